What follows belongs to an exercise in optimizing a design on an open flow for small area; a production flow would make more cautious choices.
Only simulation tests tie the RTL to the original design; equivalence was not proved.
Order is by start time. A run may have started before the one above it ended, and the first run may already hold edits.
The series may have gaps, and a smaller design here may also do less where the tests do not look.
No activity file was given, so power comes from the tool's default toggle rates.

==> flow/design.v <==
module pipe_id_regfwd #(
    parameter int XLEN = 32,
    parameter int RA_W = 5,
    parameter int CW   = 8
) (
    input  logic            clock,
    input  logic            resetn,
    input  logic            i_valid,
    input  logic [XLEN-1:0] i_pc4,
    input  logic [RA_W-1:0] i_rs,
    input  logic [RA_W-1:0] i_rt,
    input  logic [RA_W-1:0] i_wr,
    input  logic [15:0]     i_imm,
    input  logic            i_sext,
    input  logic            i_use_rs,
    input  logic            i_use_rt,
    input  logic            i_wreg,
    input  logic            i_m2reg,
    input  logic [2:0]      i_brmode,
    input  logic [CW-1:0]   i_ctrl,
    input  logic            i_flush,
    input  logic [XLEN-1:0] ealu,
    input  logic            m_wreg,
    input  logic            m_m2reg,
    input  logic [RA_W-1:0] m_rn,
    input  logic [XLEN-1:0] malu,
    input  logic [XLEN-1:0] mmo,
    input  logic            w_wreg,
    input  logic [RA_W-1:0] w_rn,
    input  logic [XLEN-1:0] w_data,
    output logic            o_stall,
    output logic            o_redirect,
    output logic [XLEN-1:0] o_target,
    output logic            x_valid,
    output logic            x_wreg,
    output logic            x_m2reg,
    output logic [RA_W-1:0] x_rn,
    output logic [XLEN-1:0] x_a,
    output logic [XLEN-1:0] x_b,
    output logic [XLEN-1:0] x_imm,
    output logic [CW-1:0]   x_ctrl
);
    localparam int NREG = 2**RA_W;
    localparam logic [2:0] BR_BEQ  = 3'b001;
    localparam logic [2:0] BR_BNE  = 3'b010;
    localparam logic [2:0] BR_BLTZ = 3'b011;
    localparam logic [2:0] BR_BGEZ = 3'b100;
    localparam logic [2:0] BR_JR   = 3'b101;
    function automatic logic [XLEN-1:0] fwd_sel(
        input logic [RA_W-1:0] src,
        input logic [XLEN-1:0] rf_val,
        input logic            ex_ok,
        input logic [RA_W-1:0] ex_rn,
        input logic [XLEN-1:0] ex_alu,
        input logic            mem_wr,
        input logic            mem_ld,
        input logic [RA_W-1:0] mem_rn,
        input logic [XLEN-1:0] mem_alu,
        input logic [XLEN-1:0] mem_ld_data
    );
        if (src == '0)
            fwd_sel = '0;
        else if (ex_ok && (ex_rn == src))
            fwd_sel = ex_alu;
        else if (mem_wr && (mem_rn == src))
            fwd_sel = mem_ld ? mem_ld_data : mem_alu;
        else
            fwd_sel = rf_val;
    endfunction
    logic [XLEN-1:0] rf [NREG];
    logic                   vld_p1;
    logic                   wreg_p1;
    logic                   m2reg_p1;
    logic [RA_W-1:0]        rn_p1;
    logic [XLEN-1:0]        a_p1;
    logic [XLEN-1:0]        b_p1;
    logic [XLEN-1:0]        imm_p1;
    logic [CW-1:0]          ctrl_p1;
    logic [XLEN-1:0]        rs_rf_p0;
    logic [XLEN-1:0]        rt_rf_p0;
    logic signed [XLEN-1:0] a_p0;
    logic signed [XLEN-1:0] b_p0;
    logic [XLEN-1:0]        imm_p0;
    logic [XLEN-1:0]        br_tgt_p0;
    logic                   ex_ok_p0;
    logic                   stall_p0;
    logic                   cond_p0;
    logic                   take_p0;
    logic                   jr_p0;
    logic                   bubble_p0;
    always_comb begin
        rs_rf_p0 = rf[i_rs];
        rt_rf_p0 = rf[i_rt];
        if (w_wreg && (w_rn == i_rs))
            rs_rf_p0 = w_data;
        if (w_wreg && (w_rn == i_rt))
            rt_rf_p0 = w_data;
    end
    assign ex_ok_p0 = vld_p1 & wreg_p1 & ~m2reg_p1;
    always_comb begin
        a_p0 = fwd_sel(i_rs, rs_rf_p0, ex_ok_p0, rn_p1, ealu,
                       m_wreg, m_m2reg, m_rn, malu, mmo);
        b_p0 = fwd_sel(i_rt, rt_rf_p0, ex_ok_p0, rn_p1, ealu,
                       m_wreg, m_m2reg, m_rn, malu, mmo);
    end
    assign stall_p0 = i_valid & vld_p1 & m2reg_p1 & wreg_p1 &
                      (rn_p1 != '0) &
                      ((i_use_rs & (rn_p1 == i_rs)) |
                       (i_use_rt & (rn_p1 == i_rt)));
    assign imm_p0    = {{(XLEN-16){i_sext & i_imm[15]}}, i_imm};
    assign br_tgt_p0 = i_pc4 + (imm_p0 << 2);
    always_comb begin
        cond_p0 = 1'b0;
        jr_p0   = 1'b0;
        case (i_brmode)
            BR_BEQ:  cond_p0 = (a_p0 == b_p0);
            BR_BNE:  cond_p0 = (a_p0 != b_p0);
            BR_BLTZ: cond_p0 = a_p0[XLEN-1];
            BR_BGEZ: cond_p0 = ~a_p0[XLEN-1];
            BR_JR: begin
                cond_p0 = 1'b1;
                jr_p0   = 1'b1;
            end
            default: cond_p0 = 1'b0;
        endcase
    end
    assign take_p0   = cond_p0 & i_valid & ~stall_p0;
    assign bubble_p0 = stall_p0 | i_flush | ~i_valid;
    assign o_stall    = stall_p0;
    assign o_redirect = take_p0;
    assign o_target   = !take_p0 ? i_pc4 :
                            (jr_p0 ? a_p0 : br_tgt_p0);
    always_ff @(posedge clock or negedge resetn) begin
        if (!resetn) begin
            for (int i = 0; i < NREG; i++)
                rf[i] <= '0;
        end else if (w_wreg && (w_rn != '0)) begin
            rf[w_rn] <= w_data;
        end
    end
    always_ff @(posedge clock or negedge resetn) begin
        if (!resetn) begin
            vld_p1   <= 1'b0;
            wreg_p1  <= 1'b0;
            m2reg_p1 <= 1'b0;
            rn_p1    <= '0;
            a_p1     <= '0;
            b_p1     <= '0;
            imm_p1   <= '0;
            ctrl_p1  <= '0;
        end else if (bubble_p0) begin
            vld_p1   <= 1'b0;
            wreg_p1  <= 1'b0;
            m2reg_p1 <= 1'b0;
            rn_p1    <= '0;
            a_p1     <= '0;
            b_p1     <= '0;
            imm_p1   <= '0;
            ctrl_p1  <= '0;
        end else begin
            vld_p1   <= 1'b1;
            wreg_p1  <= i_wreg;
            m2reg_p1 <= i_m2reg;
            rn_p1    <= i_wr;
            a_p1     <= a_p0;
            b_p1     <= b_p0;
            imm_p1   <= imm_p0;
            ctrl_p1  <= i_ctrl;
        end
    end
    assign x_valid = vld_p1;
    assign x_wreg  = wreg_p1;
    assign x_m2reg = m2reg_p1;
    assign x_rn    = rn_p1;
    assign x_a     = a_p1;
    assign x_b     = b_p1;
    assign x_imm   = imm_p1;
    assign x_ctrl  = ctrl_p1;
endmodule
==> flow/run.sh <==
#!/bin/bash
# synth_recipe.tcl (not shown) runs the flow's synth.tcl, then flattens the netlist and writes it again
# the make line also repeats each setting of config.mk as NAME=value (left out here)
make -C /OpenROAD-flow-scripts/flow DESIGN_CONFIG=/design/flow/config.mk WORK_HOME=/design/flow/orfs CLKGATE_MAP_FILE= SYNTH_SCRIPT=/design/flow/synth_recipe.tcl finish
==> flow/config.mk <==
export PLATFORM = sky130hd
export DESIGN_NAME = pipe_id_regfwd
export DESIGN_NICKNAME = pipe_id_regfwd
export VERILOG_FILES = /design/flow/design.v
export SDC_FILE = /design/flow/constraint.sdc
export NUM_CORES = 4
export LEC_CHECK = 0
export CAP_MARGIN = 20
export CORE_MARGIN = 2
export CORE_UTILIZATION = 40
export SETUP_SLACK_MARGIN = 0.5
export SLEW_MARGIN = 20
==> flow/constraint.sdc <==
create_clock -name core_clock -period 10.0 [get_ports {clock}]
set_input_delay 2.0000 -clock core_clock [delete_from_list [all_inputs] [get_ports {clock}]]
set_output_delay 2.0000 -clock core_clock [all_outputs]
set_load 0.01 [all_outputs]
==> impl_metrics.tcl, run 1 <==
set metrics [dict create \
    dp_hpwl_mm 242 \
    ys_async_sr_fraction_pct 100 \
    grt_max_degree 160 \
    core_region_area_um2 150000 \
    port_buffers 369 \
    vias 59300 \
    grt_pass1_vias 55800 \
    holdWs_ns 0.530 \
    drc 0 \
    p_leak_uw 0.0328 \
    outcome "timing/DRC/antenna clean" \
    syn_inst 5616 \
    fmax_mhz 103 \
    cts_tree "built" \
    p_comb_share_pct 19.8 \
    cp-startpoint "i_rt[2]" \
    yosysWarnings 2 \
    insertion_delay_ns 0.82 \
    clkSinkCount 1089 \
    startpoint_type "primary input" \
    rows 142 \
    total_power_uw 13600 \
    dieArea_um2 154000 \
    synth_area_per_cell_um2 10.7 \
    switching_share_pct 32.5 \
    rr_worst_depth 12 \
    arrival_ns 7.73 \
    cts_hold_buffers 0 \
    crit_path_end_kind "output pin" \
    min_to "rf[14][20]$_DFFE_PN0P_" \
    ios 370 \
    period_share_pct 97.3 \
    antenna_left 0 \
    layout-drive-gt1-share_pct 31.7 \
    setup_ws_ns 0.271 \
    ff2ff_setup_slack_ns 6.03 \
    finalSetupViolCount 0 \
    slew_viol_final 0 \
    cap_violations 0 \
    reg2reg_to "b_p1[0]$_DFF_PN0_" \
    viasPerCell 7.26 \
    antenna_found_initial 38 \
    seq_area_um2 27300 \
    fin_area_um2 73600 \
    cts_root_buf "clkbuf_16" \
    first_iter_violations 10500 \
    wirelength_mm 363 \
    seq_area_frac_synth_pct 45.2 \
    clkPwrFrac_pct 35.2 \
    skew_ns 0.0502 \
    worst_pin_slew_ns 1.29 \
    drt-wirelength-per-cell_um 44.4 \
    switchingPower_uw 4420 \
    overflow 0 \
    sequentialPowerShare_pct 45.0 \
    r2r_start "rn_p1[2]$_DFF_PN0_" \
    setup_tns_ns 0 \
    grt_pass1_wl_mm 484 \
    placed_area_um2 68500 \
    fill_cells 13700 \
    power.density_nw_per_um2 185 \
    h-tree-depth 3 \
    clkSlewWorstSetupHoldPaths_ns 0.07 \
    cts_buffers 121 \
    rsz0062_at_grt "true" \
    hold_depth 1 \
    syn_to_final_growth_pct 22.0 \
    crit_fanout 18 \
    synth_nets 5870 \
    irDropWorstVdd_v 0.000146 \
    first_pass_iters 10 \
    dieHeight_um 392 \
    globalplace.congestion 1.06 \
    finalHoldViolCount 0 \
    crit_type "primary input to output pin" \
    die_w_um 392 \
    dp_slack_ns -0.431 \
    synth_area_um2 60300 \
    critPathRequiredTime_ns 8.00 \
    hp-class "register to register" \
    min-delay-start "rf[14][20]$_DFFE_PN0P_" \
    synth_ff_type "dfrtp_1" \
    fin_nets 6291 \
    ys_ff_latch 1089 \
    internal-power_uw 9170 \
    synth_cell_types 101 \
    timing.slew.headroom_pct 13.5 \
    cts_buffer_depth 3 \
    track_usage_pct 45.8 \
    multi_input_area_um2 31400 \
    period_needed_ns 9.73 \
    initial_utilization_pct 40.3 \
    synth_edf_count 0 \
]
[per-layer routing]
layer  wire (um)  up-vias  share of wire (%)  global-route usage [%]
met5         327        -              0.090                    1.08
met4       34000       18                9.4                    33.8
met3       54100     1691                 15                    20.0
met2      146000     5520                 40                    64.5
met1      128000    29800                 35                    55.1
li1            -    22300                  -                       -
[worst max-delay path by stage]
stage / end / slack [ns] / cells after the start
after global routing: o_target[30] / 0.31 / 21
after global placement: o_target[3] / -0.51 / 20
after CTS: o_target[3] / 0.50 / 21
after detailed placement: o_target[3] / -0.43 / 20
final: o_target[17] / 0.27 / 21
after floorplan: o_target[25] / 2.13 / 17
[power groups by stage]
stage	clock network, uW	logic [uW]	registers (uW)
final	4790	2680	6120
after global routing	4970	2770	6140
after CTS	4790	2560	6030
after detailed placement	0	2520	6100
after global placement	0	2480	6100
after floorplan	0	1400	5710
[stage by stage]
step	cells	util, %
finish	8174	49.1
global placement	7886	45.7
global route	8156	49.1
CTS	8126	48.8
floorplan	5616	-
detailed placement	7888	45.7
[cell type report]
| cell class | count | area share, % |
|---|---|---|
| timing repair buffer | 860 | 10.9 |
| antenna | 20 | 0.0680 |
| sequential | 1089 | 37.0 |
| clock buffer | 169 | 4.71 |
| inverter | 25 | 0.128 |
| clock inverter | 55 | 1.01 |
| multi-input combinational | 3940 | 42.7 |
| tap | 2016 | 3.43 |
[cells in the final DEF (no fill, tap or decap), drive strengths merged, types with 25 or more instances in the layout]
master	instances
a2111oi	95
a21oi	129
a221oi	89
a22o	67
a22oi	352
a31oi	33
and2	55
and3	343
buf	503
clkbuf	170
clkdlybuf4s50	332
clkinv	27
dfrtp	1089
ha	29
inv	33
mux2	1027
mux2i	39
nand2	162
nand2b	25
nand3	406
nand3b	27
nand4	185
nor2	231
nor3	39
nor4	56
o21ai	113
xnor2	51
xor2	25
[kinds of logic (layout without fill, tap and decap cells)]
logic type,count (synthesis),in the layout,synth area share [%]
adders and majority gates,30,30,0.635
DFF,1089,1089,45.2
and+or+nand+nor,1650,1654,15.1
other,0,20,0
xor gates and xnor gates,76,76,1.13
muxes,1066,1066,20.0
AOI/OAI and AO/OA,1114,1114,13.8
buffers and inverters,591,1109,4.13
[what timing repair did]
action | in CTS | in global routing
cloned | 4 | 2
pin swaps | 18 | 13
resized for setup | 67 | 50
endpoints found under the setup margin | 31 | 31
setup buffers | 10 | 25
[critical path, cell delays in order]
cell,delay (ns)
buf_6,0.21
buf_4,0.20
buf_4,0.18
nor3_4,0.07
buf_4,0.26
buf_4,0.28
and3_1,0.18
a2111oi_0,0.49
nand3_1,0.17
or4_1,0.71
a31oi_2,0.56
nand4_1,0.18
o32ai_1,0.27
a31oi_1,0.15
nor3b_1,0.29
mux2i_2,0.15
a21oi_4,0.19
buf_4,0.15
buf_12,0.17
mux2_4,0.32
clkdlybuf4s50_1,0.48
[synthesized netlist by cell type (19+ instances only)]
cell type | number | area [um^2]
a2111oi_0 | 89 | 780
a211oi_1 | 24 | 180
a21o_1 | 19 | 143
a21oi_1 | 128 | 641
a221oi_1 | 89 | 780
a22o_1 | 67 | 587
a22oi_1 | 352 | 2640
a31oi_1 | 33 | 206
and2_1 | 53 | 332
and3_1 | 342 | 2140
buf_1 | 67 | 251
buf_2 | 36 | 180
buf_4 | 26 | 195
clkbuf_1 | 418 | 1570
dfrtp_1 | 1089 | 27300
ha_1 | 29 | 363
inv_1 | 24 | 90.1
mux2_2 | 1001 | 11300
mux2_4 | 26 | 390
mux2i_1 | 39 | 390
nand2_1 | 161 | 604
nand2b_1 | 25 | 156
nand3_1 | 405 | 2030
nand3b_1 | 25 | 188
nand4_1 | 185 | 1160
nor2_1 | 222 | 833
nor3_1 | 36 | 180
nor4_1 | 56 | 350
o21ai_0 | 110 | 551
o22ai_1 | 21 | 131
or4_1 | 19 | 143
xnor2_1 | 49 | 429
xor2_1 | 25 | 219
[sequential cells by signal, summed over array words and instances, names as in the netlist]
signal and cells:
wreg_p1 1, rn_p1 5, b_p1 32, imm_p1 17, m2reg_p1 1, a_p1 32
rf 992, vld_p1 1, ctrl_p1 8
==> inputs of run 2 (changes only) <==
==> flow/design.v (replaced) <==
module pipe_id_regfwd #(
    parameter int XLEN = 32,
    parameter int RA_W = 5,
    parameter int CW   = 8
) (
    input  logic            clock,
    input  logic            resetn,
    input  logic            i_valid,
    input  logic [XLEN-1:0] i_pc4,
    input  logic [RA_W-1:0] i_rs,
    input  logic [RA_W-1:0] i_rt,
    input  logic [RA_W-1:0] i_wr,
    input  logic [15:0]     i_imm,
    input  logic            i_sext,
    input  logic            i_use_rs,
    input  logic            i_use_rt,
    input  logic            i_wreg,
    input  logic            i_m2reg,
    input  logic [2:0]      i_brmode,
    input  logic [CW-1:0]   i_ctrl,
    input  logic            i_flush,
    input  logic [XLEN-1:0] ealu,
    input  logic            m_wreg,
    input  logic            m_m2reg,
    input  logic [RA_W-1:0] m_rn,
    input  logic [XLEN-1:0] malu,
    input  logic [XLEN-1:0] mmo,
    input  logic            w_wreg,
    input  logic [RA_W-1:0] w_rn,
    input  logic [XLEN-1:0] w_data,
    output logic            o_stall,
    output logic            o_redirect,
    output logic [XLEN-1:0] o_target,
    output logic            x_valid,
    output logic            x_wreg,
    output logic            x_m2reg,
    output logic [RA_W-1:0] x_rn,
    output logic [XLEN-1:0] x_a,
    output logic [XLEN-1:0] x_b,
    output logic [XLEN-1:0] x_imm,
    output logic [CW-1:0]   x_ctrl
);
    localparam int NREG = 2**RA_W;
    localparam int NSRC = NREG - 1 + 4;
    localparam logic [2:0] BR_BEQ  = 3'b001;
    localparam logic [2:0] BR_BNE  = 3'b010;
    localparam logic [2:0] BR_BLTZ = 3'b011;
    localparam logic [2:0] BR_BGEZ = 3'b100;
    localparam logic [2:0] BR_JR   = 3'b101;
    logic [XLEN-1:0] rf [1:NREG-1];
    logic [NREG-1:1] rf_vld;
    always_ff @(posedge clock or negedge resetn) begin
        if (!resetn)
            rf_vld <= '0;
        else
            for (int i = 1; i < NREG; i++)
                if (w_wreg && (w_rn == i[RA_W-1:0]))
                    rf_vld[i] <= 1'b1;
    end
    always_ff @(posedge clock) begin
        for (int i = 1; i < NREG; i++)
            if (w_wreg && (w_rn == i[RA_W-1:0]))
                rf[i] <= w_data;
    end
    logic            vld_p1, wreg_p1, m2reg_p1;
    logic [RA_W-1:0] rn_p1;
    logic [XLEN-1:0] a_p1, b_p1;
    logic [16:0]     imm_p1;
    logic [CW-1:0]   ctrl_p1;
    logic ex_ok;
    assign ex_ok = vld_p1 & wreg_p1 & ~m2reg_p1;
    function automatic logic [NSRC-1:0] op_sel(
        input logic [RA_W-1:0] src,
        input logic            ex_ok_f,
        input logic [RA_W-1:0] ex_rn,
        input logic            mem_wr,
        input logic            mem_ld,
        input logic [RA_W-1:0] mem_rn,
        input logic            wb_wr,
        input logic [RA_W-1:0] wb_rn,
        input logic [NREG-1:1] vld
    );
        logic nz, he, hm, hw, fwd;
        logic [NSRC-1:0] s;
        nz  = (src != '0);
        he  = ex_ok_f & (ex_rn == src);
        hm  = mem_wr & (mem_rn == src);
        hw  = wb_wr & (wb_rn == src);
        fwd = he | hm | hw;
        for (int i = 1; i < NREG; i++)
            s[i-1] = ~fwd & vld[i] & (src == i[RA_W-1:0]);
        s[31] = nz & he;
        s[32] = nz & ~he & hm & mem_ld;
        s[33] = nz & ~he & hm & ~mem_ld;
        s[34] = nz & ~he & ~hm & hw;
        op_sel = s;
    endfunction
    logic [NSRC-1:0] sel_a, sel_b;
    assign sel_a = op_sel(i_rs, ex_ok, rn_p1, m_wreg, m_m2reg, m_rn, w_wreg, w_rn, rf_vld);
    assign sel_b = op_sel(i_rt, ex_ok, rn_p1, m_wreg, m_m2reg, m_rn, w_wreg, w_rn, rf_vld);
    logic [XLEN-1:0] a_p0, b_p0;
    for (genvar k = 0; k < XLEN; k++) begin : g_bit
        logic [NSRC-1:0] dk;
        for (genvar i = 1; i < NREG; i++) begin : g_ent
            assign dk[i-1] = rf[i][k];
        end
        assign dk[31] = ealu[k];
        assign dk[32] = mmo[k];
        assign dk[33] = malu[k];
        assign dk[34] = w_data[k];
        sel_or35 u_a (.s(sel_a), .d(dk), .y(a_p0[k]));
        sel_or35 u_b (.s(sel_b), .d(dk), .y(b_p0[k]));
    end
    logic stall_p0;
    assign stall_p0 = i_valid & vld_p1 & m2reg_p1 & wreg_p1 &
                      (rn_p1 != '0) &
                      ((i_use_rs & (rn_p1 == i_rs)) |
                       (i_use_rt & (rn_p1 == i_rt)));
    logic        sx;
    logic [XLEN-1:0] imm_ext, br_tgt;
    logic        cond, jr, take;
    assign sx      = i_sext & i_imm[15];
    assign imm_ext = {{(XLEN-16){sx}}, i_imm};
    assign br_tgt  = i_pc4 + (imm_ext << 2);
    always_comb begin
        cond = 1'b0;
        jr   = 1'b0;
        case (i_brmode)
            BR_BEQ:  cond = (a_p0 == b_p0);
            BR_BNE:  cond = (a_p0 != b_p0);
            BR_BLTZ: cond = a_p0[XLEN-1];
            BR_BGEZ: cond = ~a_p0[XLEN-1];
            BR_JR: begin
                cond = 1'b1;
                jr   = 1'b1;
            end
            default: cond = 1'b0;
        endcase
    end
    assign take = cond & i_valid & ~stall_p0;
    assign o_stall    = stall_p0;
    assign o_redirect = take;
    assign o_target   = !take ? i_pc4 : (jr ? a_p0 : br_tgt);
    logic bubble;
    assign bubble = stall_p0 | i_flush | ~i_valid;
    always_ff @(posedge clock or negedge resetn) begin
        if (!resetn) begin
            vld_p1   <= 1'b0;
            wreg_p1  <= 1'b0;
            m2reg_p1 <= 1'b0;
        end else begin
            vld_p1   <= ~bubble;
            wreg_p1  <= ~bubble & i_wreg;
            m2reg_p1 <= ~bubble & i_m2reg;
        end
    end
    always_ff @(posedge clock) begin
        rn_p1   <= i_wr;
        a_p1    <= a_p0;
        b_p1    <= b_p0;
        imm_p1  <= {sx, i_imm};
        ctrl_p1 <= i_ctrl;
    end
    assign x_valid = vld_p1;
    assign x_wreg  = wreg_p1;
    assign x_m2reg = m2reg_p1;
    assign x_rn    = rn_p1;
    assign x_a     = a_p1;
    assign x_b     = b_p1;
    assign x_imm   = {{(XLEN-16){imm_p1[16]}}, imm_p1[15:0]};
    assign x_ctrl  = ctrl_p1;
endmodule
module sel_or35 (
    input  logic [34:0] s,
    input  logic [34:0] d,
    output logic        y
);
    logic [11:0] n;
    for (genvar j = 0; j < 11; j++) begin : g_aoi
        cell_aoi222 u (.a1(s[3*j]), .a2(d[3*j]), .b1(s[3*j+1]), .b2(d[3*j+1]),
                       .c1(s[3*j+2]), .c2(d[3*j+2]), .y(n[j]));
    end
    cell_aoi22 u_l (.a1(s[33]), .a2(d[33]), .b1(s[34]), .b2(d[34]), .y(n[11]));
    logic [2:0] p;
    cell_nand4 u_n0 (.a(n[0]), .b(n[1]), .c(n[2]),  .d(n[3]),  .y(p[0]));
    cell_nand4 u_n1 (.a(n[4]), .b(n[5]), .c(n[6]),  .d(n[7]),  .y(p[1]));
    cell_nand4 u_n2 (.a(n[8]), .b(n[9]), .c(n[10]), .d(n[11]), .y(p[2]));
    cell_or3 u_o (.a(p[0]), .b(p[1]), .c(p[2]), .y(y));
endmodule
module cell_aoi222 (input logic a1, a2, b1, b2, c1, c2, output logic y);
    assign y = ~((a1 & a2) | (b1 & b2) | (c1 & c2));
endmodule
module cell_aoi22 (input logic a1, a2, b1, b2, output logic y);
    assign y = ~((a1 & a2) | (b1 & b2));
endmodule
module cell_nand4 (input logic a, b, c, d, output logic y);
    assign y = ~(a & b & c & d);
endmodule
module cell_or3 (input logic a, b, c, output logic y);
    assign y = a | b | c;
endmodule
--- a/flow/config.mk
+++ b/flow/config.mk
@@ -11,2 +11,4 @@
 export SETUP_SLACK_MARGIN = 0.5
 export SLEW_MARGIN = 20
+export SYNTH_HIERARCHICAL = 1
+export SYNTH_MINIMUM_KEEP_SIZE = 0
==> impl_metrics.tcl, run 2 <==
set metrics [dict create \
    grt_pass1_vias 36900 \
    slew_viol_final 0 \
    hold_depth 1 \
    synth_nets 3031 \
    rr_worst_depth 11 \
    port_buffers 369 \
    vias 38100 \
    largest_reg_flops 992 \
    holdWs_ns 0.477 \
    cts_root_buf "clkbuf_16" \
    synth_top_area_cell "edfxtp_1" \
    synth_ff_type "edfxtp_1" \
    wirelength_mm 203 \
    dieArea_um2 118000 \
    outcome "timing/DRC/antenna clean" \
    use_met1_pct 42.2 \
    r2r_start "rn_p1[3]$_DFF_P_" \
    globalplace.congestion 0.942 \
    overflow 0 \
    drc 0 \
    cts_buffer_depth 3 \
    initial_utilization_pct 40.3 \
    reg2reg_to "a_p1[8]$_DFF_P_" \
    synth_cell_types 64 \
    rsz0062_at_grt "false" \
    layout-drive-gt1-share_pct 23.1 \
    min-delay-start "rf_vld[21]$_DFFE_PN0P_" \
    busiest_layer "met2" \
    period_share_pct 94.1 \
    setup_tns_ns 0 \
    critPathRequiredTime_ns 8.00 \
    yosysMostFrequentCell "edfxtp_1" \
    reg_top3 "rf x992, a_p1 x32, b_p1 x32" \
    crit_fanout 12 \
    viasPerCell 7.22 \
    first_pass_iters 12 \
    dp_hpwl_mm 136 \
    fin_nets 3901 \
    track_usage_pct 33.5 \
    p_leak_uw 0.0202 \
    synth_top_area_share_pct 64.7 \
    antenna_found_initial 11 \
    clkSinkCount 1120 \
    hp-class "register to register" \
    antenna_left 0 \
    startpoint_type "primary input" \
    synth.area.top_cells "edfxtp_1 65%, a222oi_1 15%, dfxtp_1 4.1%, nand4_1 2.7%, dfrtp_1 1.8%" \
    timing.slew.headroom_pct 25.6 \
    rows 124 \
    clkSlewWorstSetupHoldPaths_ns 0.05 \
    first_iter_violations 8701 \
    core_region_area_um2 114000 \
    final_common_cell "edfxtp_1" \
    met2_usage_pct 49.3 \
    arrival_ns 7.41 \
    ff2ff_setup_slack_ns 6.37 \
    finalHoldViolCount 0 \
    synth_commonest_cells "992 x edfxtp_1, 704 x a222oi_1, 198 x nand4_1" \
    top_register "rf" \
    insertion_delay_ns 0.73 \
    h-tree-depth 3 \
    period_needed_ns 9.41 \
    grt_pass1_wl_mm 278 \
    die_w_um 343 \
    min_to "rf_vld[21]$_DFFE_PN0P_" \
    drt-wirelength-per-cell_um 38.5 \
    final_cell_mix "992 x edfxtp_1, 704 x a222oi_1, 335 x buf_4" \
    grt_max_degree 43 \
    dieHeight_um 343 \
    yosysWarnings 8 \
    ys_async_sr_fraction_pct 3.04 \
    fmax_mhz 106 \
    cap_violations 0 \
    crit_path_end_kind "output pin" \
    skew_ns 0.0217 \
    crit_type "primary input to output pin" \
    seq_area_frac_synth_pct 70.7 \
    syn_to_final_growth_pct 30.8 \
    synth_area_um2 46000 \
    synth_area_per_cell_um2 16.5 \
    worst_pin_slew_ns 1.11 \
    cts_tree "built" \
    synth_edf_count 992 \
    grt.met3_usage_pct 13.5 \
    cts_buffers 118 \
    finalSetupViolCount 0 \
    power.density_nw_per_um2 183 \
    irDropWorstVdd_v 0.000142 \
    ys_ff_latch 1120 \
    total_power_uw 11000 \
    syn_inst 2790 \
    ios 370 \
]
## run 2: changes by cell type after synthesis, sizes merged, moves of 102 or more
cell	delta
nor2	-156
buf	-127
nand3	-385
edfxtp	+992
nand2	-102
dfrtp	-1055
and3	-267
mux2	-1019
clkbuf	-387
a222oi	+693
a22oi	-287
## run 2: routing by layer
layer | part of all wire (%) | routed length [um]
met1 | 34 | 69700
met2 | 43 | 86300
met3 | 17 | 33700
met4 | 6.3 | 12800
met5 | 0.27 | 550
## run 2: cells by family after synthesis
kind of cell | Yosys count | synth area share, %
xor+xnor | 78 | 1.48
compound gates | 889 | 18.8
simple gates | 609 | 7.55
fa+ha+maj | 18 | 0.500
flops | 1120 | 70.7
mux | 18 | 0.413
buf+inv | 58 | 0.617
## run 2: repair_timing
action	in CTS	in global routing
pin swaps	45	48
setup buffers	13	5
cloned	1	0
gates resized for setup	123	86
hold buffers	0	0
setup endpoints to repair	33	33
## run 2: worst max path at each step
| stage | end | slack [ns] | depth (start not counted) | start |
|---|---|---|---|---|
| after global placement | o_target[1] | -0.36 | 23 | i_rt[2] |
| after detailed placement | o_target[1] | -0.37 | 24 | i_rt[2] |
| final | o_target[0] | 0.59 | 25 | m_rn[3] |
| after floorplan | o_target[22] | 0.59 | 17 | i_rs[2] |
| after CTS | o_target[0] | 0.51 | 26 | i_rs[0] |
| after global routing | o_target[0] | 0.50 | 26 | i_rs[4] |
## run 2: through the flow
stage | utilization [%] | std cells | worst slack [ns] | instance area, um^2
4_1_cts | 52.5 | 5268 | 0.506 | 60000
3_5_place_dp | 48.8 | 5033 | -0.365 | 55700
5_1_grt | 52.7 | 5274 | 0.495 | 60200
3_3_place_gp | 48.8 | 5032 | -0.362 | 55700
6_report | 52.7 | 5277 | 0.592 | 60200
2_1_floorplan | - | 2790 | 0.589 | 46000
## run 2: modules after synthesis (local to each module, per instance), a selection
module / copies in the design / flops+latches
cell_aoi22: 64 / 0
pipe_id_regfwd: 1 / 1120
cell_aoi222: 704 / 0
cell_or3: 64 / 0
cell_nand4: 192 / 0
## run 2: final cells by class
type	count	area, um^2
multi-input cells	1612	14000
diodes	4	10.0
fillers	9510	54000
well taps	1512	1890
inverters	6	23.8
flip-flops and latches	1120	32500
repair buffers	802	7920
clock buffers	146	3150
clock inverters	75	698
## run 2: report_power, final
part	switching (uW)	internal (uW)
clock network	1930	2450
logic	772	545
registers	71.1	5230
## run 2: critical path, cell delays in order
cell and delay (ns):
dlygate4sd2_1 0.26, xor2_1 0.15, nor4_2 0.27, and3_4 0.24, nor3_4 0.06, nand2b_1 0.10
buf_4 0.11, nor3_2 0.06, and3_4 0.17, buf_4 0.17, bufbuf_16 0.31, a222oi_1 0.37
nand4_1 0.27, or3_1 0.45, xor2_1 0.27, nor4_2 0.30, nand4_1 0.27, nor2_2 0.17
mux2_4 0.32, o21ai_4 0.15, buf_12 0.15, nand2b_4 0.14, buf_12 0.14, mux2_2 0.33
clkbuf_2 0.13
==> inputs of run 3 (changes only) <==
==> flow/flow/run.sh (new file) <==
#!/bin/bash
# Own layout flow: the standard synthesis unchanged, then the standard ORFS
# layout with two changes: ports are buffered with buf_1 instead of the
# resizer's default pick, and the clock tree uses small clock buffers without
# dummy loads. Each step's full output goes to a log file in this folder (and
# ORFS keeps its per-stage logs under orfs/logs/).
set -euo pipefail
bash standard.sh synth > synth.log 2>&1
bash standard.sh \
  "BUFFER_PORTS_ARGS=-buffer_cell sky130_fd_sc_hd__buf_1" \
  "CTS_ARGS=-sink_clustering_enable -repair_clock_nets -dont_use_dummy_load -buf_list {sky130_fd_sc_hd__clkbuf_4 sky130_fd_sc_hd__clkbuf_8}" \
  finish > layout.log 2>&1
==> flow/standard.sh (new file) <==
#!/bin/bash
# synth_recipe.tcl (not shown) runs the flow's synth.tcl, then flattens the netlist and writes it again
# the make line also repeats each setting of config.mk as NAME=value (left out here)
make -C /OpenROAD-flow-scripts/flow DESIGN_CONFIG=/design/flow/config.mk WORK_HOME=/design/flow/orfs CLKGATE_MAP_FILE= SYNTH_SCRIPT=/design/flow/synth_recipe.tcl "${@:-finish}"
--- a/flow/config.mk
+++ b/flow/config.mk
@@ -6,9 +6,9 @@
 export NUM_CORES = 4
 export LEC_CHECK = 0
-export CAP_MARGIN = 20
+export CAP_MARGIN = 5
 export CORE_MARGIN = 2
-export CORE_UTILIZATION = 40
-export SETUP_SLACK_MARGIN = 0.5
-export SLEW_MARGIN = 20
+export CORE_UTILIZATION = 60
+export SETUP_SLACK_MARGIN = 0.1
+export SLEW_MARGIN = 5
 export SYNTH_HIERARCHICAL = 1
 export SYNTH_MINIMUM_KEEP_SIZE = 0
removed: flow/run.sh
==> impl_metrics.tcl, run 3 <==
set metrics [dict create \
    holdWs_ns 0.485 \
    synth_ff_type "edfxtp_1" \
    dp_slack_ns -0.177 \
    synth_fa_ha_area_share_pct 0.500 \
    largest_reg_flops 992 \
    h-tree-depth 4 \
    r2r_start "rn_p1[4]$_DFF_P_" \
    synth-xor-area-share_pct 1.48 \
    crit_type "primary input to output pin" \
    switchingPower_uw 2470 \
    dieHeight_um 281 \
    cts_root_buf "clkbuf_8" \
    viasPerCell 8.51 \
    grt_max_degree 43 \
    period_share_pct 98.6 \
    power.density_nw_per_um2 178 \
    top_register "rf" \
    synthSimpleGateAreaFrac_pct 7.55 \
    drt-wirelength-per-cell_um 43.7 \
    final_cells 4542 \
    p_comb_share_pct 11.4 \
    ys_async_sr_fraction_pct 3.04 \
    internal-power_uw 7060 \
    synth_cell_types 64 \
    crit_path_end_kind "output pin" \
    fill_cells 5133 \
    synth_comb_area_leader "compound AO/OA/AOI/OAI gates" \
    clkPwrFrac_pct 32.8 \
    syn_to_final_growth_pct 16.2 \
    track_usage_pct 49.6 \
    globalplace.congestion 1.02 \
    synth_compound_area_share_pct 18.8 \
    vias 38600 \
    p_leak_uw 0.0173 \
    antenna_left 0 \
    period_needed_ns 9.86 \
    initial_utilization_pct 60.6 \
    cp-startpoint "i_rt[4]" \
    dp_cells 4359 \
    wirelength_mm 199 \
    cts_buffers 172 \
    die_w_um 281 \
    dieArea_um2 78900 \
    outcome "timing/DRC/antenna clean" \
    final_util_pct 70.4 \
    cts_buffer_depth 3 \
    overflow 0 \
    fmax_mhz 101 \
    ys_ff_latch 1120 \
    grt_pass1_wl_mm 272 \
    synth_area_per_cell_um2 16.5 \
    setup.worst_path.end "o_target[10]" \
    cts_tree "built" \
    cap_violations 0 \
    synth_area_um2 46000 \
    yosysMostFrequentCell "edfxtp_1" \
    yosysWarnings 8 \
    skew_ns 0.0859 \
    timing.slew.headroom_pct 22.4 \
    critPathRequiredTime_ns 8.00 \
    hp-class "register to register" \
    dp_hpwl_mm 127 \
    reg_top3 "rf x992, a_p1 x32, b_p1 x32" \
    synth_top_area_cell "edfxtp_1" \
    final_cell_mix "992 x edfxtp_1, 704 x a222oi_1, 356 x buf_1" \
    irDropWorstVdd_v 0.000124 \
    synth_nets 3031 \
    setup_ws_ns 0.142 \
    switching_share_pct 25.9 \
    finalHoldViolCount 0 \
    synth_edf_count 992 \
    synth_top_area_share_pct 64.7 \
    slew_viol_final 0 \
    first_pass_iters 15 \
    core_region_area_um2 75900 \
    seq_area_frac_synth_pct 70.7 \
    synth_commonest_cells "992 x edfxtp_1, 704 x a222oi_1, 198 x nand4_1" \
    startpoint_type "primary input" \
    drc 0 \
    first_iter_violations 11000 \
    antenna_found_initial 20 \
    layout-drive-gt1-share_pct 16.9 \
    insertion_delay_ns 0.86 \
    clkSlewWorstSetupHoldPaths_ns 0.06 \
    rr_worst_depth 10 \
    sequentialPowerShare_pct 55.8 \
    setup_tns_ns 0 \
    synth.area.top_cells "edfxtp_1 65%, a222oi_1 15%, dfxtp_1 4.1%, nand4_1 2.7%, dfrtp_1 1.8%" \
    ff2ff_setup_slack_ns 6.08 \
    grt_pass1_vias 37200 \
    port_buffers 369 \
    crit_fanout 28 \
    finalSetupViolCount 0 \
    rows 101 \
    arrival_ns 7.86 \
    syn_inst 2790 \
    synthMuxAreaShare_pct 0.413 \
    rsz0062_at_grt "false" \
    final_common_cell "edfxtp_1" \
    clkSinkCount 1120 \
    ios 370 \
    reg2reg_to "b_p1[19]$_DFF_P_" \
    worst_pin_slew_ns 1.16 \
    fin_nets 3745 \
]
==> run 3: what timing repair did <==
item,in CTS,in global routing
setup buffers,0,1
endpoints found under the hold margin,0,0
resized for setup,3,34
setup endpoints to repair,33,33
pin swaps,0,19
hold buffers,0,0
==> run 3: routing by layer <==
layer | GRT usage (%) | routed length [um]
met2 | 70.6 | 82100
met4 | 38.4 | 19400
met3 | 21.8 | 38300
met5 | 0 | 222
met1 | 59.2 | 58500
==> run 3: worst min-delay path by stage <==
stage,start,end,slack [ns],cells past startpoint
after detailed placement,rf_vld[4]$_DFFE_PN0P_,rf_vld[4]$_DFFE_PN0P_,0.47,1
after global placement,rf_vld[13]$_DFFE_PN0P_,rf_vld[13]$_DFFE_PN0P_,0.47,1
after CTS,rf_vld[4]$_DFFE_PN0P_,rf_vld[4]$_DFFE_PN0P_,0.48,1
after floorplan,rf_vld[10]$_DFFE_PN0P_,rf_vld[10]$_DFFE_PN0P_,0.45,1
after global routing,rf_vld[18]$_DFFE_PN0P_,rf_vld[18]$_DFFE_PN0P_,0.50,1
final,rf_vld[13]$_DFFE_PN0P_,rf_vld[13]$_DFFE_PN0P_,0.48,1
==> run 3: power groups by stage <==
stage	clock network, uW	registers [uW]	logic (uW)
after floorplan	0	5400	378
after global routing	3290	5320	1090
after CTS	3100	5310	1010
after detailed placement	0	5400	995
after global placement	0	5400	988
final	3120	5320	1090
==> run 3: worst max-delay path, stage by stage <==
cell and delay, ns:
buf_1 0.11, buf_4 0.18, xor2_1 0.16, nor4_1 0.26, and3_1 0.23, nor3_1 0.11
nand2b_1 0.23, nor2b_1 0.14, and3_1 0.20, buf_6 0.23, a222oi_1 0.43, nand4_1 0.50
or3_1 0.69, xor2_1 0.24, nor4_2 0.36, nand4_1 0.15, buf_4 0.15, nor2_1 0.12
mux2_2 0.38, o21ai_4 0.16, buf_12 0.15, clkinv_1 0.10, buf_12 0.16, mux2_2 0.26
buf_1 0.13
==> run 3: cells by family (layout without fill, tap and decap cells) <==
family,Yosys count,after routing
xor gates and xnor gates,78,78
and+or+nand+nor,609,609
buffers and inverters,58,770
adders and majority gates,18,18
other,0,10
AOI/OAI and AO/OA,889,889
DFF,1120,1120
muxes,18,18
==> run 3: cell type report <==
type,instances,area [um^2],share of cell area [%]
repair buffers,592,3610,6.74
inverters,6,22.5,0.0421
multi-input cells,1612,13700,25.5
diodes,10,25.0,0.0468
well taps,1030,1290,2.41
clock buffers,172,2370,4.43
flip-flops and latches,1120,32500,60.8
==> run 3: Yosys stat by module, one instance, submodules excluded, excerpt <==
module,flops+latches,cells inside,copies in the design,area [um^2]
cell_nand4,0,1,192,6.26
cell_aoi222,0,1,704,10.0
cell_or3,0,1,64,6.26
pipe_id_regfwd,1120,1766,1,36600
cell_aoi22,0,1,64,12.5
==> run 3: metrics by stage <==
stage / area, um^2 / power (uW)
floorplan: 46000 / 5780
global placement: 51000 / 6390
detailed placement: 51000 / 6400
CTS: 53300 / 9420
global route: 53500 / 9700
finish: 53500 / 9530
==> inputs of run 4 (changes only) <==
==> flow/design.v (replaced) <==
module pipe_id_regfwd #(
    parameter int XLEN = 32,
    parameter int RA_W = 5,
    parameter int CW   = 8
) (
    input  logic            clock,
    input  logic            resetn,
    input  logic            i_valid,
    input  logic [XLEN-1:0] i_pc4,
    input  logic [RA_W-1:0] i_rs,
    input  logic [RA_W-1:0] i_rt,
    input  logic [RA_W-1:0] i_wr,
    input  logic [15:0]     i_imm,
    input  logic            i_sext,
    input  logic            i_use_rs,
    input  logic            i_use_rt,
    input  logic            i_wreg,
    input  logic            i_m2reg,
    input  logic [2:0]      i_brmode,
    input  logic [CW-1:0]   i_ctrl,
    input  logic            i_flush,
    input  logic [XLEN-1:0] ealu,
    input  logic            m_wreg,
    input  logic            m_m2reg,
    input  logic [RA_W-1:0] m_rn,
    input  logic [XLEN-1:0] malu,
    input  logic [XLEN-1:0] mmo,
    input  logic            w_wreg,
    input  logic [RA_W-1:0] w_rn,
    input  logic [XLEN-1:0] w_data,
    output logic            o_stall,
    output logic            o_redirect,
    output logic [XLEN-1:0] o_target,
    output logic            x_valid,
    output logic            x_wreg,
    output logic            x_m2reg,
    output logic [RA_W-1:0] x_rn,
    output logic [XLEN-1:0] x_a,
    output logic [XLEN-1:0] x_b,
    output logic [XLEN-1:0] x_imm,
    output logic [CW-1:0]   x_ctrl
);
    localparam int NREG = 2**RA_W;
    localparam logic [2:0] BR_BEQ  = 3'b001;
    localparam logic [2:0] BR_BNE  = 3'b010;
    localparam logic [2:0] BR_BLTZ = 3'b011;
    localparam logic [2:0] BR_BGEZ = 3'b100;
    localparam logic [2:0] BR_JR   = 3'b101;
    logic [XLEN-1:0] rf [1:NREG-1];
    logic [NREG-1:1] rf_vld;
    logic [NREG-1:1] rf_we;
    logic [3:0] wlo;
    logic [7:0] whi;
    always_comb begin
        for (int j = 0; j < 4; j++) wlo[j] = w_wreg & (w_rn[1:0] == j[1:0]);
        for (int j = 0; j < 8; j++) whi[j] = (w_rn[4:2] == j[2:0]);
    end
    for (genvar i = 1; i < NREG; i++) begin : g_we
        cell_and2 u (.a(wlo[i % 4]), .b(whi[i / 4]), .y(rf_we[i]));
    end
    always_ff @(posedge clock or negedge resetn) begin
        if (!resetn)
            rf_vld <= '0;
        else
            rf_vld <= rf_vld | rf_we;
    end
    always_ff @(posedge clock) begin
        for (int i = 1; i < NREG; i++)
            if (rf_we[i])
                rf[i] <= w_data;
    end
    logic            vld_p1, wreg_p1, m2reg_p1;
    logic [RA_W-1:0] rn_p1;
    logic [XLEN-1:0] a_p1, b_p1;
    logic [16:0]     imm_p1;
    logic [CW-1:0]   ctrl_p1;
    logic ex_ok;
    assign ex_ok = vld_p1 & wreg_p1 & ~m2reg_p1;
    function automatic logic [4:0] fwd_sel(
        input logic [RA_W-1:0] src,
        input logic            ex_ok_f,
        input logic [RA_W-1:0] ex_rn,
        input logic            mem_wr,
        input logic            mem_ld,
        input logic [RA_W-1:0] mem_rn,
        input logic            wb_wr,
        input logic [RA_W-1:0] wb_rn
    );
        logic nz, he, hm, hw;
        logic [4:0] s;
        nz   = (src != '0);
        he   = ex_ok_f & (ex_rn == src);
        hm   = mem_wr & (mem_rn == src);
        hw   = wb_wr & (wb_rn == src);
        s[0] = nz & he;
        s[1] = nz & ~he & hm & mem_ld;
        s[2] = nz & ~he & hm & ~mem_ld;
        s[3] = nz & ~he & ~hm & hw;
        s[4] = ~(he | hm | hw);
        fwd_sel = s;
    endfunction
    logic [NREG-2:0] rsel_a0, rsel_a1, rsel_b0, rsel_b1;
    logic [4:0]      fsel_a, fsel_b;
    logic [3:0] alo, blo;
    logic [7:0] ahi, bhi;
    always_comb begin
        for (int j = 0; j < 4; j++) begin
            alo[j] = (i_rs[1:0] == j[1:0]);
            blo[j] = (i_rt[1:0] == j[1:0]);
        end
        for (int j = 0; j < 8; j++) begin
            ahi[j] = (i_rs[4:2] == j[2:0]);
            bhi[j] = (i_rt[4:2] == j[2:0]);
        end
    end
    for (genvar i = 1; i < NREG; i++) begin : g_rsel
        cell_and3 u_a0 (.a(rf_vld[i]), .b(alo[i % 4]), .c(ahi[i / 4]), .y(rsel_a0[i-1]));
        cell_and3 u_a1 (.a(rf_vld[i]), .b(alo[i % 4]), .c(ahi[i / 4]), .y(rsel_a1[i-1]));
        cell_and3 u_b0 (.a(rf_vld[i]), .b(blo[i % 4]), .c(bhi[i / 4]), .y(rsel_b0[i-1]));
        cell_and3 u_b1 (.a(rf_vld[i]), .b(blo[i % 4]), .c(bhi[i / 4]), .y(rsel_b1[i-1]));
    end
    assign fsel_a = fwd_sel(i_rs, ex_ok, rn_p1, m_wreg, m_m2reg, m_rn, w_wreg, w_rn);
    assign fsel_b = fwd_sel(i_rt, ex_ok, rn_p1, m_wreg, m_m2reg, m_rn, w_wreg, w_rn);
    logic [XLEN-1:0] a_p0, b_p0;
    for (genvar k = 0; k < XLEN; k++) begin : g_bit
        logic [NREG-2:0] rk;
        logic [3:0]      fk;
        for (genvar i = 1; i < NREG; i++) begin : g_ent
            assign rk[i-1] = rf[i][k];
        end
        assign fk = {w_data[k], malu[k], mmo[k], ealu[k]};
        logic [NREG-2:0] sa, sb;
        if (k < 16) begin : g_lo
            assign sa = rsel_a0;
            assign sb = rsel_b0;
        end else begin : g_hi
            assign sa = rsel_a1;
            assign sb = rsel_b1;
        end
        sel_or35 u_a (.rs(sa), .rd(rk), .fs(fsel_a[3:0]), .fd(fk), .nf(fsel_a[4]), .y(a_p0[k]));
        sel_or35 u_b (.rs(sb), .rd(rk), .fs(fsel_b[3:0]), .fd(fk), .nf(fsel_b[4]), .y(b_p0[k]));
    end
    logic stall_p0;
    assign stall_p0 = i_valid & vld_p1 & m2reg_p1 & wreg_p1 &
                      (rn_p1 != '0) &
                      ((i_use_rs & (rn_p1 == i_rs)) |
                       (i_use_rt & (rn_p1 == i_rt)));
    logic            sx;
    logic [XLEN-1:0] br_tgt;
    logic [18:3]     cy;           
    logic [3:1]      bg, bp;       
    logic            tflip;
    logic [30:18]    hq;           
    logic [31:19]    hr;           
    assign sx = i_sext & i_imm[15];
    assign br_tgt[1:0] = i_pc4[1:0];
    cell_ha u_add2 (.a(i_pc4[2]), .b(i_imm[0]), .s(br_tgt[2]), .co(cy[3]));
    for (genvar k = 3; k < 18; k++) begin : g_add
        if (k % 4 == 1 && k > 5) begin : g_last
            cell_fa u (.a(i_pc4[k]), .b(i_imm[k-2]), .ci(cy[k]), .s(br_tgt[k]), .co());
        end else begin : g_mid
            cell_fa u (.a(i_pc4[k]), .b(i_imm[k-2]), .ci(cy[k]), .s(br_tgt[k]), .co(cy[k+1]));
        end
    end
    for (genvar j = 1; j < 4; j++) begin : g_blk
        cell_gp4 u_gp (.a(i_pc4[4*j+5:4*j+2]), .b(i_imm[4*j+3:4*j]), .g(bg[j]), .p(bp[j]));
        cell_ao21 u_c (.a1(bp[j]), .a2(cy[4*j+2]), .b1(bg[j]), .y(cy[4*j+6]));
    end
    cell_xor2 u_tf (.a(sx), .b(cy[18]), .y(tflip));
    for (genvar j = 18; j < 31; j++) begin : g_hq
        cell_xor2 u (.a(i_pc4[j]), .b(sx), .y(hq[j]));
    end
    assign hr[19] = hq[18];
    for (genvar k = 20; k < 32; k++) begin : g_hr
        cell_and2 u (.a(hr[k-1]), .b(hq[k-1]), .y(hr[k]));
    end
    cell_xor2 u_hi18 (.a(i_pc4[18]), .b(tflip), .y(br_tgt[18]));
    for (genvar k = 19; k < 32; k++) begin : g_hi
        cell_xor_and u (.a(i_pc4[k]), .b(tflip), .c(hr[k]), .y(br_tgt[k]));
    end
    logic eq, brc, go, take_br, take_jr, take;
    assign eq = (a_p0 == b_p0);
    always_comb begin
        brc = 1'b0;
        case (i_brmode)
            BR_BEQ:  brc = eq;
            BR_BNE:  brc = ~eq;
            BR_BLTZ: brc = a_p0[XLEN-1];
            BR_BGEZ: brc = ~a_p0[XLEN-1];
            default: brc = 1'b0;
        endcase
    end
    assign go      = i_valid & ~stall_p0;
    assign take_br = go & brc;
    assign take_jr = go & (i_brmode == BR_JR);
    assign take    = take_br | take_jr;
    assign o_stall    = stall_p0;
    assign o_redirect = take;
    for (genvar k = 0; k < XLEN; k++) begin : g_tgt
        cell_ao222 u (.a1(take_br), .a2(br_tgt[k]), .b1(take_jr), .b2(a_p0[k]),
                      .c1(~take), .c2(i_pc4[k]), .y(o_target[k]));
    end
    logic bubble;
    assign bubble = stall_p0 | i_flush | ~i_valid;
    always_ff @(posedge clock or negedge resetn) begin
        if (!resetn) begin
            vld_p1   <= 1'b0;
            wreg_p1  <= 1'b0;
            m2reg_p1 <= 1'b0;
        end else begin
            vld_p1   <= ~bubble;
            wreg_p1  <= ~bubble & i_wreg;
            m2reg_p1 <= ~bubble & i_m2reg;
        end
    end
    always_ff @(posedge clock) begin
        rn_p1   <= i_wr;
        a_p1    <= a_p0;
        b_p1    <= b_p0;
        imm_p1  <= {sx, i_imm};
        ctrl_p1 <= i_ctrl;
    end
    assign x_valid = vld_p1;
    assign x_wreg  = wreg_p1;
    assign x_m2reg = m2reg_p1;
    assign x_rn    = rn_p1;
    assign x_a     = a_p1;
    assign x_b     = b_p1;
    assign x_imm   = {{(XLEN-16){imm_p1[16]}}, imm_p1[15:0]};
    assign x_ctrl  = ctrl_p1;
endmodule
module sel_or35 (
    input  logic [30:0] rs,
    input  logic [30:0] rd,
    input  logic [3:0]  fs,
    input  logic [3:0]  fd,
    input  logic        nf,
    output logic        y
);
    logic [9:0] n;
    logic       m, f0, f1;
    logic [2:0] p;
    for (genvar j = 0; j < 10; j++) begin : g_aoi
        cell_aoi222 u (.a1(rs[3*j]), .a2(rd[3*j]), .b1(rs[3*j+1]), .b2(rd[3*j+1]),
                       .c1(rs[3*j+2]), .c2(rd[3*j+2]), .y(n[j]));
    end
    cell_nand2 u_m (.a(rs[30]), .b(rd[30]), .y(m));
    cell_nand4 u_n0 (.a(n[0]), .b(n[1]), .c(n[2]), .d(n[3]), .y(p[0]));
    cell_nand4 u_n1 (.a(n[4]), .b(n[5]), .c(n[6]), .d(n[7]), .y(p[1]));
    cell_nand3 u_n2 (.a(n[8]), .b(n[9]), .c(m), .y(p[2]));
    cell_aoi222 u_f0 (.a1(fs[0]), .a2(fd[0]), .b1(fs[1]), .b2(fd[1]),
                      .c1(fs[2]), .c2(fd[2]), .y(f0));
    cell_nand2 u_f1 (.a(fs[3]), .b(fd[3]), .y(f1));
    cell_oai31_nand3 u_y (.a1(p[0]), .a2(p[1]), .a3(p[2]), .b1(nf), .c(f0), .d(f1), .y(y));
endmodule
module cell_aoi222 (input logic a1, a2, b1, b2, c1, c2, output logic y);
    assign y = ~((a1 & a2) | (b1 & b2) | (c1 & c2));
endmodule
module cell_nand4 (input logic a, b, c, d, output logic y);
    assign y = ~(a & b & c & d);
endmodule
module cell_ao222 (input logic a1, a2, b1, b2, c1, c2, output logic y);
    assign y = (a1 & a2) | (b1 & b2) | (c1 & c2);
endmodule
module cell_ha (input logic a, b, output logic s, co);
    assign s  = a ^ b;
    assign co = a & b;
endmodule
module cell_fa (input logic a, b, ci, output logic s, co);
    assign s  = a ^ b ^ ci;
    assign co = (a & b) | (a & ci) | (b & ci);
endmodule
module cell_xor2 (input logic a, b, output logic y);
    assign y = a ^ b;
endmodule
module cell_and2 (input logic a, b, output logic y);
    assign y = a & b;
endmodule
module cell_xor_and (input logic a, b, c, output logic y);
    assign y = a ^ (b & c);
endmodule
module cell_nand2 (input logic a, b, output logic y);
    assign y = ~(a & b);
endmodule
module cell_nand3 (input logic a, b, c, output logic y);
    assign y = ~(a & b & c);
endmodule
module cell_oai31_nand3 (input logic a1, a2, a3, b1, c, d, output logic y);
    assign y = ~(~((a1 | a2 | a3) & b1) & c & d);
endmodule
module cell_and3 (input logic a, b, c, output logic y);
    assign y = a & b & c;
endmodule
module cell_gp4 (input logic [3:0] a, input logic [3:0] b, output logic g, p);
    logic [3:0] gi, pi;
    assign gi = a & b;
    assign pi = a | b;
    assign g  = gi[3] | (pi[3] & (gi[2] | (pi[2] & (gi[1] | (pi[1] & gi[0])))));
    assign p  = &pi;
endmodule
module cell_ao21 (input logic a1, a2, b1, output logic y);
    assign y = (a1 & a2) | b1;
endmodule
--- a/flow/flow/run.sh
+++ b/flow/flow/run.sh
@@ -9,4 +9,4 @@
 bash standard.sh \
   "BUFFER_PORTS_ARGS=-buffer_cell sky130_fd_sc_hd__buf_1" \
-  "CTS_ARGS=-sink_clustering_enable -repair_clock_nets -dont_use_dummy_load -buf_list {sky130_fd_sc_hd__clkbuf_4 sky130_fd_sc_hd__clkbuf_8}" \
+  "CTS_ARGS=-sink_clustering_enable -repair_clock_nets -dont_use_dummy_load -buf_list sky130_fd_sc_hd__clkbuf_4 -sink_clustering_size 8 -sink_clustering_max_diameter 40" \
   finish > layout.log 2>&1
--- a/flow/config.mk
+++ b/flow/config.mk
@@ -6,9 +6,9 @@
 export NUM_CORES = 4
 export LEC_CHECK = 0
-export CAP_MARGIN = 5
+export CAP_MARGIN = 20
 export CORE_MARGIN = 2
-export CORE_UTILIZATION = 60
-export SETUP_SLACK_MARGIN = 0.1
-export SLEW_MARGIN = 5
+export CORE_UTILIZATION = 58
+export SETUP_SLACK_MARGIN = 0.35
+export SLEW_MARGIN = 20
 export SYNTH_HIERARCHICAL = 1
 export SYNTH_MINIMUM_KEEP_SIZE = 0
==> impl_metrics.tcl, run 4 <==
set metrics [dict create \
    synth_cell_types 39 \
    r2r_start "rn_p1[1]$_DFF_P_" \
    syn_to_final_growth_pct 12.9 \
    die_w_um 285 \
    vias 37800 \
    globalplace.congestion 1.04 \
    grt_max_degree 35 \
    slowest_stage "or4_1" \
    cap_violations 0 \
    cp-startpoint "i_rs[3]" \
    p_leak_uw 0.0170 \
    switching_share_pct 26.6 \
    antenna_left 0 \
    finalSetupViolCount 0 \
    slew_viol_final 0 \
    overflow 0 \
    h-tree-depth 4 \
    fmax_mhz 104 \
    ios 370 \
    initial_utilization_pct 58.3 \
    dp_hpwl_mm 120 \
    crit_path_end_kind "output pin" \
    crit_path_frequent_cell "buf_4" \
    critPathRequiredTime_ns 8.00 \
    insertion_delay_ns 1.09 \
    track_usage_pct 44.1 \
    port_buffers 369 \
    ys_async_sr_fraction_pct 3.04 \
    period_share_pct 96.5 \
    wirelength_mm 184 \
    antenna_found_initial 20 \
    dieArea_um2 81300 \
    period_needed_ns 9.65 \
    holdWs_ns 0.533 \
    drc 0 \
    crit_type "primary input to output pin" \
    irDropWorstVdd_v 0.0000976 \
    synth_commonest_cells "992 x edfxtp_1, 736 x a222oi_1, 155 x nand2_1" \
    reg2reg_to "b_p1[14]$_DFF_P_" \
    fin_nets 3778 \
    switchingPower_uw 2290 \
    setup_ws_ns 0.347 \
    layout-drive-gt1-share_pct 14.8 \
    fin_area_um2 51700 \
    synth_edf_count 992 \
    worst_pin_slew_ns 1.36 \
    min_to "rf_vld[1]$_DFF_PN0_" \
    rows 103 \
    dieHeight_um 285 \
    rsz0062_at_grt "false" \
    placed_area_um2 50000 \
    crit_fanout 18 \
    largest_reg_flops 992 \
    internal-power_uw 6310 \
    ff2ff_setup_slack_ns 6.52 \
    grt_pass1_wl_mm 256 \
    synth_top_area_cell "edfxtp_1" \
    ys_ff_latch 1120 \
    rr_worst_depth 9 \
    sequentialPowerShare_pct 61.8 \
    clkSinkCount 1120 \
    min-delay-start "rf_vld[1]$_DFF_PN0_" \
    drt-wirelength-per-cell_um 40.0 \
    synth_ff_type "edfxtp_1" \
    startpoint_type "primary input" \
    core_region_area_um2 78600 \
    total_power_uw 8600 \
    first_iter_violations 10200 \
    outcome "timing/DRC/antenna clean" \
    synth_nets 3059 \
    arrival_ns 7.65 \
    cts_buffer_depth 3 \
    timing.slew.headroom_pct 9.40 \
    final_cell_mix "992 x edfxtp_1, 736 x a222oi_1, 359 x buf_1" \
    skew_ns 0.0957 \
    synth.area.top_cells "edfxtp_1 65%, a222oi_1 16%, dfxtp_1 4.1%, nand4_1 1.9%, dfrtp_1 1.9%" \
    hp-class "register to register" \
    grt_pass1_vias 35800 \
    clkPwrFrac_pct 26.3 \
    hold_depth 1 \
    p_comb_share_pct 11.9 \
    synth_area_per_cell_um2 16.3 \
    seq_area_frac_synth_pct 71.0 \
    cts_buffers 170 \
    synth_top_area_share_pct 65.0 \
    yosysWarnings 8 \
    finalHoldViolCount 0 \
    clkSlewWorstSetupHoldPaths_ns 0.04 \
    final_util_pct 65.8 \
    reg_top3 "rf x992, a_p1 x32, b_p1 x32" \
    dp_slack_ns -0.564 \
    power.density_nw_per_um2 166 \
    synth_area_um2 45800 \
    path_cells "buf_1 -> buf_4 -> and3b_2 -> and3_2 -> buf_4 -> a222oi_1 -> nand4_1 -> o31ai_2 -> nand3_2 -> xnor2_4 -> nand4_1 -> nor4_4 -> buf_4 -> a211oi_1 -> or4_1 -> buf_4 -> a222oi_1 -> inv_1 -> buf_1" \
    cts_root_buf "clkbuf_4" \
    yosysMostFrequentCell "edfxtp_1" \
    top_register "rf" \
    syn_inst 2819 \
    final_common_cell "edfxtp_1" \
    cts_tree "built" \
    cp_slowest_stage_delay_ns 0.57 \
    viasPerCell 8.21 \
    first_pass_iters 12 \
]
run 4: critical path: cells and delay by family:
family | cells | cell delay [ns]
buffers and inverters | 7 | 1.31
AND/OR/NAND/NOR | 7 | 2.49
AO/OA/AOI/OAI | 4 | 1.33
XOR/XNOR | 1 | 0.46
run 4: cell type report:
cell class | count | area (um^2)
flip-flops and latches | 1120 | 32500
inverters | 35 | 131
clock buffers | 170 | 1280
well taps | 1050 | 1310
multi-input cells | 1638 | 13400
fillers | 5688 | 26900
repair buffers | 573 | 2990
diodes | 14 | 35.0
run 4: per-stage QoR:
stage / instances / setup TNS [ns]
6_report: 4600 / 0
2_1_floorplan: 2819 / 0
4_1_cts: 4581 / 0
5_1_grt: 4593 / 0
3_5_place_dp: 4410 / -14.08
3_3_place_gp: 4409 / -27.43
run 4: how the worst max path moves through the flow:
stage	to	cells after the start
after floorplan	o_target[0]	15
after global placement	o_target[3]	18
after detailed placement	o_target[2]	18
after CTS	o_target[2]	18
after global routing	o_target[0]	19
final	o_target[2]	19
run 4: per-module statistics from Yosys (local to each module, per instance), a selection:
module          copies in the design  flops+latches  cells inside  cell area [um^2]
cell_xor2                         15              0             1              8.76
cell_gp4                           3              0             8              57.6
pipe_id_regfwd                     1           1120          1352             34100
cell_fa                           15              0             1              20.0
cell_ao21                          3              0             1              7.51
cell_ao222                        32              0             2              13.8
cell_ha                            1              0             1              12.5
cell_xor_and                      13              0             2              12.5
cell_nand4                       128              0             1              6.26
cell_nand2                       128              0             1              3.75
run 4: cell families after synthesis:
family | synth area share, %
buffers and inverters | 0.655
adders and majority gates | 0.683
DFF | 71.0
and+or+nand+nor | 8.29
xor gates and xnor gates | 1.72
AOI/OAI and AO/OA | 17.7
run 4: what timing repair did:
item / CTS / global route
hold buffers: 0 / 0
setup buffers: 1 / 1
endpoints found under the setup margin: 33 / 32
gates resized for setup: 24 / 42
pin swaps: 4 / 18
gates cloned: 0 / 2
run 4: routing by layer:
metal  wire (um)  part of all wire, %  vias to the layer above  track usage (%)
li1            -                    -                    14700                -
met1       59700                   32                    18000             57.9
met2       77400                   42                     4205             63.6
met3       31000                   17                      829             13.8
met4       15500                  8.4                       20             29.6
met5         118                0.064                        -                0
run 4: power groups by stage:
stage	logic, uW	registers (uW)	clock network, uW
after floorplan	378	5410	0
after global placement	913	5410	0
after detailed placement	927	5410	0
after CTS	959	5300	2270
after global routing	1040	5320	2460
final	1020	5310	2270
==> inputs of run 5 (changes only) <==
--- a/flow/config.mk
+++ b/flow/config.mk
@@ -6,9 +6,9 @@
 export NUM_CORES = 4
 export LEC_CHECK = 0
-export CAP_MARGIN = 20
+export CAP_MARGIN = 10
 export CORE_MARGIN = 2
 export CORE_UTILIZATION = 58
-export SETUP_SLACK_MARGIN = 0.35
-export SLEW_MARGIN = 20
+export SETUP_SLACK_MARGIN = 0.25
+export SLEW_MARGIN = 10
 export SYNTH_HIERARCHICAL = 1
 export SYNTH_MINIMUM_KEEP_SIZE = 0
==> impl_metrics.tcl, run 5 <==
set metrics [dict create \
    clkSlewWorstSetupHoldPaths_ns 0.04 \
    outcome "timing/DRC/antenna clean" \
    arrival_ns 7.82 \
    grt_pass1_vias 36000 \
    synth_commonest_cells "992 x edfxtp_1, 736 x a222oi_1, 155 x nand2_1" \
    h-tree-depth 4 \
    cap_violations 0 \
    first_pass_iters 12 \
    syn_to_final_growth_pct 12.6 \
    startpoint_type "primary input" \
    yosysWarnings 8 \
    hp-class "register to register" \
    min_to "rf_vld[12]$_DFF_PN0_" \
    r2r_start "rn_p1[1]$_DFF_P_" \
    period_needed_ns 9.82 \
    antenna_left 0 \
    finalSetupViolCount 0 \
    finalHoldViolCount 0 \
    synthMuxAreaShare_pct 0 \
    port_buffers 369 \
    reg2reg_to "a_p1[16]$_DFF_P_" \
    final_common_cell "edfxtp_1" \
    synth_comb_area_leader "compound AO/OA/AOI/OAI gates" \
    dp_cells 4409 \
    synth_area_per_cell_um2 16.3 \
    crit_type "primary input to output pin" \
    crit_path_frequent_cell "buf_4" \
    wirelength_mm 183 \
    cts_buffer_depth 3 \
    clkSinkCount 1120 \
    synth_top_area_cell "edfxtp_1" \
    synth_edf_count 992 \
    yosysMostFrequentCell "edfxtp_1" \
    crit_fanout 18 \
    slowest_stage "or4_1" \
    fin_area_um2 51600 \
    globalplace.congestion 1.04 \
    dieHeight_um 285 \
    largest_reg_flops 992 \
    skew_ns 0.134 \
    ys_ff_latch 1120 \
    layout-drive-gt1-share_pct 14.4 \
    syn_inst 2819 \
    cts_root_buf "clkbuf_4" \
    final_cells 4593 \
    seq_area_frac_synth_pct 71.0 \
    critPathRequiredTime_ns 8.00 \
    cp_slowest_stage_delay_ns 0.59 \
    min-delay-start "rf_vld[12]$_DFF_PN0_" \
    slew_viol_final 0 \
    timing.slew.headroom_pct 11.1 \
    synth_top_area_share_pct 65.0 \
    p_leak_uw 0.0170 \
    path_cells "buf_1 -> buf_4 -> and3b_1 -> and3_2 -> buf_4 -> a222oi_1 -> nand4_1 -> o31ai_2 -> nand3_2 -> xnor2_4 -> nand4_1 -> nor4_4 -> buf_4 -> a211oi_1 -> or4_1 -> buf_4 -> a222oi_1 -> inv_1 -> buf_1" \
    viasPerCell 8.22 \
    cts_hold_buffers 0 \
    fmax_mhz 102 \
    synth_cell_types 39 \
    final_cell_mix "992 x edfxtp_1, 736 x a222oi_1, 359 x buf_1" \
    reg_top3 "rf x992, a_p1 x32, b_p1 x32" \
    dp_hpwl_mm 120 \
    setup_ws_ns 0.184 \
    vias 37800 \
    rows 103 \
    die_w_um 285 \
    core_region_area_um2 78600 \
    hold_depth 1 \
    grt_max_degree 35 \
    fin_nets 3776 \
    irDropWorstVdd_v 0.000102 \
    overflow 0 \
    drt-wirelength-per-cell_um 39.9 \
    cts_tree "built" \
    period_share_pct 98.2 \
    drc 0 \
    track_usage_pct 44.1 \
    grt_pass1_wl_mm 256 \
    synth.area.top_cells "edfxtp_1 65%, a222oi_1 16%, dfxtp_1 4.1%, nand4_1 1.9%, dfrtp_1 1.9%" \
    rsz0062_at_grt "false" \
    synth-xor-area-share_pct 1.72 \
    synth_area_um2 45800 \
    antenna_found_initial 20 \
    synthSimpleGateAreaFrac_pct 8.29 \
    synth_compound_area_share_pct 17.7 \
    synth_ff_type "edfxtp_1" \
    initial_utilization_pct 58.3 \
    cts_buffers 172 \
    ys_async_sr_fraction_pct 3.04 \
    rr_worst_depth 7 \
    dieArea_um2 81300 \
    insertion_delay_ns 1.07 \
    fill_cells 5765 \
    power.density_nw_per_um2 167 \
    first_iter_violations 10000 \
    placed_area_um2 50000 \
    ios 370 \
    synth_nets 3059 \
    worst_pin_slew_ns 1.33 \
    dp_slack_ns -0.567 \
    synth_fa_ha_area_share_pct 0.683 \
    ff2ff_setup_slack_ns 6.58 \
    crit_path_end_kind "output pin" \
    top_register "rf" \
]
run 5: cell counts after synthesis:
Identical to the previous run, type by type.
run 5: final cells by class:
| type | instances | area (um^2) | area share, % |
|---|---|---|---|
| Clock buffer | 172 | 1290 | 2.50 |
| Timing Repair Buffer | 571 | 2940 | 5.70 |
| Multi-Input combinational cell | 1636 | 13400 | 25.9 |
| Sequential cell | 1120 | 32500 | 63.0 |
| Tap cell | 1050 | 1310 | 2.55 |
| Inverter | 35 | 131 | 0.255 |
| Antenna cell | 9 | 22.5 | 0.0436 |
run 5: modules after synthesis, one instance, submodules excluded, excerpt:
module	times used	cell area, um^2
cell_ao21	3	7.51
cell_and2	43	6.26
cell_fa	15	20.0
cell_nand4	128	6.26
cell_nand2	128	3.75
pipe_id_regfwd	1	34100
cell_xor2	15	8.76
cell_ha	1	12.5
cell_and3	124	6.26
cell_nand3	64	5.00
run 5: stage by stage:
stage | TNS [ns] | hold WS (ns) | power (uW) | util, %
after floorplan | 0 | 0.474 | 5790 | -
after global placement | -27.43 | 0.509 | 6320 | 63.6
after detailed placement | -13.87 | 0.517 | 6340 | 63.6
after CTS | 0 | 0.533 | 8540 | 65.4
after global routing | 0 | 0.562 | 8830 | 65.6
final | 0 | 0.534 | 8600 | 65.6
run 5: cells by family after synthesis:
kind of cell,count (synthesis)
AOI/OAI and AO/OA,830
xor gates and xnor gates,90
adders and majority gates,16
buffers and inverters,63
DFF,1120
and+or+nand+nor,700
run 5: routing by layer:
metal	GRT usage (%)	part of all wire, %	vias up
li1	-	-	14700
met1	57.5	32	18100
met2	64.2	43	4150
met3	14.0	17	788
met4	28.5	7.9	24
met5	1.57	0.083	-
run 5: how the worst max path moves through the flow:
stage / from / to / slack, ns / cells past startpoint
2_1_floorplan: i_rs[4] / o_target[0] / 0.66 / 15
3_3_place_gp: i_rs[0] / o_target[3] / -0.90 / 18
3_5_place_dp: i_rs[1] / o_target[2] / -0.57 / 18
4_1_cts: i_rs[1] / o_target[2] / 0.26 / 19
5_1_grt: i_rs[3] / o_target[14] / 0.27 / 21
6_report: i_rs[3] / o_target[2] / 0.18 / 19
run 5: what timing repair did:
item	CTS	global route
gates resized for setup	15	40
pin swaps	1	14
endpoints found under the setup margin	33	32
setup buffers	1	1
run 5: power breakdown:
group          switching (uW)  internal, uW  leakage (uW)
clock network            1480           786      0.000791
registers                93.7          5220        0.0101
logic                     708           313       0.00611
total                    2280          6320        0.0170
run 5: worst max-delay path: cells and delay by family:
kind	cells	cell delay (ns)
AOI/OAI and AO/OA	4	1.36
and+or+nand+nor	7	2.60
xor gates and xnor gates	1	0.45
buffers and inverters	7	1.37
==> inputs of run 6 (changes only) <==
--- a/flow/config.mk
+++ b/flow/config.mk
@@ -8,5 +8,5 @@
 export CAP_MARGIN = 10
 export CORE_MARGIN = 2
-export CORE_UTILIZATION = 58
+export CORE_UTILIZATION = 63
 export SETUP_SLACK_MARGIN = 0.25
 export SLEW_MARGIN = 10
==> impl_metrics.tcl, run 6 <==
set metrics [dict create \
    synth_area_um2 45800 \
    final_common_cell "edfxtp_1" \
    drc 0 \
    synth_edf_count 992 \
    first_pass_iters 17 \
    reg_top3 "rf x992, a_p1 x32, b_p1 x32" \
    synth_top_area_cell "edfxtp_1" \
    hp-class "register to register" \
    dp_slack_ns -0.109 \
    syn_to_final_growth_pct 11.5 \
    wirelength_mm 177 \
    initial_utilization_pct 63.9 \
    period_share_pct 97.8 \
    first_iter_violations 11300 \
    cp_slowest_stage_delay_ns 0.67 \
    h-tree-depth 4 \
    slowest_stage "a222oi_1" \
    viasPerCell 8.53 \
    final_cells 4459 \
    globalplace.congestion 1.13 \
    skew_ns 0.117 \
    path_cells "buf_1 -> xor2_1 -> nor3_1 -> nand4_1 -> nand3_2 -> nor2_4 -> a222oi_1 -> nand3_2 -> xnor2_4 -> nand4_1 -> nor4_1 -> buf_4 -> a211oi_1 -> or4_1 -> buf_12 -> a222oi_1 -> inv_1 -> buf_1" \
    p_leak_uw 0.0168 \
    layout-drive-gt1-share_pct 12.8 \
    clkSlewWorstSetupHoldPaths_ns 0.07 \
    top_register "rf" \
    antenna_left 0 \
    arrival_ns 7.78 \
    timing.slew.headroom_pct 5.36 \
    final_cell_mix "992 x edfxtp_1, 736 x a222oi_1, 364 x buf_1" \
    dieArea_um2 74900 \
    synth_area_per_cell_um2 16.3 \
    total_power_uw 8510 \
    vias 38100 \
    dp_hpwl_mm 113 \
    placed_area_um2 49700 \
    ys_ff_latch 1120 \
    ios 370 \
    finalHoldViolCount 0 \
    core_region_area_um2 71700 \
    dp_cells 4283 \
    r2r_start "rn_p1[1]$_DFF_P_" \
    min-delay-start "rf_vld[6]$_DFF_PN0_" \
    startpoint_type "primary input" \
    port_buffers 369 \
    cap_violations 0 \
    cts_hold_buffers 0 \
    crit_type "primary input to output pin" \
    irDropWorstVdd_v 0.000137 \
    cts_buffer_depth 3 \
    rows 98 \
    syn_inst 2819 \
    cp_top_family "simple AND/OR/NAND/NOR gates" \
    cts_root_buf "clkbuf_4" \
    synth_top_area_share_pct 65.0 \
    cp-startpoint "i_rs[0]" \
    rr_worst_depth 7 \
    ys_async_sr_fraction_pct 3.04 \
    period_needed_ns 9.78 \
    grt_max_degree 35 \
    yosysWarnings 8 \
    cp_num_cells 18 \
    yosysMostFrequentCell "edfxtp_1" \
    synth_commonest_cells "992 x edfxtp_1, 736 x a222oi_1, 155 x nand2_1" \
    slew_viol_final 0 \
    synth_ff_type "edfxtp_1" \
    crit_buf_inv 5 \
    grt_pass1_vias 36000 \
    finalSetupViolCount 0 \
    worst_pin_slew_ns 1.42 \
    rsz0062_at_grt "false" \
    insertion_delay_ns 1.08 \
    synth_nets 3059 \
    crit_path_end_kind "output pin" \
    fin_area_um2 51100 \
    cts_buffers 168 \
    drt-wirelength-per-cell_um 39.8 \
    seq_area_frac_synth_pct 71.0 \
    fin_nets 3746 \
    synth_cell_types 39 \
    power.density_nw_per_um2 167 \
    critPathRequiredTime_ns 8.00 \
    dieHeight_um 274 \
    overflow 0 \
    synth.area.top_cells "edfxtp_1 65%, a222oi_1 16%, dfxtp_1 4.1%, nand4_1 1.9%, dfrtp_1 1.9%" \
    clkSinkCount 1120 \
    track_usage_pct 46.1 \
    grt_pass1_wl_mm 245 \
    largest_reg_flops 992 \
    outcome "timing/DRC/antenna clean" \
    crit_fanout 32 \
    die_w_um 274 \
    setup_ws_ns 0.219 \
    fmax_mhz 102 \
    cts_tree "built" \
    antenna_found_initial 13 \
    hold_depth 1 \
    fill_cells 4808 \
]
[run 6: cell type report]
cell class	instances	area (um^2)	area share, %
flip-flops and latches	1120	32500	63.7
multi-input cells	1638	13200	25.8
repair buffers	543	2760	5.40
clock buffers	168	1260	2.47
well taps	950	1190	2.33
inverters	35	131	0.257
diodes	5	12.5	0.0245
[run 6: kinds of logic after synthesis]
kind of cell	after synthesis	synth area share (%)
and+or+nand+nor	700	8.29
AOI/OAI and AO/OA	830	17.7
DFF	1120	71.0
adders and majority gates	16	0.683
buffers and inverters	63	0.655
xor gates and xnor gates	90	1.72
[run 6: timing repair]
item / in CTS / in global routing
endpoints found under the setup margin: 32 / 32
pin swaps: 3 / 4
resized for setup: 2 / 12
cloned: 0 / 2
setup buffers: 0 / 1
[run 6: final timing paths]
path / end / slack, ns
hold reg to reg: rf_vld[6]$_DFF_PN0_ / 0.55
hold / removal: rf_vld[6]$_DFF_PN0_ / 0.55
max in group asynchronous: rf_vld[31]$_DFF_PN0_ / 8.16
setup reg to reg: a_p1[3]$_DFF_P_ / 6.60
setup / recovery: o_target[23] / 0.22
min in group asynchronous: m2reg_p1$_DFF_PN0_ / 1.14
[run 6: per-module statistics from Yosys (local to each module, per instance), excerpt]
module,cells,cell area (um^2)
pipe_id_regfwd,1352,34100
cell_fa,1,20.0
cell_ao222,2,13.8
cell_oai31_nand3,2,12.5
cell_xor_and,2,12.5
cell_aoi222,1,10.0
cell_nand4,1,6.26
cell_and3,1,6.26
cell_and2,1,6.26
cell_nand3,1,5.00
cell_nand2,1,3.75
[run 6: layer usage]
metal  global-route usage, %  vias to the layer above  wire [um]
li1                        -                    14600          -
met1                    60.0                    18100      55400
met2                    65.6                     4464      74100
met3                    22.7                      879      37300
met4                    20.2                       16      10400
met5                       0                        -         91
[run 6: power breakdown]
| group | total, uW | leakage (uW) | internal, uW | switching, uW |
|---|---|---|---|---|
| Sequential | 5310 | 0.0101 | 5220 | 86.4 |
| Clock | 2240 | 0.000773 | 769 | 1470 |
| Combinational | 963 | 0.00589 | 288 | 675 |
[run 6: metrics by stage]
stage	setup TNS, ns	hold WS (ns)	util, %
detailed placement	-1.97	0.510	69.3
finish	0	0.545	71.2
floorplan	0	0.474	-
global placement	0	0.500	69.3
CTS	0	0.531	71.1
global route	0	0.559	71.2

separate check: timing with driven ports:
Ports are ideal in the flow. The routed layouts listed here were re-timed in OpenROAD. Step 1, drivers: a clkbuf_16 drives clock and a buf_2 each remaining input, both assumed. Step 2 moves the port delays by t, midway between the first and last clock arrival at a register: inputs arrive t later, outputs are due t later. That takes back most of the time a late clock gives input paths. Three values: ideal, step 1, step 2; two values: the first two.
| run | t (ns) | setup slack, ns | hold slack, ns |
|---|---|---|---|
| run 1 | 0.895 | 0.271 / 0.216 / 0.216 | 0.530 / 0.530 / 0.530 |
| run 2 | 0.803 | 0.592 / 0.571 / 0.571 | 0.477 / 0.477 / 0.477 |
| run 3 | 0.885 | 0.142 / 0.117 / 0.117 | 0.485 / 0.485 / 0.485 |
| run 4 | 1.111 | 0.347 / 0.253 / 0.253 | 0.533 / 0.533 / 0.533 |
| run 5 | 1.087 | 0.184 / 0.140 / 0.140 | 0.534 / 0.534 / 0.534 |
| run 6 | 1.075 | 0.219 / 0.191 / 0.191 | 0.545 / 0.545 / 0.545 |
After both steps setup and hold are still met in every run listed. For run 4, which loses most, drivers alone change the setup slack by -0.094 ns; drivers and shift together by -0.094 ns.
